From an optimization exercise on the open Yosys and OpenROAD flow, aimed at a short achievable clock period and few clock cycles; shortcuts taken in it are not production practice. Function was checked by simulation only, so behaviour that the tests miss may differ from the original. The runs stand in the order in which they began. Some may have run side by side, so a run need not build on the results above it, and the first need not be the original design. The series may have gaps, and a smaller design here may also do less where the tests do not look. Power figures rest on the tool's default switching activity, not on a simulated workload.

`run.sh`:
```
#!/bin/bash
# synth_recipe.tcl (not shown) runs the flow's synth.tcl, then flattens the netlist and writes it again
# the make line also repeats each setting of config.mk as NAME=value (left out here)
make -C /OpenROAD-flow-scripts/flow DESIGN_CONFIG=/design/flow/config.mk WORK_HOME=/design/flow/orfs CLKGATE_MAP_FILE= SYNTH_SCRIPT=/design/flow/synth_recipe.tcl finish
```
`constraint.sdc`:
```
create_clock -name core_clock -period 10.0 [get_ports {clk}]
set_input_delay 2.0000 -clock core_clock [delete_from_list [all_inputs] [get_ports {clk}]]
set_output_delay 2.0000 -clock core_clock [all_outputs]
set_load 0.01 [all_outputs]
```
`config.mk`:
```
export PLATFORM = sky130hd
export DESIGN_NAME = cpuCore
export DESIGN_NICKNAME = cpuCore
export VERILOG_FILES = /design/flow/design.v
export SDC_FILE = /design/flow/constraint.sdc
export NUM_CORES = 4
export LEC_CHECK = 0
export CAP_MARGIN = 20
export CORE_MARGIN = 2
export CORE_UTILIZATION = 20
export SLEW_MARGIN = 20
```
`design.v`:
```
package cpuPkg;
    typedef logic [31:0] dataWord;
    typedef logic [4:0] regAddr;
    typedef logic [1:0] tNew;
    localparam dataWord resetPc = 32'h0000_3000;
    localparam logic [5:0] opRtype = 6'h00;
    localparam logic [5:0] opJal   = 6'h03;
    localparam logic [5:0] opBeq   = 6'h04;
    localparam logic [5:0] opBne   = 6'h05;
    localparam logic [5:0] opAddiu = 6'h09;
    localparam logic [5:0] opOri   = 6'h0d;
    localparam logic [5:0] opLui   = 6'h0f;
    localparam logic [5:0] opLw    = 6'h23;
    localparam logic [5:0] opSw    = 6'h2b;
    localparam logic [5:0] fnJr   = 6'h08;
    localparam logic [5:0] fnAddu = 6'h21;
    localparam logic [5:0] fnSubu = 6'h23;
    localparam logic [5:0] fnAnd  = 6'h24;
    localparam logic [5:0] fnOr   = 6'h25;
    localparam logic [5:0] fnSlt  = 6'h2a;
    typedef enum logic [2:0] {
        aluAdd,
        aluSub,
        aluAnd,
        aluOr,
        aluSlt,
        aluLui
    } aluOp;
    typedef enum logic [1:0] {
        srcAlu,
        srcLoad,
        srcLink
    } resultSrc;
    typedef enum logic [1:0] {
        fwdRf,
        fwdExecLink,
        fwdMemResult,
        fwdWbResult
    } fwdSel;
    typedef struct packed {
        aluOp     aluCtl;
        logic     immSel;
        dataWord  imm;
        regAddr   rs;
        regAddr   rt;
        dataWord  valA;
        dataWord  valB;
        regAddr   dest;
        tNew      newCount;
        resultSrc src;
        logic     memWrite;
        logic     memRead;
        dataWord  link;
    } decodeToExec;
    typedef struct packed {
        dataWord  aluResult;
        dataWord  storeData;
        regAddr   dest;
        tNew      newCount;
        resultSrc src;
        logic     memWrite;
        logic     memRead;
        dataWord  link;
    } execToMem;
    typedef struct packed {
        regAddr   dest;
        resultSrc src;
        dataWord  aluResult;
        dataWord  link;
    } memToWb;
endpackage
`timescale 1ns/1ns
module pipeReg #(
    parameter int width = 32
) (
    input  logic    clk,
    input  logic    reset,
    input  logic    hold,
    input  logic    bubble,
    input  logic [width-1:0] d,
    output logic [width-1:0] q
);
    always_ff @(posedge clk) begin
        if (reset || bubble) begin
            q <= '0;
        end else if (!hold) begin
            q <= d;
        end
    end
endmodule
`timescale 1ns/1ns
module regFile (
    input  logic            clk,
    input  logic            reset,
    input  cpuPkg::regAddr  readAddrA,
    input  cpuPkg::regAddr  readAddrB,
    input  cpuPkg::regAddr  writeAddr,
    input  cpuPkg::dataWord writeData,
    output cpuPkg::dataWord readDataA,
    output cpuPkg::dataWord readDataB
);
    cpuPkg::dataWord regs [1:31];
    always_ff @(posedge clk) begin
        if (reset) begin
            for (int i = 1; i < 32; i++) begin
                regs[i] <= '0;
            end
        end else if (writeAddr != '0) begin
            regs[writeAddr] <= writeData;
        end
    end
    assign readDataA = (readAddrA == '0) ? '0 :
                       (readAddrA == writeAddr) ? writeData : regs[readAddrA];
    assign readDataB = (readAddrB == '0) ? '0 :
                       (readAddrB == writeAddr) ? writeData : regs[readAddrB];
endmodule
`timescale 1ns/1ns
module hazardUnit (
    input  logic                clk,
    input  logic                reset,
    input  cpuPkg::regAddr      decodeRs,
    input  cpuPkg::regAddr      decodeRt,
    input  logic                decodeTUse,
    input  cpuPkg::decodeToExec execInfo,
    input  cpuPkg::execToMem    memInfo,
    input  cpuPkg::regAddr      wbDest,
    output logic                stall,
    output cpuPkg::fwdSel       fwdDecodeA,
    output cpuPkg::fwdSel       fwdDecodeB,
    output cpuPkg::fwdSel       fwdExecA,
    output cpuPkg::fwdSel       fwdExecB
);
    function automatic logic notReady(cpuPkg::regAddr src, logic tUse,
                                      cpuPkg::decodeToExec e, cpuPkg::execToMem m);
        if (src == '0) notReady = 1'b0;
        else if (src == e.dest) notReady = e.newCount > {1'b0, tUse};
        else if (src == m.dest) notReady = m.newCount > {1'b0, tUse};
        else notReady = 1'b0;
    endfunction
    function automatic cpuPkg::fwdSel decodeFwd(cpuPkg::regAddr src,
                                                cpuPkg::decodeToExec e, cpuPkg::execToMem m);
        if (src == '0) decodeFwd = cpuPkg::fwdRf;
        else if (src == e.dest) decodeFwd = (e.newCount == '0) ? cpuPkg::fwdExecLink : cpuPkg::fwdRf;
        else if (src == m.dest) decodeFwd = (m.newCount == '0) ? cpuPkg::fwdMemResult : cpuPkg::fwdRf;
        else decodeFwd = cpuPkg::fwdRf;
    endfunction
    function automatic cpuPkg::fwdSel execFwd(cpuPkg::regAddr src, cpuPkg::execToMem m,
                                              cpuPkg::regAddr wb);
        if (src == '0) execFwd = cpuPkg::fwdRf;
        else if (src == m.dest) execFwd = m.memRead ? cpuPkg::fwdRf : cpuPkg::fwdMemResult;
        else if (src == wb) execFwd = cpuPkg::fwdWbResult;
        else execFwd = cpuPkg::fwdRf;
    endfunction
    assign stall = notReady(decodeRs, decodeTUse, execInfo, memInfo)
                || notReady(decodeRt, decodeTUse, execInfo, memInfo);
    assign fwdDecodeA = decodeFwd(decodeRs, execInfo, memInfo);
    assign fwdDecodeB = decodeFwd(decodeRt, execInfo, memInfo);
    assign fwdExecA   = execFwd(execInfo.rs, memInfo, wbDest);
    assign fwdExecB   = execFwd(execInfo.rt, memInfo, wbDest);
endmodule
`timescale 1ns/1ns
module decodeStage (
    input  logic                clk,
    input  logic                reset,
    input  logic                stall,
    input  cpuPkg::dataWord     instrData,
    input  cpuPkg::fwdSel       fwdA,
    input  cpuPkg::fwdSel       fwdB,
    input  cpuPkg::dataWord     execLink,
    input  cpuPkg::dataWord     memResult,
    input  cpuPkg::dataWord     rfA,
    input  cpuPkg::dataWord     rfB,
    output cpuPkg::dataWord     instrAddr,
    output cpuPkg::regAddr      rs,
    output cpuPkg::regAddr      rt,
    output logic                tUse,
    output cpuPkg::decodeToExec toExec
);
    cpuPkg::dataWord pc, decodePc, nextPc, heldInstr, instr, valA, valB, signImm;
    logic resetDly, stallDly;
    logic [5:0] opcode, funct;
    logic useRs, useRt, isBeq, isBne, isJal, isJr, taken;
    function automatic cpuPkg::dataWord pick(cpuPkg::fwdSel sel, cpuPkg::dataWord rf,
                                             cpuPkg::dataWord link, cpuPkg::dataWord mem);
        case (sel)
            cpuPkg::fwdExecLink:  pick = link;
            cpuPkg::fwdMemResult: pick = mem;
            default:              pick = rf;
        endcase
    endfunction
    always_ff @(posedge clk) begin
        resetDly <= reset;
        heldInstr <= instr;
        if (reset) begin
            pc <= cpuPkg::resetPc;
            stallDly <= 1'b0;
        end else begin
            stallDly <= stall;
            if (!stall) begin
                pc <= nextPc;
                decodePc <= pc;
            end
        end
    end
    assign instr = resetDly ? '0 : (stallDly ? heldInstr : instrData);
    assign opcode  = instr[31:26];
    assign funct   = instr[5:0];
    assign signImm = {{16{instr[15]}}, instr[15:0]};
    assign valA = pick(fwdA, rfA, execLink, memResult);
    assign valB = pick(fwdB, rfB, execLink, memResult);
    always_comb begin
        toExec = '0;
        useRs = 1'b0;
        useRt = 1'b0;
        isBeq = 1'b0;
        isBne = 1'b0;
        isJal = 1'b0;
        isJr = 1'b0;
        toExec.imm = signImm;
        case (opcode)
            cpuPkg::opRtype: begin
                useRs = 1'b1;
                useRt = 1'b1;
                toExec.dest = instr[15:11];
                toExec.newCount = 2'd1;
                case (funct)
                    cpuPkg::fnAddu: toExec.aluCtl = cpuPkg::aluAdd;
                    cpuPkg::fnSubu: toExec.aluCtl = cpuPkg::aluSub;
                    cpuPkg::fnAnd:  toExec.aluCtl = cpuPkg::aluAnd;
                    cpuPkg::fnOr:   toExec.aluCtl = cpuPkg::aluOr;
                    cpuPkg::fnSlt:  toExec.aluCtl = cpuPkg::aluSlt;
                    cpuPkg::fnJr: begin
                        isJr = 1'b1;
                        useRt = 1'b0;
                        toExec.dest = '0;
                        toExec.newCount = 2'd0;
                    end
                    default: begin
                        useRs = 1'b0;
                        useRt = 1'b0;
                        toExec.dest = '0;
                        toExec.newCount = 2'd0;
                    end
                endcase
            end
            cpuPkg::opAddiu, cpuPkg::opOri, cpuPkg::opLui: begin
                useRs = (opcode != cpuPkg::opLui);
                toExec.immSel = 1'b1;
                toExec.dest = instr[20:16];
                toExec.newCount = 2'd1;
                if (opcode != cpuPkg::opAddiu) begin
                    toExec.imm = {16'b0, instr[15:0]};
                end
                if (opcode == cpuPkg::opOri) begin
                    toExec.aluCtl = cpuPkg::aluOr;
                end else if (opcode == cpuPkg::opLui) begin
                    toExec.aluCtl = cpuPkg::aluLui;
                end
            end
            cpuPkg::opLw: begin
                useRs = 1'b1;
                toExec.immSel = 1'b1;
                toExec.dest = instr[20:16];
                toExec.newCount = 2'd2;
                toExec.src = cpuPkg::srcLoad;
                toExec.memRead = 1'b1;
            end
            cpuPkg::opSw: begin
                useRs = 1'b1;
                useRt = 1'b1;
                toExec.immSel = 1'b1;
                toExec.memWrite = 1'b1;
            end
            cpuPkg::opBeq, cpuPkg::opBne: begin
                useRs = 1'b1;
                useRt = 1'b1;
                isBeq = (opcode == cpuPkg::opBeq);
                isBne = (opcode == cpuPkg::opBne);
            end
            cpuPkg::opJal: begin
                isJal = 1'b1;
                toExec.dest = 5'd31;
                toExec.src = cpuPkg::srcLink;
            end
            default: ;
        endcase
        toExec.rs = useRs ? instr[25:21] : '0;
        toExec.rt = useRt ? instr[20:16] : '0;
        toExec.valA = valA;
        toExec.valB = valB;
        toExec.link = decodePc + 32'd8;
    end
    assign rs = toExec.rs;
    assign rt = toExec.rt;
    assign tUse = !(isBeq || isBne || isJr);
    assign taken = (isBeq && valA == valB) || (isBne && valA != valB);
    always_comb begin
        if (isJal) begin
            nextPc = {pc[31:28], instr[25:0], 2'b00};
        end else if (isJr) begin
            nextPc = valA;
        end else if (taken) begin
            nextPc = decodePc + 32'd4 + {signImm[29:0], 2'b00};
        end else begin
            nextPc = pc + 32'd4;
        end
    end
    assign instrAddr = pc;
endmodule
`timescale 1ns/1ns
module executeStage (
    input  cpuPkg::decodeToExec fromDecode,
    input  cpuPkg::fwdSel       fwdA,
    input  cpuPkg::fwdSel       fwdB,
    input  cpuPkg::dataWord     memResult,
    input  cpuPkg::dataWord     wbResult,
    output cpuPkg::execToMem    toMem
);
    cpuPkg::dataWord opA, opB, aluB, aluOut;
    function automatic cpuPkg::dataWord pick(cpuPkg::fwdSel sel, cpuPkg::dataWord own,
                                             cpuPkg::dataWord mem, cpuPkg::dataWord wb);
        case (sel)
            cpuPkg::fwdMemResult: pick = mem;
            cpuPkg::fwdWbResult:  pick = wb;
            default:              pick = own;
        endcase
    endfunction
    assign opA = pick(fwdA, fromDecode.valA, memResult, wbResult);
    assign opB = pick(fwdB, fromDecode.valB, memResult, wbResult);
    assign aluB = fromDecode.immSel ? fromDecode.imm : opB;
    always_comb begin
        case (fromDecode.aluCtl)
            cpuPkg::aluSub: aluOut = opA - aluB;
            cpuPkg::aluAnd: aluOut = opA & aluB;
            cpuPkg::aluOr:  aluOut = opA | aluB;
            cpuPkg::aluSlt: aluOut = {31'b0, $signed(opA) < $signed(aluB)};
            cpuPkg::aluLui: aluOut = {aluB[15:0], 16'b0};
            default:        aluOut = opA + aluB;
        endcase
    end
    always_comb begin
        toMem.aluResult = aluOut;
        toMem.storeData = opB;
        toMem.dest = fromDecode.dest;
        toMem.newCount = (fromDecode.newCount == 2'd0) ? 2'd0 : fromDecode.newCount - 2'd1;
        toMem.src = fromDecode.src;
        toMem.memWrite = fromDecode.memWrite;
        toMem.memRead = fromDecode.memRead;
        toMem.link = fromDecode.link;
    end
endmodule
`timescale 1ns/1ns
module resultStage (
    input  logic             clk,
    input  logic             reset,
    input  cpuPkg::execToMem fromMem,
    input  cpuPkg::memToWb   wbInfo,
    input  cpuPkg::dataWord  dataRData,
    output cpuPkg::dataWord  dataAddr,
    output cpuPkg::dataWord  dataWData,
    output logic             dataWrite,
    output cpuPkg::memToWb   toWb,
    output cpuPkg::dataWord  memResult,
    output cpuPkg::dataWord  wbResult,
    output cpuPkg::regAddr   wbAddr
);
    assign dataAddr  = fromMem.aluResult;
    assign dataWData = fromMem.storeData;
    assign dataWrite = fromMem.memWrite;
    assign memResult = (fromMem.src == cpuPkg::srcLink) ? fromMem.link : fromMem.aluResult;
    always_comb begin
        toWb.dest = fromMem.dest;
        toWb.src = fromMem.src;
        toWb.aluResult = fromMem.aluResult;
        toWb.link = fromMem.link;
    end
    always_comb begin
        case (wbInfo.src)
            cpuPkg::srcLoad: wbResult = dataRData;
            cpuPkg::srcLink: wbResult = wbInfo.link;
            default:         wbResult = wbInfo.aluResult;
        endcase
    end
    assign wbAddr = wbInfo.dest;
endmodule
`timescale 1ns/1ns
module cpuCore (
    input  logic            clk,
    input  logic            reset,
    input  cpuPkg::dataWord instrData,
    input  cpuPkg::dataWord dataRData,
    output cpuPkg::dataWord instrAddr,
    output cpuPkg::dataWord dataAddr,
    output cpuPkg::dataWord dataWData,
    output logic            dataWrite
);
    cpuPkg::decodeToExec decodeOut, execIn;
    cpuPkg::execToMem execOut, memIn;
    cpuPkg::memToWb memOut, wbIn;
    cpuPkg::regAddr rs, rt, wbAddr;
    cpuPkg::dataWord rfA, rfB, memResult, wbResult;
    cpuPkg::fwdSel fwdDecodeA, fwdDecodeB, fwdExecA, fwdExecB;
    logic tUse, stall;
    decodeStage decode (
        .clk(clk),
        .reset(reset),
        .stall(stall),
        .instrData(instrData),
        .fwdA(fwdDecodeA),
        .fwdB(fwdDecodeB),
        .execLink(execIn.link),
        .memResult(memResult),
        .rfA(rfA),
        .rfB(rfB),
        .instrAddr(instrAddr),
        .rs(rs),
        .rt(rt),
        .tUse(tUse),
        .toExec(decodeOut)
    );
    regFile regs (
        .clk(clk),
        .reset(reset),
        .readAddrA(rs),
        .readAddrB(rt),
        .writeAddr(wbAddr),
        .writeData(wbResult),
        .readDataA(rfA),
        .readDataB(rfB)
    );
    hazardUnit hazards (
        .clk(clk),
        .reset(reset),
        .decodeRs(rs),
        .decodeRt(rt),
        .decodeTUse(tUse),
        .execInfo(execIn),
        .memInfo(memIn),
        .wbDest(wbAddr),
        .stall(stall),
        .fwdDecodeA(fwdDecodeA),
        .fwdDecodeB(fwdDecodeB),
        .fwdExecA(fwdExecA),
        .fwdExecB(fwdExecB)
    );
    pipeReg #(.width($bits(decodeOut))) execReg (
        .clk(clk),
        .reset(reset),
        .hold(1'b0),
        .bubble(stall),
        .d(decodeOut),
        .q(execIn)
    );
    executeStage execute (
        .fromDecode(execIn),
        .fwdA(fwdExecA),
        .fwdB(fwdExecB),
        .memResult(memResult),
        .wbResult(wbResult),
        .toMem(execOut)
    );
    pipeReg #(.width($bits(execOut))) memReg (
        .clk(clk),
        .reset(reset),
        .hold(1'b0),
        .bubble(1'b0),
        .d(execOut),
        .q(memIn)
    );
    resultStage result (
        .clk(clk),
        .reset(reset),
        .fromMem(memIn),
        .wbInfo(wbIn),
        .dataRData(dataRData),
        .dataAddr(dataAddr),
        .dataWData(dataWData),
        .dataWrite(dataWrite),
        .toWb(memOut),
        .memResult(memResult),
        .wbResult(wbResult),
        .wbAddr(wbAddr)
    );
    pipeReg #(.width($bits(memOut))) wbReg (
        .clk(clk),
        .reset(reset),
        .hold(1'b0),
        .bubble(1'b0),
        .d(memOut),
        .q(wbIn)
    );
endmodule
```
==> metrics.json, run 1 <==
{
  "status": "no timing/DRC/antenna violations",
  "worstHoldPathType": "reg -> reg",
  "worstSetupPathType": "in -> reg",
  "maxCapViolCount": 0,
  "proportion_of_netlist_area_held_by_the_largest_area_contributor": 0.402,
  "placed_cells_incl_taps": 13200,
  "worst-endpoint-required_ns": 10.76,
  "synth_area_leaders": "sky130_fd_sc_hd__edfxtp_1 (40%), sky130_fd_sc_hd__dfxtp_1 (9.6%), sky130_fd_sc_hd__nor2_1 (7.0%)",
  "initialDrtViolationCount": 15300,
  "area_growth_pct": 18.0,
  "cellLeakagePower_nw": 31.1,
  "ctsHoldBuffers": 0,
  "synth.yosys.seq_area_share": 0.498,
  "synthesis.area_per_instance_sq_um": 9.60,
  "design.core.area_sq_um": 393000,
  "sum_of_negative_setup_slack_ns": 0,
  "max_clock_freq_mhz": 108,
  "vdd_ir_drop_max_v": 0.000155,
  "timing.reg2reg.worst_path_depth": 22,
  "post_layout_nonfiller_instances": 13600,
  "chip_height_um": 632,
  "critical_path_startpoint_category": "input pin",
  "detail_route.vias_per_cell": 5.64,
  "timing.final.max_slew_violations": 0,
  "crit_path_top_delay_cell": "sky130_fd_sc_hd__o221ai_1",
  "drc": 0,
  "top_level_ports": 163,
  "cts_resized": 0,
  "slew-limit-headroom": 0.115,
  "grt_setup_unrepaired": "false",
  "critical_path_arrival_ns": 10.00,
  "finClkSkew_ns": 0.0835,
  "overflow": 0,
  "grt_usage": 0.210,
  "number_of_antenna_violations_at_the_first_check_in_global_routing": 38,
  "synthDistinctLibCells": 115,
  "timing.critical_path.buf_inv": 7,
  "clock_sink_count": 1435,
  "start_util": 0.201,
  "timing.final.crit_share": 0.923,
  "synth_ff_type": "sky130_fd_sc_hd__edfxtp_1",
  "setup_viol_count_final": 0,
  "wire_per_inst_um": 32.7,
  "yosys_warnings": 8,
  "grt_start_max_net_pins": 90,
  "critical_path.most_common_cell": "sky130_fd_sc_hd__buf_4",
  "cts-root-to-sink-buffers": 3,
  "hpwl_mm": 289,
  "finalCriticalPeriod_ns": 9.23,
  "buffer_ports.inserted": 162,
  "fp.dieArea_sq_um": 399000,
  "netlist_top_cells_count": "sky130_fd_sc_hd__nor2_1 (1,467), sky130_fd_sc_hd__edfxtp_1 (1,056), sky130_fd_sc_hd__nand2_1 (987)",
  "num_rows": 230,
  "first_global_vias": 68500,
  "cts.clk_slew.worst_paths_ns": 0.06,
  "cts_max_level": 4,
  "post_synth_inst_count": 8214,
  "path_max_fanout": 29,
  "synth_edf_count": 1056,
  "critPathCaptureType": "flop",
  "grt_first_pass_wirelength_mm": 588,
  "die_x_um": 632,
  "gpl.final_weighted_congestion": 1.05,
  "whs_path_depth": 1,
  "synth_most_common_cell": "sky130_fd_sc_hd__nor2_1",
  "timing.critical_path.max_delay_family": "compound AO/OA/AOI/OAI gates",
  "num_cts_buffers": 158,
  "tightest_slew_ns": 1.32,
  "nNetsFinal": 8410,
  "clock_root_buffer": "sky130_fd_sc_hd__clkbuf_16",
  "clk-insertion-delay-late_ns": 0.89,
  "detailedRoute.firstPassIterationCount": 8,
  "tritoncts": "done",
  "fill_cells": 42200,
  "ys_ff_latch": 1435,
  "drt_wl_total_mm": 443,
  "postCtsSetupRepairBufs": 0,
  "post-synth-top-area-cell": "sky130_fd_sc_hd__edfxtp_1",
  "worst-path-stages": 24,
  "power_density_nw_per_um2": 155,
  "critical_path_cell_list": "clkdlybuf4s50_1 > or2_2 > a211o_1 > a31oi_1 > buf_4 > a21o_2 > buf_4 > o21ai_4 > buf_4 > buf_4 > a21oi_1 > o21ai_1 > o221ai_1 > a21oi_1 > a31oi_2 > xnor2_1 > or4_4 > nor2_4 > mux2i_4 > buf_4 > buf_4 > nand3_1 > a21oi_1 > a22o_1",
  "postSynth.asyncResetShare": 0,
  "postRouteAntennaNets": 0,
  "hold_violations": 0,
  "synth.cell_area_sq_um": 78900,
  "critical-path-max-stage-delay_ns": 0.78,
  "post_route_cells_drive_above_1_share": 0.120,
  "num_vias": 76400
}
where the power goes:
part | internal (mW) | switching, mW
logic | 0.447 | 1.20
clock network | 3.30 | 2.74
registers | 6.57 | 0.175
total | 10.3 | 4.11
path summary, 6_finish.rpt:
| kind | from | end | slack, ns |
|---|---|---|---|
| max | instrData[3] | decode.pc[0] | 0.77 |
| min | execReg.q[35] | memReg.q[35] | 0.44 |
| max reg2reg | decode.stallDly | decode.pc[0] | 1.34 |
| min reg2reg | execReg.q[35] | memReg.q[35] | 0.44 |
logic make-up after synthesis:
| group | count (synthesis) | synth area share |
|---|---|---|
| simple gates | 3237 | 0.175 |
| mux | 362 | 0.0569 |
| buf+inv | 950 | 0.0539 |
| fa+ha+maj | 167 | 0.0268 |
| other cells | 1 | 0.0000475 |
| flops | 1435 | 0.498 |
| compound gates | 1870 | 0.168 |
| xor+xnor | 192 | 0.0213 |
cells in the final DEF (no fill, tap or decap), types with 104 or more instances in the layout:
master                            instances
sky130_fd_sc_hd__a21oi_1                391
sky130_fd_sc_hd__a221o_1                127
sky130_fd_sc_hd__a221oi_1               109
sky130_fd_sc_hd__a22oi_1                148
sky130_fd_sc_hd__a31oi_1                149
sky130_fd_sc_hd__buf_4                  346
sky130_fd_sc_hd__clkbuf_16              161
sky130_fd_sc_hd__clkdlybuf4s50_1        161
sky130_fd_sc_hd__dfxtp_1                376
sky130_fd_sc_hd__edfxtp_1              1056
sky130_fd_sc_hd__ha_1                   163
sky130_fd_sc_hd__inv_1                  172
sky130_fd_sc_hd__mux2i_1                230
sky130_fd_sc_hd__nand2_1                920
sky130_fd_sc_hd__nand3_1                222
sky130_fd_sc_hd__nor2_1                1460
sky130_fd_sc_hd__nor2b_1                126
sky130_fd_sc_hd__nor3_1                 114
sky130_fd_sc_hd__o21ai_0                243
sky130_fd_sc_hd__o22ai_1                104
sky130_fd_sc_hd__xnor2_1                115
final cells by class:
| class | count | area [sq um] | share of cell area |
|---|---|---|---|
| sequential | 1435 | 39300 | 0.422 |
| multi-input combinational | 5860 | 36400 | 0.391 |
| timing repair buffer | 542 | 4870 | 0.0523 |
| clock inverter | 90 | 917 | 0.00985 |
| inverter | 180 | 694 | 0.00746 |
| antenna | 22 | 55.1 | 0.000591 |
| clock buffer | 207 | 4300 | 0.0461 |
| tap | 5220 | 6530 | 0.0702 |
metal layers:
layer,vias up,wire [um],track usage
met2,7577,174000,0.292
met5,-,330,0.00217
met4,34,34700,0.133
li1,29700,-,-
met1,37300,158000,0.259
met3,1756,75600,0.0981
state kept, by name (all words and copies together) (netlist names):
register,flops
decode.decodePc,32
memReg.q,106
decode.pc,32
execReg.q,136
decode.stallDly,1
regs.regs,1024
wbReg.q,71
decode.heldInstr,32
decode.resetDly,1
through the flow:
| stage | hold slack [ns] | power (mW) | worst slack, ns | util | cell area (sq um) |
|---|---|---|---|---|---|
| 5_1_grt | 0.459 | 14.6 | 0.894 | 0.237 | 93000 |
| 4_1_cts | 0.440 | 14.3 | 1.39 | 0.237 | 93000 |
| 2_1_floorplan | 0.397 | 7.59 | 1.87 | - | 79000 |
| 3_5_place_dp | 0.425 | 8.39 | 0.570 | 0.224 | 87800 |
| 6_report | 0.438 | 14.4 | 0.767 | 0.237 | 93100 |
| 3_3_place_gp | 0.417 | 8.39 | 0.605 | 0.224 | 87700 |
Testbench counts, summed over its fixed seeds: cycles 53,278.
==> inputs of run 2 (changes only) <==
==> design.v (replaced) <==
package cpuPkg;
    typedef logic [31:0] dataWord;
    typedef logic [4:0] regAddr;
    localparam dataWord resetPc = 32'h0000_3000;
    localparam logic [5:0] opRtype = 6'h00;
    localparam logic [5:0] opJal   = 6'h03;
    localparam logic [5:0] opBeq   = 6'h04;
    localparam logic [5:0] opBne   = 6'h05;
    localparam logic [5:0] opAddiu = 6'h09;
    localparam logic [5:0] opOri   = 6'h0d;
    localparam logic [5:0] opLui   = 6'h0f;
    localparam logic [5:0] opLw    = 6'h23;
    localparam logic [5:0] opSw    = 6'h2b;
    localparam logic [5:0] fnJr   = 6'h08;
    localparam logic [5:0] fnAddu = 6'h21;
    localparam logic [5:0] fnSubu = 6'h23;
    localparam logic [5:0] fnAnd  = 6'h24;
    localparam logic [5:0] fnOr   = 6'h25;
    localparam logic [5:0] fnSlt  = 6'h2a;
endpackage
`timescale 1ns/1ns
module regFile (
    input  logic            clk,
    input  logic            reset,
    input  cpuPkg::regAddr  readAddrA,
    input  cpuPkg::regAddr  readAddrB,
    input  cpuPkg::regAddr  writeAddr,
    input  cpuPkg::dataWord writeData,
    output cpuPkg::dataWord readDataA,
    output cpuPkg::dataWord readDataB
);
    cpuPkg::dataWord regs [1:31];
    always_ff @(posedge clk) begin
        if (reset) begin
            for (int i = 1; i < 32; i++) begin
                regs[i] <= '0;
            end
        end else if (writeAddr != '0) begin
            regs[writeAddr] <= writeData;
        end
    end
    assign readDataA = (readAddrA == '0) ? '0 : regs[readAddrA];
    assign readDataB = (readAddrB == '0) ? '0 : regs[readAddrB];
endmodule
`timescale 1ns/1ns
module cpuCore (
    input  logic            clk,
    input  logic            reset,
    input  cpuPkg::dataWord instrData,
    input  cpuPkg::dataWord dataRData,
    output cpuPkg::dataWord instrAddr,
    output cpuPkg::dataWord dataAddr,
    output cpuPkg::dataWord dataWData,
    output logic            dataWrite
);
    typedef logic [31:0] word;
    typedef logic [4:0] ridx;
    word pc, prevPc;
    logic fv;                        
    logic skidFull, skidV;
    word skid, skidPc;
    logic irV;
    word ir, irPc;
    logic exLoad, exStore, exBr, exBne, exJr, exPred;
    logic exAdd, exSub, exAnd, exOr, exSlt;
    ridx exDest;
    word exA, exB, exC, exAlt;
    logic exFwdAM, exFwdAR, exFwdBM, exFwdBR, exFwdCM, exFwdCR;
    ridx mDest, wDest, rDest;
    logic mLoad, mStore, wLoad;
    word mResult, mWData, wResult, rVal;
    logic stall, kill, dRedirect;
    word killTarget, dTarget;
    logic [5:0] opcode, funct;
    ridx rs, rt, rd;
    word sImm, zImm, pc4, pc8, brTarget, jTarget;
    logic isR, isAlu3, isJr, isJal, isBeq, isBne, isAddiu, isOri, isLui, isLw, isSw;
    logic useRs, useRt;
    ridx dDest;
    word rfA, rfB, valA, valB;
    logic fAM, fAR, fBM, fBR;        
    logic hazA, hazB;
    word rasTop;
    assign opcode = ir[31:26];
    assign funct  = ir[5:0];
    assign rs     = ir[25:21];
    assign rt     = ir[20:16];
    assign rd     = ir[15:11];
    assign sImm   = {{16{ir[15]}}, ir[15:0]};
    assign zImm   = {16'b0, ir[15:0]};
    assign isR     = irV && opcode == cpuPkg::opRtype;
    assign isAlu3  = isR && (funct == cpuPkg::fnAddu || funct == cpuPkg::fnSubu ||
                             funct == cpuPkg::fnAnd || funct == cpuPkg::fnOr ||
                             funct == cpuPkg::fnSlt);
    assign isJr    = isR && funct == cpuPkg::fnJr;
    assign isJal   = irV && opcode == cpuPkg::opJal;
    assign isBeq   = irV && opcode == cpuPkg::opBeq;
    assign isBne   = irV && opcode == cpuPkg::opBne;
    assign isAddiu = irV && opcode == cpuPkg::opAddiu;
    assign isOri   = irV && opcode == cpuPkg::opOri;
    assign isLui   = irV && opcode == cpuPkg::opLui;
    assign isLw    = irV && opcode == cpuPkg::opLw;
    assign isSw    = irV && opcode == cpuPkg::opSw;
    assign useRs = isAlu3 || isJr || isBeq || isBne || isAddiu || isOri || isLw || isSw;
    assign useRt = isAlu3 || isBeq || isBne || isSw;
    always_comb begin
        dDest = '0;
        if (isAlu3) dDest = rd;
        else if (isAddiu || isOri || isLui || isLw) dDest = rt;
        else if (isJal) dDest = 5'd31;
    end
    assign pc4 = irPc + 32'd4;
    assign pc8 = irPc + 32'd8;
    assign brTarget = pc4 + {sImm[29:0], 2'b00};
    assign jTarget  = {pc4[31:28], ir[25:0], 2'b00};
    regFile regs (
        .clk(clk),
        .reset(reset),
        .readAddrA(rs),
        .readAddrB(rt),
        .writeAddr(rDest),
        .writeData(rVal),
        .readDataA(rfA),
        .readDataB(rfB)
    );
    function automatic word dFwd(ridx r, word rf, ridx eD, ridx mD, logic mL, word mR,
                                 ridx wD, logic wL, word wR, ridx rD, word rV);
        if (r != '0 && r != eD && r == mD && !mL) dFwd = mR;
        else if (r != '0 && r != eD && r != mD && r == wD && !wL) dFwd = wR;
        else if (r != '0 && r != eD && r != mD && r != wD && r == rD) dFwd = rV;
        else dFwd = rf;
    endfunction
    assign valA = dFwd(rs, rfA, exDest, mDest, mLoad, mResult, wDest, wLoad, wResult, rDest, rVal);
    assign valB = dFwd(rt, rfB, exDest, mDest, mLoad, mResult, wDest, wLoad, wResult, rDest, rVal);
    assign fAM = rs != '0 && rs == exDest;
    assign fAR = rs != '0 && rs != exDest && rs != mDest && rs == wDest && wLoad;
    assign fBM = rt != '0 && rt == exDest;
    assign fBR = rt != '0 && rt != exDest && rt != mDest && rt == wDest && wLoad;
    assign hazA = useRs && rs != '0 && ((rs == exDest && exLoad) ||
                                        (rs != exDest && rs == mDest && mLoad));
    assign hazB = useRt && rt != '0 && ((rt == exDest && exLoad) ||
                                        (rt != exDest && rt == mDest && mLoad));
    assign stall = hazA || hazB;
    word ras [4];
    logic [1:0] rasSp;
    assign rasTop = ras[rasSp];
    always_ff @(posedge clk) begin
        if (reset) begin
            rasSp <= '0;
        end else if (!stall) begin
            if (isJal) begin
                ras[rasSp + 2'd1] <= pc8;
                rasSp <= rasSp + 2'd1;
            end else if (isJr) begin
                rasSp <= rasSp - 2'd1;
            end
        end
    end
    assign dRedirect = isJal || isJr || ((isBeq || isBne) && ir[15]);
    assign dTarget = isJal ? jTarget : (isJr ? rasTop : brTarget);
    word inW, inPc;
    logic inV;
    assign inW  = skidFull ? skid : instrData;
    assign inV  = skidFull ? skidV : fv;
    assign inPc = skidFull ? skidPc : prevPc;
    assign instrAddr = pc;
    always_ff @(posedge clk) begin
        prevPc <= pc;
        if (reset) begin
            pc <= cpuPkg::resetPc;
            fv <= 1'b0;
            irV <= 1'b0;
            skidFull <= 1'b0;
            skidV <= 1'b0;
        end else begin
            if (kill) pc <= killTarget;
            else if (stall) pc <= pc;
            else if (dRedirect) pc <= dTarget;
            else pc <= pc + 32'd4;
            fv <= !(kill || (!stall && dRedirect));
            if (!stall) begin
                ir <= inW;
                irPc <= inPc;
                irV <= inV && !kill;
                skidFull <= 1'b0;
            end else begin
                if (!skidFull) begin
                    skid <= instrData;
                    skidPc <= prevPc;
                    skidV <= fv && !kill;
                end else if (kill) begin
                    skidV <= 1'b0;
                end
                skidFull <= 1'b1;
            end
        end
    end
    always_ff @(posedge clk) begin
        if (reset || stall || !irV) begin
            exDest <= '0;
            exLoad <= 1'b0;
            exStore <= 1'b0;
            exBr <= 1'b0;
            exJr <= 1'b0;
        end else begin
            exDest <= dDest;
            exLoad <= isLw;
            exStore <= isSw;
            exBr <= isBeq || isBne;
            exJr <= isJr;
        end
        exBne <= isBne;
        exPred <= ir[15];
        exAlt <= ir[15] ? pc8 : brTarget;
        exAdd <= isAddiu || isLw || isSw || isR && funct == cpuPkg::fnAddu;
        exSub <= isR && funct == cpuPkg::fnSubu;
        exAnd <= isR && funct == cpuPkg::fnAnd;
        exOr  <= isR && funct == cpuPkg::fnOr || isOri || isLui || isJal;
        exSlt <= isR && funct == cpuPkg::fnSlt;
        if (isJal || isLui) exA <= '0;
        else exA <= valA;
        exFwdAM <= fAM && !(isJal || isLui);
        exFwdAR <= fAR && !(isJal || isLui);
        if (isJal) exB <= pc8;
        else if (isLui) exB <= {ir[15:0], 16'b0};
        else if (isOri) exB <= zImm;
        else if (isAddiu || isLw || isSw) exB <= sImm;
        else if (isJr) exB <= rasTop;
        else exB <= valB;
        exFwdBM <= fBM && (isAlu3 || isBeq || isBne);
        exFwdBR <= fBR && (isAlu3 || isBeq || isBne);
        exC <= valB;
        exFwdCM <= fBM;
        exFwdCR <= fBR;
    end
    word opA, opB, opC, sum, aluOut;
    logic eq, lt, taken;
    assign opA = exFwdAM ? mResult : (exFwdAR ? rVal : exA);
    assign opB = exFwdBM ? mResult : (exFwdBR ? rVal : exB);
    assign opC = exFwdCM ? mResult : (exFwdCR ? rVal : exC);
    assign sum = exSub || exSlt ? opA - opB : opA + opB;
    assign lt  = (opA[31] != opB[31]) ? opA[31] : sum[31];
    assign aluOut = ({32{exAdd || exSub}} & sum) | ({32{exAnd}} & (opA & opB)) |
                    ({32{exOr}} & (opA | opB)) | {31'b0, exSlt && lt};
    assign eq = opA == opB;
    assign taken = exBne ? !eq : eq;
    assign kill = (exBr && taken != exPred) || (exJr && !eq);
    assign killTarget = exJr ? opA : exAlt;
    always_ff @(posedge clk) begin
        if (reset) begin
            mDest <= '0;
            mLoad <= 1'b0;
            mStore <= 1'b0;
        end else begin
            mDest <= exDest;
            mLoad <= exLoad;
            mStore <= exStore;
        end
        mResult <= aluOut;
        mWData <= opC;
    end
    assign dataAddr  = mResult;
    assign dataWData = mWData;
    assign dataWrite = mStore;
    always_ff @(posedge clk) begin
        if (reset) begin
            wDest <= '0;
            wLoad <= 1'b0;
            rDest <= '0;
        end else begin
            wDest <= mDest;
            wLoad <= mLoad;
            rDest <= wDest;
        end
        wResult <= mResult;
        rVal <= wLoad ? dataRData : wResult;
    end
endmodule
==> metrics.json, run 2 <==
{
  "status": "no timing/DRC/antenna violations",
  "grt_usage": {"value": 0.135, "change": "-0.0747"},
  "cts_max_level": {"value": 4, "change": "unchanged"},
  "nNetsFinal": {"value": 6671, "change": "-21%"},
  "synth.cell_area": {"value": 86800, "unit": "sq um", "change": "+10%"},
  "detail_route.vias_per_cell": {"value": 4.63, "change": "-18%"},
  "fp.dieArea": {"value": 439000, "unit": "sq um", "change": "+10%"},
  "synth_area_leaders": "sky130_fd_sc_hd__edfxtp_1 (44%), sky130_fd_sc_hd__mux4_2 (17%), sky130_fd_sc_hd__dfxtp_1 (8.7%)",
  "min_setup_slack_post_route": {"value": 4.53, "unit": "ns", "change": "+3.76 ns"},
  "max_ffs_per_register": {"value": 1024, "change": "unchanged"},
  "overflow": {"value": 0, "change": "unchanged"},
  "clock_root_buffer": "sky130_fd_sc_hd__clkbuf_16",
  "number_of_antenna_violations_at_the_first_check_in_global_routing": {"value": 29, "change": "-24%"},
  "num_vias": {"value": 57100, "change": "-25%"},
  "postSynth.asyncResetShare": {"value": 0, "change": "unchanged"},
  "synthDistinctLibCells": {"value": 88, "change": "-23%"},
  "cellLeakagePower": {"value": 34.4, "unit": "nW", "change": "+11%"},
  "worstHoldPathType": "reg -> reg",
  "synth_edf_count": {"value": 1280, "change": "+21%"},
  "num_rows": {"value": 241, "change": "+4.8%"},
  "hold_violations": {"value": 0, "change": "unchanged"},
  "ctsHoldBuffers": {"value": 0, "change": "unchanged"},
  "tritoncts": "done",
  "drt_wl_total": {"value": 309, "unit": "mm", "change": "-30%"},
  "finalCriticalPeriod": {"value": 5.47, "unit": "ns", "change": "-3.76 ns"},
  "netlist_top_cells_count": "sky130_fd_sc_hd__edfxtp_1 (1,280), sky130_fd_sc_hd__and2_1 (1,015), sky130_fd_sc_hd__mux4_2 (672)",
  "power_density": {"value": 174, "unit": "nW/um^2", "change": "+12%"},
  "clock_sink_count": {"value": 1658, "change": "+16%"},
  "drc": {"value": 0, "change": "unchanged"},
  "vdd_ir_drop_max": {"value": 0.000146, "unit": "V", "change": "-5.8%"},
  "buffer_ports.inserted": {"value": 162, "change": "unchanged"},
  "chip_height": {"value": 663, "unit": "um", "change": "+4.9%"},
  "worstSetupPathType": "reg -> reg",
  "hpwl": {"value": 208, "unit": "mm", "change": "-28%"},
  "critical_path_arrival": {"value": 6.18, "unit": "ns", "change": "-3.82 ns"},
  "initialDrtViolationCount": {"value": 7779, "change": "-49%"},
  "maxCapViolCount": {"value": 0, "change": "unchanged"},
  "post-synth-top-area-cell": "sky130_fd_sc_hd__edfxtp_1",
  "largest_registers": "regs.regs: 1024 flops, ras: 128 flops",
  "critical_path_startpoint_category": "flop",
  "first_global_vias": {"value": 55200, "change": "-19%"},
  "synth.yosys.seq_area_share": {"value": 0.530, "change": "+0.0316"},
  "setup_viol_count_final": {"value": 0, "change": "unchanged"},
  "finClkSkew": {"value": 0.0910, "unit": "ns", "change": "+0.00754 ns"},
  "postCtsSetupRepairBufs": {"value": 0, "change": "unchanged"},
  "detailedPlace.worstSlack": {"value": 4.64, "unit": "ns", "change": "+4.07 ns"},
  "slew-limit-headroom": {"value": 0.203, "change": "+0.0878"},
  "grt_setup_unrepaired": "false",
  "sum_of_negative_setup_slack": {"value": 0, "unit": "ns", "change": "unchanged"},
  "cts.clk_slew.worst_paths": {"value": 0.07, "unit": "ns", "change": "about the same"},
  "yosys_warnings": {"value": 2, "change": "-6"},
  "critPathCaptureType": "flop",
  "synth_ff_type": "sky130_fd_sc_hd__edfxtp_1",
  "max_clock_freq": {"value": 183, "unit": "MHz", "change": "+69%"},
  "num_cts_buffers": {"value": 177, "change": "+12%"},
  "tightest_slew": {"value": 1.19, "unit": "ns", "change": "-0.135 ns"},
  "post_route_cells_drive_above_1_share": {"value": 0.208, "change": "+0.0888"},
  "layout_commonest_cell": "sky130_fd_sc_hd__edfxtp_1",
  "area_growth_pct": 16.0,
  "detailedRoute.firstPassIterationCount": {"value": 8, "change": "unchanged"},
  "die_x": {"value": 663, "unit": "um", "change": "+4.9%"},
  "clk-insertion-delay-late": {"value": 0.89, "unit": "ns", "change": "about the same"},
  "gpl.final_weighted_congestion": {"value": 0.919, "change": "-12%"},
  "grt_first_pass_wirelength": {"value": 433, "unit": "mm", "change": "-26%"},
  "cts-root-to-sink-buffers": {"value": 4, "change": "+1"},
  "grt_start_max_net_pins": {"value": 112, "change": "+24%"},
  "postRouteAntennaNets": {"value": 0, "change": "unchanged"},
  "worst-endpoint-required": {"value": 10.70, "unit": "ns", "change": "-0.06 ns"},
  "post_synth_inst_count": {"value": 6533, "change": "-20%"},
  "proportion_of_netlist_area_held_by_the_largest_area_contributor": {"value": 0.443, "change": "+0.0406"},
  "cts_resized": {"value": 0, "change": "unchanged"},
  "ys_ff_latch": {"value": 1658, "change": "+16%"},
  "synth_most_common_cell": "sky130_fd_sc_hd__edfxtp_1",
  "synthesis.area_per_instance": {"value": 13.3, "unit": "sq um", "change": "+38%"},
  "path_max_fanout": {"value": 40, "change": "+38%"},
  "wire_per_inst": {"value": 25.1, "unit": "um", "change": "-23%"},
  "top_level_ports": {"value": 163, "change": "unchanged"},
  "timing.final.max_slew_violations": {"value": 0, "change": "unchanged"},
  "start_util": {"value": 0.201, "change": "+0.000297"},
  "design.core.area": {"value": 432000, "unit": "sq um", "change": "+9.9%"},
  "most_frequent_cells_in_the_layout": "sky130_fd_sc_hd__edfxtp_1 (1,280), sky130_fd_sc_hd__and2_1 (1,015), sky130_fd_sc_hd__mux4_2 (672), sky130_fd_sc_hd__dfxtp_1 (356), sky130_fd_sc_hd__nand2_1 (345)",
  "largest_register": "regs.regs",
  "timing.final.crit_share": {"value": 0.547, "change": "-0.376"}
}
-- run 2: worst paths after layout --
kind                    start     endpoint  slack (ns)  cells after the start
setup / recovery      exFwdAR       pc[26]        4.53                     13
setup reg to reg      exFwdAR       pc[26]        4.53                     13
hold reg to reg   mResult[14]  wResult[14]        0.42                      0
hold / removal    mResult[14]  wResult[14]        0.42                      0
-- run 2: through the flow --
| step | hold WS, ns | util | power [mW] | cell area (sq um) | cells |
|---|---|---|---|---|---|
| 2_1_floorplan | 0.392 | - | 9.73 | 87000 | 6564 |
| 3_3_place_gp | 0.433 | 0.220 | 10.8 | 94900 | 12000 |
| 3_5_place_dp | 0.437 | 0.220 | 10.9 | 95000 | 12000 |
| 4_1_cts | 0.406 | 0.233 | 17.5 | 101000 | 12300 |
| 5_1_grt | 0.434 | 0.233 | 18.0 | 101000 | 12300 |
| 6_report | 0.417 | 0.233 | 17.5 | 101000 | 12300 |
-- run 2: report_power, final --
part | switching (mW) | leakage [nW] | total, mW | internal (mW)
sequential | 0.237 | 16.1 | 7.94 | 7.70
clock | 2.93 | 2.81 | 6.72 | 3.80
combinational | 1.69 | 15.6 | 2.82 | 1.13
total | 4.85 | 34.4 | 17.5 | 12.6
-- run 2: area by class of cell --
type,instances,area [sq um]
diodes,19,47.5
repair buffers,317,2860
clock inverters,78,734
well taps,5710,7140
fillers,44800,331000
flip-flops and latches,1658,46100
multi-input cells,4172,38400
inverters,145,544
clock buffers,236,4960
-- run 2: metal layers --
metal | vias to the layer above | global-route usage | part of all wire
met3 | 489 | 0.0396 | 0.11
met1 | 29300 | 0.180 | 0.40
met2 | 2968 | 0.211 | 0.45
met5 | - | 0 | 0.000087
met4 | 6 | 0.0437 | 0.037
li1 | 24300 | - | -
-- run 2: worst max-delay path, cell delays in order (launching register included) --
cell and delay [ns]:
sky130_fd_sc_hd__dfxtp_2 0.60, sky130_fd_sc_hd__buf_4 0.49, sky130_fd_sc_hd__mux2i_1 0.14, sky130_fd_sc_hd__o21ai_0 0.67, sky130_fd_sc_hd__inv_1 0.11, sky130_fd_sc_hd__ha_1 0.42
sky130_fd_sc_hd__nor4_1 0.66, sky130_fd_sc_hd__nand2_1 0.10, sky130_fd_sc_hd__nor3_1 0.52, sky130_fd_sc_hd__mux2_2 0.42, sky130_fd_sc_hd__buf_4 0.28, sky130_fd_sc_hd__nand2_1 0.39
sky130_fd_sc_hd__a21oi_1 0.13, sky130_fd_sc_hd__a2111oi_1 0.37
-- run 2: cells by family after synthesis --
kind of cell,after synthesis,share of synthesized area
DFF,1658,0.530
buffers and inverters,734,0.0333
adders and majority gates,134,0.0196
xor gates and xnor gates,160,0.0161
other,1,0.0000432
AOI/OAI and AO/OA,882,0.0652
and+or+nand+nor,1992,0.125
muxes,972,0.211
Testbench counts for the RTL of run 2, summed over its fixed seeds: cycles 60,690.
==> inputs of run 3 (changes only) <==
--- a/design.v
+++ b/design.v
@@ -55,17 +55,43 @@
 );
     typedef logic [31:0] word;
     typedef logic [4:0] ridx;
-    word pc, prevPc;
+    function automatic word ksAdd(word a, word b, logic cin);
+        word p, g, pp, gg, np, ng;
+        p = a ^ b;
+        g = a & b;
+        gg = g;
+        gg[0] = g[0] | (p[0] & cin);
+        pp = p;
+        for (int d = 1; d < 32; d = d * 2) begin
+            for (int i = 0; i < 32; i++) begin
+                if (i >= d) begin
+                    ng[i] = gg[i] | (pp[i] & gg[i-d]);
+                    np[i] = pp[i] & pp[i-d];
+                end else begin
+                    ng[i] = gg[i];
+                    np[i] = pp[i];
+                end
+            end
+            gg = ng;
+            pp = np;
+        end
+        ksAdd = p ^ {gg[30:0], cin};
+    endfunction
+    word pc, prevPc, prevPc4;
     logic fv;                        
-    logic skidFull, skidV;
-    word skid, skidPc;
-    logic irV;
-    word ir, irPc;
-    logic exLoad, exStore, exBr, exBne, exJr, exPred;
-    logic exAdd, exSub, exAnd, exOr, exSlt;
+    logic fetchP, pendV;             
+    word fetchT, pendT;
+    logic skidFull, skidV, skidP;
+    word skid, skidPc, skidPc4, skidT;
+    logic irV, irP;
+    word ir, irPc, irPc4, irT;
+    logic exLoad, exStore, exBr, exBne, exJr, exJal, exPred, exBtb;
+    word exPc, exTgt;
+    logic exAnd, exOr, exSlt;
     ridx exDest;
     word exA, exB, exC, exAlt;
-    logic exFwdAM, exFwdAR, exFwdBM, exFwdBR, exFwdCM, exFwdCR;
+    logic exAX, exAM, exAR, exBX, exBM, exBR, exCX, exCM, exCR, exCtl, exInv, exAddSub, exNeg;
+    logic [8:0] exSel;
     ridx mDest, wDest, rDest;
     logic mLoad, mStore, wLoad;
     word mResult, mWData, wResult, rVal;
@@ -109,9 +135,9 @@
         else if (isAddiu || isOri || isLui || isLw) dDest = rt;
         else if (isJal) dDest = 5'd31;
     end
-    assign pc4 = irPc + 32'd4;
-    assign pc8 = irPc + 32'd8;
-    assign brTarget = pc4 + {sImm[29:0], 2'b00};
+    assign pc4 = irPc4;
+    assign pc8 = irPc4 + 32'd4;
+    assign brTarget = ksAdd(irPc4, {sImm[29:0], 2'b00}, 1'b0);
     assign jTarget  = {pc4[31:28], ir[25:0], 2'b00};
     regFile regs (
         .clk(clk),
@@ -156,38 +182,88 @@
             end
         end
     end
-    assign dRedirect = isJal || isJr || ((isBeq || isBne) && ir[15]);
-    assign dTarget = isJal ? jTarget : (isJr ? rasTop : brTarget);
-    word inW, inPc;
-    logic inV;
+    logic isCtl;
+    assign isCtl = isJal || isJr || isBeq || isBne;
+    assign dRedirect = irP ? (irV && !isCtl) : (isJal || isJr || ((isBeq || isBne) && ir[15]));
+    assign dTarget = irP ? pc8 : (isJal ? jTarget : (isJr ? rasTop : brTarget));
+    localparam int nBtb = 8;
+    logic [nBtb-1:0] bV, bRet, bHit;
+    word bKey [nBtb];
+    word bT [nBtb];
+    logic [2:0] bPtr;
+    logic hit, hitRet;
+    word hitT;
+    logic insReq, insRet;
+    word insKey, insT;
+    always_comb begin
+        hitT = '0;
+        for (int i = 0; i < nBtb; i++) begin
+            bHit[i] = bV[i] && bKey[i] == pc;
+            hitT = hitT | ({32{bHit[i]}} & bT[i]);
+        end
+        hit = |bHit;
+        hitRet = |(bHit & bRet);
+    end
+    always_ff @(posedge clk) begin
+        if (reset) begin
+            bV <= '0;
+            bPtr <= '0;
+        end else if (insReq) begin
+            bV[bPtr] <= 1'b1;
+            bKey[bPtr] <= insKey;
+            bT[bPtr] <= insT;
+            bRet[bPtr] <= insRet;
+            bPtr <= bPtr + 3'd1;
+        end
+    end
+    word inW, inPc, inPc4, inT;
+    logic inV, inP;
     assign inW  = skidFull ? skid : instrData;
     assign inV  = skidFull ? skidV : fv;
     assign inPc = skidFull ? skidPc : prevPc;
+    assign inPc4 = skidFull ? skidPc4 : prevPc4;
+    assign inP  = skidFull ? skidP : fetchP;
+    assign inT  = skidFull ? skidT : fetchT;
     assign instrAddr = pc;
     always_ff @(posedge clk) begin
         prevPc <= pc;
+        prevPc4 <= pc + 32'd4;
+        fetchT <= hitRet ? rasTop : hitT;
+        if (!pendV) pendT <= hitRet ? rasTop : hitT;
         if (reset) begin
             pc <= cpuPkg::resetPc;
             fv <= 1'b0;
             irV <= 1'b0;
             skidFull <= 1'b0;
             skidV <= 1'b0;
+            pendV <= 1'b0;
+            fetchP <= 1'b0;
         end else begin
             if (kill) pc <= killTarget;
             else if (stall) pc <= pc;
             else if (dRedirect) pc <= dTarget;
+            else if (pendV) pc <= pendT;
             else pc <= pc + 32'd4;
             fv <= !(kill || (!stall && dRedirect));
+            fetchP <= !kill && !stall && !dRedirect && !pendV && hit;
+            if (kill || (!stall && (dRedirect || pendV))) pendV <= 1'b0;
+            else if (!stall) pendV <= hit;
             if (!stall) begin
                 ir <= inW;
                 irPc <= inPc;
+                irPc4 <= inPc4;
                 irV <= inV && !kill;
+                irP <= inP;
+                irT <= inT;
                 skidFull <= 1'b0;
             end else begin
                 if (!skidFull) begin
                     skid <= instrData;
                     skidPc <= prevPc;
+                    skidPc4 <= prevPc4;
                     skidV <= fv && !kill;
+                    skidP <= fetchP;
+                    skidT <= fetchT;
                 end else if (kill) begin
                     skidV <= 1'b0;
                 end
@@ -195,6 +271,7 @@
             end
         end
     end
+    logic aM, aR, bM, bR;
     always_ff @(posedge clk) begin
         if (reset || stall || !irV) begin
             exDest <= '0;
@@ -202,49 +279,71 @@
             exStore <= 1'b0;
             exBr <= 1'b0;
             exJr <= 1'b0;
+            exJal <= 1'b0;
+            exCtl <= 1'b0;
         end else begin
             exDest <= dDest;
             exLoad <= isLw;
             exStore <= isSw;
             exBr <= isBeq || isBne;
             exJr <= isJr;
+            exJal <= isJal;
+            exCtl <= isBeq || isBne || isJr;
         end
+        exBtb <= irP;
+        exPc <= irPc;
+        exTgt <= isJal ? jTarget : brTarget;
         exBne <= isBne;
-        exPred <= ir[15];
-        exAlt <= ir[15] ? pc8 : brTarget;
-        exAdd <= isAddiu || isLw || isSw || isR && funct == cpuPkg::fnAddu;
-        exSub <= isR && funct == cpuPkg::fnSubu;
+        exPred <= irP || ir[15];
+        exAlt <= (irP || ir[15]) ? pc8 : brTarget;
         exAnd <= isR && funct == cpuPkg::fnAnd;
         exOr  <= isR && funct == cpuPkg::fnOr || isOri || isLui || isJal;
         exSlt <= isR && funct == cpuPkg::fnSlt;
         if (isJal || isLui) exA <= '0;
         else exA <= valA;
-        exFwdAM <= fAM && !(isJal || isLui);
-        exFwdAR <= fAR && !(isJal || isLui);
+        aM = fAM && !(isJal || isLui);
+        aR = fAR && !(isJal || isLui);
         if (isJal) exB <= pc8;
         else if (isLui) exB <= {ir[15:0], 16'b0};
         else if (isOri) exB <= zImm;
         else if (isAddiu || isLw || isSw) exB <= sImm;
-        else if (isJr) exB <= rasTop;
+        else if (isJr) exB <= irP ? irT : rasTop;
         else exB <= valB;
-        exFwdBM <= fBM && (isAlu3 || isBeq || isBne);
-        exFwdBR <= fBR && (isAlu3 || isBeq || isBne);
+        bM = fBM && (isAlu3 || isBeq || isBne);
+        bR = fBR && (isAlu3 || isBeq || isBne);
+        exAX <= !aM && !aR;
+        exAM <= aM;
+        exAR <= aR;
+        exBX <= !bM && !bR;
+        exBM <= bM;
+        exBR <= bR;
+        exSel <= {!aM && !aR && !bM && !bR, !aM && !aR && bM, !aM && !aR && bR,
+                  aM && !bM && !bR, aM && bM, aM && bR,
+                  aR && !bM && !bR, aR && bM, aR && bR};
+        exInv <= isJr || (isBne ^ (irP || ir[15]));
+        exAddSub <= isAddiu || isLw || isSw || isR && (funct == cpuPkg::fnAddu || funct == cpuPkg::fnSubu);
+        exNeg <= isR && (funct == cpuPkg::fnSubu || funct == cpuPkg::fnSlt);
         exC <= valB;
-        exFwdCM <= fBM;
-        exFwdCR <= fBR;
+        exCX <= !fBM && !fBR;
+        exCM <= fBM;
+        exCR <= fBR;
     end
     word opA, opB, opC, sum, aluOut;
     logic eq, lt, taken;
-    assign opA = exFwdAM ? mResult : (exFwdAR ? rVal : exA);
-    assign opB = exFwdBM ? mResult : (exFwdBR ? rVal : exB);
-    assign opC = exFwdCM ? mResult : (exFwdCR ? rVal : exC);
-    assign sum = exSub || exSlt ? opA - opB : opA + opB;
+    assign opA = ({32{exAX}} & exA) | ({32{exAM}} & mResult) | ({32{exAR}} & rVal);
+    assign opB = ({32{exBX}} & exB) | ({32{exBM}} & mResult) | ({32{exBR}} & rVal);
+    assign opC = ({32{exCX}} & exC) | ({32{exCM}} & mResult) | ({32{exCR}} & rVal);
+    assign sum = ksAdd(opA, opB ^ {32{exNeg}}, exNeg);
     assign lt  = (opA[31] != opB[31]) ? opA[31] : sum[31];
-    assign aluOut = ({32{exAdd || exSub}} & sum) | ({32{exAnd}} & (opA & opB)) |
+    assign aluOut = ({32{exAddSub}} & sum) | ({32{exAnd}} & (opA & opB)) |
                     ({32{exOr}} & (opA | opB)) | {31'b0, exSlt && lt};
-    assign eq = opA == opB;
+    logic [8:0] eqs;
+    assign eqs = {exA == exB, exA == mResult, exA == rVal,
+                  mResult == exB, 1'b1, mResult == rVal,
+                  rVal == exB, rVal == mResult, 1'b1};
+    assign eq = |(exSel & eqs);
     assign taken = exBne ? !eq : eq;
-    assign kill = (exBr && taken != exPred) || (exJr && !eq);
+    assign kill = exCtl && (eq ^ exInv);
     assign killTarget = exJr ? opA : exAlt;
     always_ff @(posedge clk) begin
         if (reset) begin
@@ -257,6 +356,10 @@
             mStore <= exStore;
         end
         mResult <= aluOut;
+        insReq <= !reset && !exBtb && ((exBr && taken) || exJal || exJr);
+        insKey <= exPc;
+        insT <= exTgt;
+        insRet <= exJr;
         mWData <= opC;
     end
     assign dataAddr  = mResult;
==> flow/run.sh (new file) <==
#!/bin/bash
# The standard layout (same synthesis, floorplan, constraints and steps), with a larger
# setup margin for ORFS's timing repair so that it keeps shortening the critical paths
# beyond the 10 ns constraint. Make's full output goes to make.log in this folder; ORFS
# also keeps each step's log under orfs/logs/.
set -euo pipefail
bash standard.sh SETUP_SLACK_MARGIN=7.5 finish > make.log 2>&1
==> standard.sh (new file) <==
#!/bin/bash
# synth_recipe.tcl (not shown) runs the flow's synth.tcl, then flattens the netlist and writes it again
# the make line also repeats each setting of config.mk as NAME=value (left out here)
make -C /OpenROAD-flow-scripts/flow DESIGN_CONFIG=/design/flow/config.mk WORK_HOME=/design/flow/orfs CLKGATE_MAP_FILE= SYNTH_SCRIPT=/design/flow/synth_recipe.tcl "${@:-finish}"
removed: run.sh
==> metrics.json, run 3 <==
{
  "grtUsageMet1": {"value": 0.201, "change": "+0.0216"},
  "max_clock_freq": {"value": 261, "unit": "MHz", "change": "+43%"},
  "synth_most_common_cell": "sky130_fd_sc_hd__edfxtp_1",
  "detailedPlace.worstSlack": {"value": 5.04, "unit": "ns", "change": "+0.399 ns"},
  "clk-insertion-delay-late": {"value": 1.05, "unit": "ns", "change": "+0.16 ns"},
  "detail_route.vias_per_cell": {"value": 5.18, "change": "+12%"},
  "timing.hold.ws": {"value": 0.304, "unit": "ns", "change": "-0.113 ns"},
  "area_growth_pct": 43.5,
  "status": "no timing/DRC/antenna violations",
  "chip_height": {"value": 775, "unit": "um", "change": "+17%"},
  "timing.critical_path.from": "mResult[6]",
  "synth_ff_type": "sky130_fd_sc_hd__edfxtp_1",
  "ys_ff_latch": {"value": 2560, "change": "+54%"},
  "drt_wl_total": {"value": 599, "unit": "mm", "change": "+94%"},
  "number_of_antenna_violations_at_the_first_check_in_global_routing": {"value": 88, "change": "+200%"},
  "ctsHoldBuffers": {"value": 0, "change": "unchanged"},
  "hold_violations": {"value": 0, "change": "unchanged"},
  "cellLeakagePower": {"value": 61.7, "unit": "nW", "change": "+79%"},
  "seq_area": {"value": 71200, "unit": "sq um", "change": "+55%"},
  "netlist_top_cells_count": "sky130_fd_sc_hd__edfxtp_1 (1,962), sky130_fd_sc_hd__and2_1 (972), sky130_fd_sc_hd__mux4_2 (670)",
  "buffer_ports.inserted": {"value": 162, "change": "unchanged"},
  "finClkSkew": {"value": 0.0958, "unit": "ns", "change": "+0.00474 ns"},
  "multiInputGateArea": {"value": 52100, "unit": "sq um", "change": "+36%"},
  "initialDrtViolationCount": {"value": 17800, "change": "+130%"},
  "post_synth_inst_count": {"value": 8390, "change": "+28%"},
  "drc": {"value": 0, "change": "unchanged"},
  "tritoncts": "done",
  "post_route_cells_drive_above_1_share": {"value": 0.438, "change": "+0.229"},
  "fill_cells": {"value": 58000, "change": "+30%"},
  "critical_path_arrival": {"value": 4.73, "unit": "ns", "change": "-1.45 ns"},
  "sum_of_negative_setup_slack": {"value": 0, "unit": "ns", "change": "unchanged"},
  "synthesis.area_per_instance": {"value": 14.2, "unit": "sq um", "change": "+6.7%"},
  "hpwl": {"value": 291, "unit": "mm", "change": "+40%"},
  "num_cts_buffers": {"value": 280, "change": "+58%"},
  "regToRegStartpoint": "mResult[6]",
  "maxCapViolCount": {"value": 0, "change": "unchanged"},
  "design.core.area": {"value": 593000, "unit": "sq um", "change": "+38%"},
  "synthDistinctLibCells": {"value": 96, "change": "+9.1%"},
  "grt_first_pass_wirelength": {"value": 736, "unit": "mm", "change": "+70%"},
  "slew-limit-headroom": {"value": 0.138, "change": "-0.0645"},
  "cts.clk_slew.worst_paths": {"value": 0.07, "unit": "ns", "change": "about the same"},
  "postRouteAntennaNets": {"value": 0, "change": "unchanged"},
  "power_density": {"value": 165, "unit": "nW/um^2", "change": "-5.1%"},
  "overflow": {"value": 0, "change": "unchanged"},
  "first_global_vias": {"value": 83900, "change": "+52%"},
  "grt_setup_unrepaired": "true",
  "critPathCaptureType": "flop",
  "clock_sink_count": {"value": 2560, "change": "+54%"},
  "vdd_ir_drop_max": {"value": 0.000152, "unit": "V", "change": "+4.6%"},
  "placed_area": {"value": 132000, "unit": "sq um", "change": "+39%"},
  "worst-endpoint-required": {"value": 10.89, "unit": "ns", "change": "+0.19 ns"},
  "worstSetupPathType": "reg -> reg",
  "path_max_fanout": {"value": 6, "change": "-85%"},
  "min_setup_slack_post_route": {"value": 6.16, "unit": "ns", "change": "+1.64 ns"},
  "timing.final.max_slew_violations": {"value": 0, "change": "unchanged"},
  "cts_max_level": {"value": 5, "change": "+1"},
  "critical_path_startpoint_category": "flop",
  "worstHoldPathType": "reg -> reg",
  "finalCriticalPeriod": {"value": 3.84, "unit": "ns", "change": "-1.64 ns"},
  "synth_edf_count": {"value": 1962, "change": "+53%"},
  "layout_commonest_cell": "sky130_fd_sc_hd__edfxtp_1",
  "post-synth-top-area-cell": "sky130_fd_sc_hd__edfxtp_1",
  "wire_per_inst": {"value": 33.2, "unit": "um", "change": "+33%"},
  "total_power": {"value": 28.1, "unit": "mW", "change": "+61%"},
  "most_frequent_cells_in_the_layout": "sky130_fd_sc_hd__edfxtp_1 (1,962), sky130_fd_sc_hd__mux4_2 (670), sky130_fd_sc_hd__and2_1 (610), sky130_fd_sc_hd__buf_4 (548), sky130_fd_sc_hd__dfxtp_1 (470)",
  "timing.final.crit_share": {"value": 0.384, "change": "-0.164"},
  "cts-root-to-sink-buffers": {"value": 4, "change": "unchanged"},
  "min_from": "exTgt[17]",
  "num_rows": {"value": 283, "change": "+17%"},
  "proportion_of_netlist_area_held_by_the_largest_area_contributor": {"value": 0.495, "change": "+0.0524"},
  "tightest_slew": {"value": 1.29, "unit": "ns", "change": "+0.105 ns"},
  "fp.dieArea": {"value": 601000, "unit": "sq um", "change": "+37%"},
  "gr-usage-met2": {"value": 0.259, "change": "+0.0475"},
  "synth.cell_area": {"value": 119000, "unit": "sq um", "change": "+37%"},
  "postSynth.asyncResetShare": {"value": 0, "change": "unchanged"},
  "clock_root_buffer": "sky130_fd_sc_hd__clkbuf_16",
  "post_layout_nonfiller_instances": {"value": 18000, "change": "+46%"},
  "num_vias": {"value": 93300, "change": "+63%"},
  "gr-max-usage-layer": "met2",
  "setup_viol_count_final": {"value": 0, "change": "unchanged"},
  "final_util": {"value": 0.288, "change": "+0.0543"},
  "grt_start_max_net_pins": {"value": 89, "change": "-21%"},
  "largest_register": "regs.regs",
  "synth.yosys.seq_area_share": {"value": 0.596, "change": "+0.0658"},
  "largest_registers": "regs.regs: 1024 flops, bKey: 256 flops, bT: 256 flops",
  "yosys_warnings": {"value": 2, "change": "unchanged"},
  "synth_area_leaders": "sky130_fd_sc_hd__edfxtp_1 (50%), sky130_fd_sc_hd__mux4_2 (13%), sky130_fd_sc_hd__dfxtp_1 (10%)",
  "top_level_ports": {"value": 163, "change": "unchanged"},
  "gpl.final_weighted_congestion": {"value": 0.953, "change": "+3.7%"},
  "post-route-cell-area": {"value": 171000, "unit": "sq um", "change": "+70%"},
  "grt_usage": {"value": 0.176, "change": "+0.0406"},
  "start_util": {"value": 0.201, "change": "-0.000692"},
  "placed_cells_incl_taps": {"value": 16000, "change": "+33%"},
  "max_ffs_per_register": {"value": 1024, "change": "unchanged"},
  "detailedRoute.firstPassIterationCount": {"value": 13, "change": "+5"},
  "nNetsFinal": {"value": 10000, "change": "+50%"},
  "grtUsageMet3": {"value": 0.0692, "change": "+0.0296"},
  "die_x": {"value": 775, "unit": "um", "change": "+17%"}
}
[run 3: cell type report]
class / instances / area share
inverters: 123 / 0.00307
well taps: 7837 / 0.0574
repair buffers: 1830 / 0.160
multi-input cells: 5059 / 0.305
flip-flops and latches: 2560 / 0.417
repair inverters: 13 / 0.00155
diodes: 69 / 0.00101
clock buffers: 367 / 0.0452
clock inverters: 149 / 0.00994
[run 3: path summary, 6_finish.rpt]
check,end,slack [ns],cells after the start
max,mResult[30],6.16,14
min,insT[17],0.30,0
max reg2reg,mResult[30],6.16,14
min reg2reg,insT[17],0.30,0
[run 3: worst max-delay path, cell delays in order (launching register included)]
cell                       delay, ns
sky130_fd_sc_hd__dfxtp_2        0.33
sky130_fd_sc_hd__buf_12         0.15
sky130_fd_sc_hd__buf_4          0.15
sky130_fd_sc_hd__a222oi_1       0.36
sky130_fd_sc_hd__buf_4          0.21
sky130_fd_sc_hd__xnor2_1        0.07
sky130_fd_sc_hd__ha_2           0.43
sky130_fd_sc_hd__o211ai_1       0.16
sky130_fd_sc_hd__o211ai_1       0.30
sky130_fd_sc_hd__nand2_2        0.15
sky130_fd_sc_hd__o31a_1         0.35
sky130_fd_sc_hd__o31ai_4        0.26
sky130_fd_sc_hd__o31a_1         0.22
sky130_fd_sc_hd__or4b_4         0.48
sky130_fd_sc_hd__o211ai_1       0.10
[run 3: kinds of logic (layout without fill, tap and decap cells)]
group,count (synthesis),count (layout),share of synthesized area
AOI/OAI and AO/OA,1110,1110,0.0649
xor gates and xnor gates,625,625,0.0460
adders and majority gates,74,74,0.00791
buffers and inverters,844,2482,0.0292
DFF,2560,2560,0.596
muxes,987,987,0.157
other,1,101,0.0000315
and+or+nand+nor,2189,2231,0.0996
[run 3: timing repair]
action / in CTS / in global routing
setup buffers: 841 / 277
cloned: 228 / 121
setup endpoints to repair: 3454 / 3277
pin swaps: 326 / 286
resized for setup: 2157 / 1001
[run 3: report_power, final]
part           total [mW]  internal [mW]  switching [mW]  leakage [nW]
clock network        10.9           6.12            4.80          4.59
registers            12.4           11.9           0.502          24.3
logic                4.82           2.18            2.64          32.8
total                28.1           20.2            7.94          61.7
[run 3: per-layer routing]
layer,routed length (um),part of all wire
met1,191000,0.32
met2,248000,0.41
met3,91000,0.15
met4,68100,0.11
met5,566,0.00095
Testbench counts for the RTL of run 3, summed over its fixed seeds: cycles 53,671.
==> inputs of run 4 (changes only) <==
--- a/design.v
+++ b/design.v
@@ -55,36 +55,14 @@
 );
     typedef logic [31:0] word;
     typedef logic [4:0] ridx;
-    function automatic word ksAdd(word a, word b, logic cin);
-        word p, g, pp, gg, np, ng;
-        p = a ^ b;
-        g = a & b;
-        gg = g;
-        gg[0] = g[0] | (p[0] & cin);
-        pp = p;
-        for (int d = 1; d < 32; d = d * 2) begin
-            for (int i = 0; i < 32; i++) begin
-                if (i >= d) begin
-                    ng[i] = gg[i] | (pp[i] & gg[i-d]);
-                    np[i] = pp[i] & pp[i-d];
-                end else begin
-                    ng[i] = gg[i];
-                    np[i] = pp[i];
-                end
-            end
-            gg = ng;
-            pp = np;
-        end
-        ksAdd = p ^ {gg[30:0], cin};
-    endfunction
-    word pc, prevPc, prevPc4;
+    word pc, prevPc;
     logic fv;                        
     logic fetchP, pendV;             
     word fetchT, pendT;
     logic skidFull, skidV, skidP;
-    word skid, skidPc, skidPc4, skidT;
+    word skid, skidPc, skidT;
     logic irV, irP;
-    word ir, irPc, irPc4, irT;
+    word ir, irPc, irT;
     logic exLoad, exStore, exBr, exBne, exJr, exJal, exPred, exBtb;
     word exPc, exTgt;
     logic exAnd, exOr, exSlt;
@@ -135,9 +113,9 @@
         else if (isAddiu || isOri || isLui || isLw) dDest = rt;
         else if (isJal) dDest = 5'd31;
     end
-    assign pc4 = irPc4;
-    assign pc8 = irPc4 + 32'd4;
-    assign brTarget = ksAdd(irPc4, {sImm[29:0], 2'b00}, 1'b0);
+    assign pc4 = irPc + 32'd4;
+    assign pc8 = irPc + 32'd8;
+    assign brTarget = pc4 + {sImm[29:0], 2'b00};
     assign jTarget  = {pc4[31:28], ir[25:0], 2'b00};
     regFile regs (
         .clk(clk),
@@ -216,18 +194,16 @@
             bPtr <= bPtr + 3'd1;
         end
     end
-    word inW, inPc, inPc4, inT;
+    word inW, inPc, inT;
     logic inV, inP;
     assign inW  = skidFull ? skid : instrData;
     assign inV  = skidFull ? skidV : fv;
     assign inPc = skidFull ? skidPc : prevPc;
-    assign inPc4 = skidFull ? skidPc4 : prevPc4;
     assign inP  = skidFull ? skidP : fetchP;
     assign inT  = skidFull ? skidT : fetchT;
     assign instrAddr = pc;
     always_ff @(posedge clk) begin
         prevPc <= pc;
-        prevPc4 <= pc + 32'd4;
         fetchT <= hitRet ? rasTop : hitT;
         if (!pendV) pendT <= hitRet ? rasTop : hitT;
         if (reset) begin
@@ -251,7 +227,6 @@
             if (!stall) begin
                 ir <= inW;
                 irPc <= inPc;
-                irPc4 <= inPc4;
                 irV <= inV && !kill;
                 irP <= inP;
                 irT <= inT;
@@ -260,7 +235,6 @@
                 if (!skidFull) begin
                     skid <= instrData;
                     skidPc <= prevPc;
-                    skidPc4 <= prevPc4;
                     skidV <= fv && !kill;
                     skidP <= fetchP;
                     skidT <= fetchT;
@@ -333,6 +307,28 @@
     assign opA = ({32{exAX}} & exA) | ({32{exAM}} & mResult) | ({32{exAR}} & rVal);
     assign opB = ({32{exBX}} & exB) | ({32{exBM}} & mResult) | ({32{exBR}} & rVal);
     assign opC = ({32{exCX}} & exC) | ({32{exCM}} & mResult) | ({32{exCR}} & rVal);
+    function automatic word ksAdd(word a, word b, logic cin);
+        word p, g, pp, gg, np, ng;
+        p = a ^ b;
+        g = a & b;
+        gg = g;
+        gg[0] = g[0] | (p[0] & cin);
+        pp = p;
+        for (int d = 1; d < 32; d = d * 2) begin
+            for (int i = 0; i < 32; i++) begin
+                if (i >= d) begin
+                    ng[i] = gg[i] | (pp[i] & gg[i-d]);
+                    np[i] = pp[i] & pp[i-d];
+                end else begin
+                    ng[i] = gg[i];
+                    np[i] = pp[i];
+                end
+            end
+            gg = ng;
+            pp = np;
+        end
+        ksAdd = p ^ {gg[30:0], cin};
+    endfunction
     assign sum = ksAdd(opA, opB ^ {32{exNeg}}, exNeg);
     assign lt  = (opA[31] != opB[31]) ? opA[31] : sum[31];
     assign aluOut = ({32{exAddSub}} & sum) | ({32{exAnd}} & (opA & opB)) |
==> run.sh (new file) <==
#!/bin/bash
# synth_recipe.tcl (not shown) runs the flow's synth.tcl, then flattens the netlist and writes it again
# the make line also repeats each setting of config.mk as NAME=value (left out here)
make -C /OpenROAD-flow-scripts/flow DESIGN_CONFIG=/design/flow/config.mk WORK_HOME=/design/flow/orfs CLKGATE_MAP_FILE= SYNTH_SCRIPT=/design/flow/synth_recipe.tcl finish
--- a/config.mk
+++ b/config.mk
@@ -8,4 +8,5 @@
 export CAP_MARGIN = 20
 export CORE_MARGIN = 2
 export CORE_UTILIZATION = 20
+export SETUP_SLACK_MARGIN = 5
 export SLEW_MARGIN = 20
removed: flow/run.sh
removed: standard.sh
==> metrics.json, run 4 <==
{
  "critical-path-max-stage-delay": {"value": 0.57, "unit": "ns", "change": "+0.09 ns"},
  "path_max_fanout": {"value": 6, "change": "unchanged"},
  "clock_root_buffer": "sky130_fd_sc_hd__clkbuf_16",
  "gpl.final_weighted_congestion": {"value": 0.929, "change": "-2.5%"},
  "status": "no timing/DRC/antenna violations",
  "power.switching_fraction": {"value": 0.260, "change": "-0.0229"},
  "synth_area_leaders": "sky130_fd_sc_hd__edfxtp_1 (49%), sky130_fd_sc_hd__mux4_2 (13%), sky130_fd_sc_hd__dfxtp_1 (9.7%)",
  "timing.critical_path.buf_inv": {"value": 0, "change": "-3"},
  "ctsHoldBuffers": {"value": 0, "change": "unchanged"},
  "fp.dieArea": {"value": 589000, "unit": "sq um", "change": "-2.1%"},
  "chip_height": {"value": 767, "unit": "um", "change": "-1.1%"},
  "power.share.clock": {"value": 0.393, "change": "+0.004"},
  "finClkSkew": {"value": 0.109, "unit": "ns", "change": "+0.0137 ns"},
  "critical_path_startpoint_category": "flop",
  "synth_edf_count": {"value": 1898, "change": "-3.3%"},
  "timing.final.max_slew_violations": {"value": 0, "change": "unchanged"},
  "timing.final.crit_share": {"value": 0.496, "change": "+0.112"},
  "worst-endpoint-required": {"value": 10.87, "unit": "ns", "change": "-0.02 ns"},
  "grt_setup_unrepaired": "true",
  "hpwl": {"value": 277, "unit": "mm", "change": "-5.0%"},
  "start_util": {"value": 0.201, "change": "about the same"},
  "tightest_slew": {"value": 1.21, "unit": "ns", "change": "-0.0856 ns"},
  "tritoncts": "done",
  "most_frequent_cells_in_the_layout": "sky130_fd_sc_hd__edfxtp_1 (1,898), sky130_fd_sc_hd__and2_1 (1,009), sky130_fd_sc_hd__mux4_2 (672), sky130_fd_sc_hd__dfxtp_1 (549), sky130_fd_sc_hd__nand2_1 (480)",
  "power.net_switching": {"value": 6.42, "unit": "mW", "change": "-19%"},
  "crit_path_top_delay_cell": "sky130_fd_sc_hd__nor3_1",
  "layout_commonest_cell": "sky130_fd_sc_hd__edfxtp_1",
  "synth.cell_area": {"value": 116000, "unit": "sq um", "change": "-2.1%"},
  "timing.critical_path.max_delay_family": "compound AO/OA/AOI/OAI gates",
  "post_synth_inst_count": {"value": 8385, "change": "-0.060%"},
  "worstSetupPathType": "reg -> reg",
  "pwr-share-comb": {"value": 0.124, "change": "-0.048"},
  "grt_usage": {"value": 0.136, "change": "-0.0405"},
  "buffer_ports.inserted": {"value": 162, "change": "unchanged"},
  "grt_start_max_net_pins": {"value": 120, "change": "+35%"},
  "num_rows": {"value": 280, "change": "-1.1%"},
  "post_route_cells_drive_above_1_share": {"value": 0.199, "change": "-0.239"},
  "setup_viol_count_final": {"value": 0, "change": "unchanged"},
  "finalCriticalPeriod": {"value": 4.96, "unit": "ns", "change": "+1.12 ns"},
  "placed_cells_incl_taps": {"value": 15900, "change": "-0.66%"},
  "die_x": {"value": 767, "unit": "um", "change": "-1.1%"},
  "critical_path_cell_list": "ha_2 > nand2_1 > nor3_1 > nand2_1 > xnor2_1 > ha_1 > nor3_1 > a211oi_1 > o31ai_2 > o31ai_4 > a31oi_1 > or4b_1 > a21oi_1 > o21ai_0 > a221o_1 > o21ai_1",
  "initialDrtViolationCount": {"value": 10500, "change": "-41%"},
  "cts.clk_slew.worst_paths": {"value": 0.07, "unit": "ns", "change": "about the same"},
  "num_vias": {"value": 75100, "change": "-20%"},
  "cts-root-to-sink-buffers": {"value": 4, "change": "unchanged"},
  "wire_per_inst": {"value": 25.5, "unit": "um", "change": "-23%"},
  "detailedRoute.firstPassIterationCount": {"value": 14, "change": "+1"},
  "overflow": {"value": 0, "change": "unchanged"},
  "max_ffs_per_register": {"value": 1024, "change": "unchanged"},
  "critical_path_arrival": {"value": 5.83, "unit": "ns", "change": "+1.10 ns"},
  "detail_route.vias_per_cell": {"value": 4.60, "change": "-11%"},
  "final_util": {"value": 0.235, "change": "-0.0526"},
  "largest_register": "regs.regs",
  "critPathCaptureType": "flop",
  "clk-insertion-delay-late": {"value": 0.94, "unit": "ns", "change": "-0.11 ns"},
  "clock_sink_count": {"value": 2464, "change": "-3.8%"},
  "top_level_ports": {"value": 163, "change": "unchanged"},
  "ys_ff_latch": {"value": 2464, "change": "-3.8%"},
  "post-synth-top-area-cell": "sky130_fd_sc_hd__edfxtp_1",
  "power_density": {"value": 181, "unit": "nW/um^2", "change": "+10%"},
  "slew-limit-headroom": {"value": 0.190, "change": "+0.0513"},
  "worstHoldPathType": "reg -> reg",
  "r2r_slack": {"value": 5.04, "unit": "ns", "change": "-1.12 ns"},
  "synth_ff_type": "sky130_fd_sc_hd__edfxtp_1",
  "post_layout_nonfiller_instances": {"value": 16300, "change": "-9.3%"},
  "netlist_top_cells_count": "sky130_fd_sc_hd__edfxtp_1 (1,898), sky130_fd_sc_hd__and2_1 (1,009), sky130_fd_sc_hd__mux4_2 (672)",
  "cell_int_power": {"value": 18.3, "unit": "mW", "change": "-9.2%"},
  "hold_violations": {"value": 0, "change": "unchanged"},
  "vdd_ir_drop_max": {"value": 0.000162, "unit": "V", "change": "+6.6%"},
  "synth.yosys.seq_area_share": {"value": 0.587, "change": "-0.00903"},
  "proportion_of_netlist_area_held_by_the_largest_area_contributor": {"value": 0.489, "change": "-0.00572"},
  "cts_max_level": {"value": 4, "change": "-1"},
  "maxCapViolCount": {"value": 0, "change": "unchanged"},
  "number_of_antenna_violations_at_the_first_check_in_global_routing": {"value": 45, "change": "-49%"},
  "synth_most_common_cell": "sky130_fd_sc_hd__edfxtp_1",
  "total_power": {"value": 24.7, "unit": "mW", "change": "-12%"},
  "largest_registers": "regs.regs: 1024 flops, bKey: 256 flops, bT: 256 flops",
  "share_seq_of_total_power": {"value": 0.482, "change": "+0.042"},
  "postRouteAntennaNets": {"value": 0, "change": "unchanged"},
  "synthDistinctLibCells": {"value": 88, "change": "-8.3%"},
  "yosys_warnings": {"value": 2, "change": "unchanged"},
  "max_clock_freq": {"value": 202, "unit": "MHz", "change": "-23%"},
  "cellLeakagePower": {"value": 46.2, "unit": "nW", "change": "-25%"},
  "grt_first_pass_wirelength": {"value": 577, "unit": "mm", "change": "-22%"},
  "num_cts_buffers": {"value": 245, "change": "-13%"},
  "drc": {"value": 0, "change": "unchanged"},
  "nNetsFinal": {"value": 8496, "change": "-15%"},
  "design.core.area": {"value": 581000, "unit": "sq um", "change": "-2.1%"},
  "area_growth_pct": 17.2,
  "timing.hold.ws": {"value": 0.319, "unit": "ns", "change": "+0.0151 ns"},
  "sum_of_negative_setup_slack": {"value": 0, "unit": "ns", "change": "unchanged"},
  "postSynth.asyncResetShare": {"value": 0, "change": "unchanged"},
  "first_global_vias": {"value": 72800, "change": "-13%"},
  "synthesis.area_per_instance": {"value": 13.9, "unit": "sq um", "change": "-2.1%"},
  "drt_wl_total": {"value": 416, "unit": "mm", "change": "-30%"}
}
## run 4: cell families (layout without fill, tap and decap cells)
kind of cell / Yosys count / after routing / synth area share
AOI/OAI and AO/OA: 1093 / 1093 / 0.0648
xor gates and xnor gates: 644 / 644 / 0.0484
adders and majority gates: 74 / 74 / 0.00808
buffers and inverters: 843 / 988 / 0.0296
DFF: 2464 / 2464 / 0.587
muxes: 930 / 930 / 0.156
other: 1 / 57 / 0.0000322
and+or+nand+nor: 2336 / 2336 / 0.107
## run 4: timing repair
action	CTS	global route
hold endpoints to repair	0	0
cloned	0	0
resized for setup	5	7
pin swaps	1	4
setup buffers	0	8
endpoints found under the setup margin	31	86
## run 4: routing by layer
metal / track usage / vias up / share of wire
met1: 0.185 / 38500 / 0.41
met5: 0 / - / 0.000070
met2: 0.203 / 4283 / 0.43
met3: 0.0338 / 742 / 0.11
met4: 0.0587 / 6 / 0.048
li1: - / 31500 / -
## run 4: path summary, 6_finish.rpt
| check | start | endpoint | depth (start not counted) |
|---|---|---|---|
| max | irPc[4] | pc[24] | 16 |
| min | exPc[29] | insKey[29] | 0 |
| max reg2reg | irPc[4] | pc[24] | 16 |
| min reg2reg | exPc[29] | insKey[29] | 0 |
## run 4: power groups by stage
| stage | logic, mW | clock network [mW] | registers (mW) |
|---|---|---|---|
| floorplan | 1.92 | 0 | 11.9 |
| global placement | 3.01 | 0 | 12.1 |
| detailed placement | 3.02 | 0 | 12.1 |
| CTS | 3.03 | 9.86 | 11.9 |
| global route | 3.24 | 10.2 | 12.0 |
| finish | 3.08 | 9.73 | 11.9 |
## run 4: stage by stage
stage          setup slack (ns)  instance area [sq um]
2_1_floorplan              4.46                 117000
3_3_place_gp               3.43                 128000
3_5_place_dp               4.15                 128000
4_1_cts                    5.00                 136000
5_1_grt                    4.82                 137000
6_report                   5.04                 137000
## run 4: layout make-up
cell class	instances	area (sq um)
Clock buffer	321	6900
Tap cell	7755	9700
Sequential cell	2464	68400
Multi-Input combinational cell	5109	45700
Timing Repair Buffer	422	3890
Clock inverter	131	1470
Inverter	114	443
Antenna cell	25	62.6
Fill cell	60600	444000
Testbench counts for the RTL of run 4, summed over its fixed seeds: cycles 53,671.
==> inputs of run 5 (changes only) <==
--- a/design.v
+++ b/design.v
@@ -55,14 +55,36 @@
 );
     typedef logic [31:0] word;
     typedef logic [4:0] ridx;
-    word pc, prevPc;
+    function automatic word ksAdd(word a, word b, logic cin);
+        word p, g, pp, gg, np, ng;
+        p = a ^ b;
+        g = a & b;
+        gg = g;
+        gg[0] = g[0] | (p[0] & cin);
+        pp = p;
+        for (int d = 1; d < 32; d = d * 2) begin
+            for (int i = 0; i < 32; i++) begin
+                if (i >= d) begin
+                    ng[i] = gg[i] | (pp[i] & gg[i-d]);
+                    np[i] = pp[i] & pp[i-d];
+                end else begin
+                    ng[i] = gg[i];
+                    np[i] = pp[i];
+                end
+            end
+            gg = ng;
+            pp = np;
+        end
+        ksAdd = p ^ {gg[30:0], cin};
+    endfunction
+    word pc, pcNext, pcLook, prevPc, prevPc4;
     logic fv;                        
     logic fetchP, pendV;             
     word fetchT, pendT;
     logic skidFull, skidV, skidP;
-    word skid, skidPc, skidT;
+    word skid, skidPc, skidPc4, skidT;
     logic irV, irP;
-    word ir, irPc, irT;
+    word ir, irPc, irPc4, irT;
     logic exLoad, exStore, exBr, exBne, exJr, exJal, exPred, exBtb;
     word exPc, exTgt;
     logic exAnd, exOr, exSlt;
@@ -72,7 +94,7 @@
     logic [8:0] exSel;
     ridx mDest, wDest, rDest;
     logic mLoad, mStore, wLoad;
-    word mResult, mWData, wResult, rVal;
+    word mResult, mAddr, mWData, wResult, rVal;
     logic stall, kill, dRedirect;
     word killTarget, dTarget;
     logic [5:0] opcode, funct;
@@ -113,9 +135,9 @@
         else if (isAddiu || isOri || isLui || isLw) dDest = rt;
         else if (isJal) dDest = 5'd31;
     end
-    assign pc4 = irPc + 32'd4;
-    assign pc8 = irPc + 32'd8;
-    assign brTarget = pc4 + {sImm[29:0], 2'b00};
+    assign pc4 = irPc4;
+    assign pc8 = irPc4 + 32'd4;
+    assign brTarget = ksAdd(irPc4, {sImm[29:0], 2'b00}, 1'b0);
     assign jTarget  = {pc4[31:28], ir[25:0], 2'b00};
     regFile regs (
         .clk(clk),
@@ -176,7 +198,7 @@
     always_comb begin
         hitT = '0;
         for (int i = 0; i < nBtb; i++) begin
-            bHit[i] = bV[i] && bKey[i] == pc;
+            bHit[i] = bV[i] && bKey[i] == pcLook;
             hitT = hitT | ({32{bHit[i]}} & bT[i]);
         end
         hit = |bHit;
@@ -194,16 +216,28 @@
             bPtr <= bPtr + 3'd1;
         end
     end
-    word inW, inPc, inT;
+    word inW, inPc, inPc4, inT;
     logic inV, inP;
     assign inW  = skidFull ? skid : instrData;
     assign inV  = skidFull ? skidV : fv;
     assign inPc = skidFull ? skidPc : prevPc;
+    assign inPc4 = skidFull ? skidPc4 : prevPc4;
     assign inP  = skidFull ? skidP : fetchP;
     assign inT  = skidFull ? skidT : fetchT;
     assign instrAddr = pc;
+    always_comb begin
+        if (kill) pcNext = killTarget;
+        else if (stall) pcNext = pc;
+        else if (dRedirect) pcNext = dTarget;
+        else if (pendV) pcNext = pendT;
+        else pcNext = pc + 32'd4;
+    end
+    always_ff @(posedge clk) begin
+        pcLook <= pcNext;
+    end
     always_ff @(posedge clk) begin
         prevPc <= pc;
+        prevPc4 <= pc + 32'd4;
         fetchT <= hitRet ? rasTop : hitT;
         if (!pendV) pendT <= hitRet ? rasTop : hitT;
         if (reset) begin
@@ -215,11 +249,7 @@
             pendV <= 1'b0;
             fetchP <= 1'b0;
         end else begin
-            if (kill) pc <= killTarget;
-            else if (stall) pc <= pc;
-            else if (dRedirect) pc <= dTarget;
-            else if (pendV) pc <= pendT;
-            else pc <= pc + 32'd4;
+            pc <= pcNext;
             fv <= !(kill || (!stall && dRedirect));
             fetchP <= !kill && !stall && !dRedirect && !pendV && hit;
             if (kill || (!stall && (dRedirect || pendV))) pendV <= 1'b0;
@@ -227,6 +257,7 @@
             if (!stall) begin
                 ir <= inW;
                 irPc <= inPc;
+                irPc4 <= inPc4;
                 irV <= inV && !kill;
                 irP <= inP;
                 irT <= inT;
@@ -235,6 +266,7 @@
                 if (!skidFull) begin
                     skid <= instrData;
                     skidPc <= prevPc;
+                    skidPc4 <= prevPc4;
                     skidV <= fv && !kill;
                     skidP <= fetchP;
                     skidT <= fetchT;
@@ -307,28 +339,6 @@
     assign opA = ({32{exAX}} & exA) | ({32{exAM}} & mResult) | ({32{exAR}} & rVal);
     assign opB = ({32{exBX}} & exB) | ({32{exBM}} & mResult) | ({32{exBR}} & rVal);
     assign opC = ({32{exCX}} & exC) | ({32{exCM}} & mResult) | ({32{exCR}} & rVal);
-    function automatic word ksAdd(word a, word b, logic cin);
-        word p, g, pp, gg, np, ng;
-        p = a ^ b;
-        g = a & b;
-        gg = g;
-        gg[0] = g[0] | (p[0] & cin);
-        pp = p;
-        for (int d = 1; d < 32; d = d * 2) begin
-            for (int i = 0; i < 32; i++) begin
-                if (i >= d) begin
-                    ng[i] = gg[i] | (pp[i] & gg[i-d]);
-                    np[i] = pp[i] & pp[i-d];
-                end else begin
-                    ng[i] = gg[i];
-                    np[i] = pp[i];
-                end
-            end
-            gg = ng;
-            pp = np;
-        end
-        ksAdd = p ^ {gg[30:0], cin};
-    endfunction
     assign sum = ksAdd(opA, opB ^ {32{exNeg}}, exNeg);
     assign lt  = (opA[31] != opB[31]) ? opA[31] : sum[31];
     assign aluOut = ({32{exAddSub}} & sum) | ({32{exAnd}} & (opA & opB)) |
@@ -352,13 +362,14 @@
             mStore <= exStore;
         end
         mResult <= aluOut;
+        mAddr <= sum;
         insReq <= !reset && !exBtb && ((exBr && taken) || exJal || exJr);
         insKey <= exPc;
         insT <= exTgt;
         insRet <= exJr;
         mWData <= opC;
     end
-    assign dataAddr  = mResult;
+    assign dataAddr  = mAddr;
     assign dataWData = mWData;
     assign dataWrite = mStore;
     always_ff @(posedge clk) begin
==> flow/run.sh (new file) <==
#!/bin/bash
# The standard layout (same synthesis, floorplan, constraints and steps), with a larger
# setup margin for ORFS's timing repair so that it keeps shortening the critical paths
# beyond the 10 ns constraint. Make's full output goes to make.log in this folder; ORFS
# also keeps each step's log under orfs/logs/.
set -euo pipefail
bash standard.sh SETUP_SLACK_MARGIN=7.5 finish > make.log 2>&1
==> standard.sh (new file) <==
#!/bin/bash
# synth_recipe.tcl (not shown) runs the flow's synth.tcl, then flattens the netlist and writes it again
# the make line also repeats each setting of config.mk as NAME=value (left out here)
make -C /OpenROAD-flow-scripts/flow DESIGN_CONFIG=/design/flow/config.mk WORK_HOME=/design/flow/orfs CLKGATE_MAP_FILE= SYNTH_SCRIPT=/design/flow/synth_recipe.tcl "${@:-finish}"
--- a/config.mk
+++ b/config.mk
@@ -7,6 +7,6 @@
 export LEC_CHECK = 0
 export CAP_MARGIN = 20
 export CORE_MARGIN = 2
-export CORE_UTILIZATION = 20
-export SETUP_SLACK_MARGIN = 5
+export CORE_UTILIZATION = 45
 export SLEW_MARGIN = 20
+export TNS_END_PERCENT = 10
removed: run.sh
==> metrics.json, run 5 <==
{
  "postSynth.asyncResetShare": {"value": 0, "change": "unchanged"},
  "critical_path_cell_list": "bufbuf_16 > a22oi_2 > nand2_1 > ha_1 > nand2_1 > nor2_2 > nand2_1 > nor2_1 > a211o_1 > xor2_1 > a221o_1",
  "r2r_slack": {"value": 6.10, "unit": "ns", "change": "+1.06 ns"},
  "overflow": {"value": 0, "change": "unchanged"},
  "synth_edf_count": {"value": 1962, "change": "+3.4%"},
  "regToRegEndpoint": "mResult[19]",
  "tritoncts": "done",
  "detail_route.vias_per_cell": {"value": 6.53, "change": "+42%"},
  "post_route_cells_drive_above_1_share": {"value": 0.334, "change": "+0.135"},
  "synth_ff_type": "sky130_fd_sc_hd__edfxtp_1",
  "clock_root_buffer": "sky130_fd_sc_hd__clkbuf_16",
  "critical-path-max-stage-delay": {"value": 0.88, "unit": "ns", "change": "+0.31 ns"},
  "hpwl": {"value": 281, "unit": "mm", "change": "+1.5%"},
  "critPathCaptureType": "flop",
  "proportion_of_netlist_area_held_by_the_largest_area_contributor": {"value": 0.490, "change": "+0.000535"},
  "synthDistinctLibCells": {"value": 90, "change": "+2.3%"},
  "setup_viol_count_final": {"value": 0, "change": "unchanged"},
  "critical_path_arrival": {"value": 4.77, "unit": "ns", "change": "-1.06 ns"},
  "power_density": {"value": 186, "unit": "nW/um^2", "change": "+2.4%"},
  "chip_height": {"value": 521, "unit": "um", "change": "-32%"},
  "gpl.final_weighted_congestion": {"value": 0.979, "change": "+5.4%"},
  "cts_max_level": {"value": 5, "change": "+1"},
  "maxCapViolCount": {"value": 0, "change": "unchanged"},
  "tightest_slew": {"value": 1.37, "unit": "ns", "change": "+0.162 ns"},
  "slew-limit-headroom": {"value": 0.0865, "change": "-0.103"},
  "largest_register": "regs.regs",
  "post_synth_inst_count": {"value": 8448, "change": "+0.75%"},
  "finalCriticalPeriod": {"value": 3.90, "unit": "ns", "change": "-1.06 ns"},
  "sum_of_negative_setup_slack": {"value": 0, "unit": "ns", "change": "unchanged"},
  "area_growth_pct": 25.8,
  "detailedPlace.worstSlack": {"value": 3.87, "unit": "ns", "change": "-0.275 ns"},
  "max_ffs_per_register": {"value": 1024, "change": "unchanged"},
  "grt_first_pass_wirelength": {"value": 620, "unit": "mm", "change": "+7.5%"},
  "detailedRoute.firstPassIterationCount": {"value": 11, "change": "-3"},
  "fill_cells": {"value": 20600, "change": "-66%"},
  "num_vias": {"value": 85400, "change": "+14%"},
  "drc": {"value": 0, "change": "unchanged"},
  "num_rows": {"value": 189, "change": "-33%"},
  "synth_area_leaders": "sky130_fd_sc_hd__edfxtp_1 (49%), sky130_fd_sc_hd__mux4_2 (13%), sky130_fd_sc_hd__dfxtp_1 (11%)",
  "max_clock_freq": {"value": 256, "unit": "MHz", "change": "+27%"},
  "die_x": {"value": 521, "unit": "um", "change": "-32%"},
  "timing.critical_path.buf_inv": {"value": 1, "change": "+1"},
  "timing.critical_path.max_delay_family": "simple AND/OR/NAND/NOR gates",
  "num_cts_buffers": {"value": 292, "change": "+19%"},
  "fp.dieArea": {"value": 271000, "unit": "sq um", "change": "-54%"},
  "clock_sink_count": {"value": 2624, "change": "+6.5%"},
  "drt_wl_total": {"value": 482, "unit": "mm", "change": "+16%"},
  "timing.final.crit_share": {"value": 0.390, "change": "-0.106"},
  "worst_hold_path_endpoint": "insT[20]",
  "hold_violations": {"value": 0, "change": "unchanged"},
  "worstSetupPathType": "reg -> reg",
  "seq_area": {"value": 72500, "unit": "sq um", "change": "+6.1%"},
  "design.core.area": {"value": 266000, "unit": "sq um", "change": "-54%"},
  "start_util": {"value": 0.453, "change": "+0.252"},
  "worst-endpoint-required": {"value": 10.87, "unit": "ns", "change": "about the same"},
  "wire_per_inst": {"value": 36.8, "unit": "um", "change": "+45%"},
  "min_setup_slack_post_route": {"value": 6.10, "unit": "ns", "change": "+1.06 ns"},
  "number_of_antenna_violations_at_the_first_check_in_global_routing": {"value": 53, "change": "+18%"},
  "final_util": {"value": 0.570, "change": "+0.335"},
  "critical_path.most_common_cell": "sky130_fd_sc_hd__nand2_1",
  "synth.yosys.seq_area_share": {"value": 0.600, "change": "+0.0134"},
  "netlist_top_cells_count": "sky130_fd_sc_hd__edfxtp_1 (1,962), sky130_fd_sc_hd__and2_1 (1,029), sky130_fd_sc_hd__mux4_2 (671)",
  "timing.hold.ws": {"value": 0.322, "unit": "ns", "change": "+0.00279 ns"},
  "critical_path_startpoint_category": "flop",
  "timing.final.max_slew_violations": {"value": 0, "change": "unchanged"},
  "post-synth-top-area-cell": "sky130_fd_sc_hd__edfxtp_1",
  "vdd_ir_drop_max": {"value": 0.000138, "unit": "V", "change": "-15%"},
  "grt_setup_unrepaired": "true",
  "regToRegStartpoint": "exAX",
  "yosys_warnings": {"value": 2, "change": "unchanged"},
  "post_layout_nonfiller_instances": {"value": 13100, "change": "-20%"},
  "cts-root-to-sink-buffers": {"value": 4, "change": "unchanged"},
  "postRouteAntennaNets": {"value": 0, "change": "unchanged"},
  "grt_start_max_net_pins": {"value": 65, "change": "-46%"},
  "cellLeakagePower": {"value": 55.7, "unit": "nW", "change": "+20%"},
  "status": "no timing/DRC/antenna violations",
  "finClkSkew": {"value": 0.0667, "unit": "ns", "change": "-0.0428 ns"},
  "most_frequent_cells_in_the_layout": "sky130_fd_sc_hd__edfxtp_1 (1,962), sky130_fd_sc_hd__and2_1 (1,016), sky130_fd_sc_hd__mux4_2 (671), sky130_fd_sc_hd__buf_4 (592), sky130_fd_sc_hd__dfxtp_1 (530)",
  "grt_usage": {"value": 0.326, "change": "+0.191"},
  "synth.cell_area": {"value": 120000, "unit": "sq um", "change": "+3.3%"},
  "worstHoldPathType": "reg -> reg",
  "top_level_ports": {"value": 163, "change": "unchanged"},
  "synth_most_common_cell": "sky130_fd_sc_hd__edfxtp_1",
  "synthesis.area_per_instance": {"value": 14.2, "unit": "sq um", "change": "+2.5%"},
  "layout_commonest_cell": "sky130_fd_sc_hd__edfxtp_1",
  "crit_path_top_delay_cell": "sky130_fd_sc_hd__xor2_1",
  "initialDrtViolationCount": {"value": 14100, "change": "+35%"},
  "nNetsFinal": {"value": 9430, "change": "+11%"},
  "clk-insertion-delay-late": {"value": 0.94, "unit": "ns", "change": "about the same"},
  "multiInputGateArea": {"value": 49800, "unit": "sq um", "change": "+8.9%"},
  "cts.clk_slew.worst_paths": {"value": 0.06, "unit": "ns", "change": "about the same"},
  "first_global_vias": {"value": 78000, "change": "+7.1%"},
  "buffer_ports.inserted": {"value": 162, "change": "unchanged"},
  "path_max_fanout": {"value": 16, "change": "+10"},
  "whs_path_depth": {"value": 0, "change": "unchanged"},
  "min_from": "exTgt[20]",
  "ys_ff_latch": {"value": 2624, "change": "+6.5%"},
  "timing.reg2reg.worst_path_depth": {"value": 11, "change": "-5"},
  "ctsHoldBuffers": {"value": 0, "change": "unchanged"},
  "largest_registers": "regs.regs: 1024 flops, bKey: 256 flops, bT: 256 flops",
  "placed_cells_incl_taps": {"value": 11700, "change": "-26%"}
}
[run 5: how the worst max path moves through the flow]
stage                     slack (ns)  cells past startpoint                 to  startpoint
final                           6.10                     11        mResult[19]        exAX
after global routing            6.15                     15        mResult[31]        exBX
after CTS                       6.35                     15        mResult[29]        exBX
after detailed placement        3.87                      6    regs.regs[7][0]       reset
after global placement          3.89                      7  regs.regs[11][17]       reset
after floorplan                 5.39                      3              skidP       reset
[run 5: per-layer routing]
metal,routed length [um],global-route usage,vias to the layer above,share of wire
met4,28900,0.150,30,0.060
met2,203000,0.470,6509,0.42
met1,182000,0.458,43800,0.38
li1,-,-,33800,-
met3,67100,0.0921,1247,0.14
met5,798,0,-,0.0017
[run 5: per-stage QoR]
| step | power (mW) | instance area [sq um] |
|---|---|---|
| after floorplan | 14.7 | 121000 |
| after global placement | 16.3 | 126000 |
| after detailed placement | 16.4 | 126000 |
| after CTS | 27.3 | 142000 |
| after global routing | 28.6 | 151000 |
| final | 28.1 | 151000 |
[run 5: power by group]
part | internal [mW] | switching (mW)
registers | 12.2 | 0.538
logic | 2.01 | 2.57
clock network | 6.15 | 4.58
[run 5: cell type report]
type,instances,share of cell area
repair inverters,1,0.0000579
multi-input cells,5068,0.329
clock inverters,133,0.00827
repair buffers,1198,0.0972
flip-flops and latches,2624,0.479
inverters,106,0.00279
clock buffers,391,0.0535
diodes,33,0.000546
well taps,3533,0.0292
[run 5: what timing repair did]
| item | 4_1_cts | 5_1_grt |
|---|---|---|
| setup buffers | 289 | 378 |
| endpoints found under the hold margin | 0 | 0 |
| gates resized for setup | 710 | 981 |
| pin swaps | 124 | 206 |
| cloned | 66 | 87 |
| endpoints found under the setup margin | 3434 | 3426 |
[run 5: cell families after synthesis]
group                      synth area share
DFF                                   0.600
xor gates and xnor gates             0.0463
muxes                                 0.157
buffers and inverters                0.0264
AOI/OAI and AO/OA                    0.0614
other                             0.0000312
adders and majority gates           0.00772
and+or+nand+nor                       0.101
Testbench counts for the RTL of run 5, summed over its fixed seeds: cycles 53,671.
==> inputs of run 6 (changes only) <==
--- a/design.v
+++ b/design.v
@@ -90,6 +90,8 @@
     logic exAnd, exOr, exSlt;
     ridx exDest;
     word exA, exB, exC, exAlt;
+    logic exBXp, exBXn, exBMp, exBMn, exBRp, exBRn;
+    word opBs, exBn, mResultN, rValN;
     logic exAX, exAM, exAR, exBX, exBM, exBR, exCX, exCM, exCR, exCtl, exInv, exAddSub, exNeg;
     logic [8:0] exSel;
     ridx mDest, wDest, rDest;
@@ -277,7 +279,8 @@
             end
         end
     end
-    logic aM, aR, bM, bR;
+    logic aM, aR, bM, bR, dNeg;
+    assign dNeg = isR && (funct == cpuPkg::fnSubu || funct == cpuPkg::fnSlt);
     always_ff @(posedge clk) begin
         if (reset || stall || !irV) begin
             exDest <= '0;
@@ -315,6 +318,7 @@
         else if (isAddiu || isLw || isSw) exB <= sImm;
         else if (isJr) exB <= irP ? irT : rasTop;
         else exB <= valB;
+        exBn <= ~valB;
         bM = fBM && (isAlu3 || isBeq || isBne);
         bR = fBR && (isAlu3 || isBeq || isBne);
         exAX <= !aM && !aR;
@@ -323,12 +327,18 @@
         exBX <= !bM && !bR;
         exBM <= bM;
         exBR <= bR;
+        exBXp <= !bM && !bR && !dNeg;
+        exBXn <= !bM && !bR && dNeg;
+        exBMp <= bM && !dNeg;
+        exBMn <= bM && dNeg;
+        exBRp <= bR && !dNeg;
+        exBRn <= bR && dNeg;
         exSel <= {!aM && !aR && !bM && !bR, !aM && !aR && bM, !aM && !aR && bR,
                   aM && !bM && !bR, aM && bM, aM && bR,
                   aR && !bM && !bR, aR && bM, aR && bR};
         exInv <= isJr || (isBne ^ (irP || ir[15]));
         exAddSub <= isAddiu || isLw || isSw || isR && (funct == cpuPkg::fnAddu || funct == cpuPkg::fnSubu);
-        exNeg <= isR && (funct == cpuPkg::fnSubu || funct == cpuPkg::fnSlt);
+        exNeg <= dNeg;
         exC <= valB;
         exCX <= !fBM && !fBR;
         exCM <= fBM;
@@ -337,10 +347,13 @@
     word opA, opB, opC, sum, aluOut;
     logic eq, lt, taken;
     assign opA = ({32{exAX}} & exA) | ({32{exAM}} & mResult) | ({32{exAR}} & rVal);
+    assign opBs = ({32{exBXp}} & exB) | ({32{exBXn}} & exBn) |
+                  ({32{exBMp}} & mResult) | ({32{exBMn}} & mResultN) |
+                  ({32{exBRp}} & rVal) | ({32{exBRn}} & rValN);
     assign opB = ({32{exBX}} & exB) | ({32{exBM}} & mResult) | ({32{exBR}} & rVal);
     assign opC = ({32{exCX}} & exC) | ({32{exCM}} & mResult) | ({32{exCR}} & rVal);
-    assign sum = ksAdd(opA, opB ^ {32{exNeg}}, exNeg);
-    assign lt  = (opA[31] != opB[31]) ? opA[31] : sum[31];
+    assign sum = ksAdd(opA, opBs, exNeg);
+    assign lt  = (opA[31] == opBs[31]) ? opA[31] : sum[31];
     assign aluOut = ({32{exAddSub}} & sum) | ({32{exAnd}} & (opA & opB)) |
                     ({32{exOr}} & (opA | opB)) | {31'b0, exSlt && lt};
     logic [8:0] eqs;
@@ -362,6 +375,7 @@
             mStore <= exStore;
         end
         mResult <= aluOut;
+        mResultN <= ~aluOut;
         mAddr <= sum;
         insReq <= !reset && !exBtb && ((exBr && taken) || exJal || exJr);
         insKey <= exPc;
@@ -384,5 +398,6 @@
         end
         wResult <= mResult;
         rVal <= wLoad ? dataRData : wResult;
+        rValN <= ~(wLoad ? dataRData : wResult);
     end
 endmodule
==> metrics.json, run 6 <==
{
  "status": "no timing/DRC/antenna violations",
  "grt_usage": {"value": 0.353, "change": "+0.0270"},
  "grt_setup_unrepaired": "true",
  "tightest_slew": {"value": 1.32, "unit": "ns", "change": "-0.0509 ns"},
  "synthesis.area_per_instance": {"value": 14.0, "unit": "sq um", "change": "-1.5%"},
  "cts.clk_slew.worst_paths": {"value": 0.06, "unit": "ns", "change": "about the same"},
  "worstHoldPathType": "reg -> reg",
  "post_synth_inst_count": {"value": 8841, "change": "+4.7%"},
  "cts-root-to-sink-buffers": {"value": 4, "change": "unchanged"},
  "most_frequent_cells_in_the_layout": "sky130_fd_sc_hd__edfxtp_1 (1,962), sky130_fd_sc_hd__and2_1 (980), sky130_fd_sc_hd__mux4_2 (670), sky130_fd_sc_hd__dfxtp_1 (582), sky130_fd_sc_hd__buf_4 (543)",
  "wl_met3": {"value": 66.1, "unit": "mm", "change": "-1.5%"},
  "synth_edf_count": {"value": 1962, "change": "unchanged"},
  "finClkSkew": {"value": 0.0769, "unit": "ns", "change": "+0.0102 ns"},
  "chip_height": {"value": 529, "unit": "um", "change": "+1.5%"},
  "yosys_warnings": {"value": 2, "change": "unchanged"},
  "synth.yosys.seq_area_share": {"value": 0.599, "change": "-0.00142"},
  "maxCapViolCount": {"value": 0, "change": "unchanged"},
  "critical_path_arrival": {"value": 4.92, "unit": "ns", "change": "+0.15 ns"},
  "layout_commonest_cell": "sky130_fd_sc_hd__edfxtp_1",
  "proportion_of_netlist_area_held_by_the_largest_area_contributor": {"value": 0.475, "change": "-0.0146"},
  "initialDrtViolationCount": {"value": 14900, "change": "+5.8%"},
  "synth_most_common_cell": "sky130_fd_sc_hd__edfxtp_1",
  "num_rows": {"value": 192, "change": "+1.6%"},
  "postSynth.asyncResetShare": {"value": 0, "change": "unchanged"},
  "slew-limit-headroom": {"value": 0.121, "change": "+0.0349"},
  "cts_max_level": {"value": 5, "change": "unchanged"},
  "nNetsFinal": {"value": 9669, "change": "+2.5%"},
  "setup_viol_count_final": {"value": 0, "change": "unchanged"},
  "number_of_antenna_violations_at_the_first_check_in_global_routing": {"value": 51, "change": "-3.8%"},
  "largest_register": "regs.regs",
  "dr_wl_met2": {"value": 223, "unit": "mm", "change": "+9.8%"},
  "synth.cell_area": {"value": 124000, "unit": "sq um", "change": "+3.1%"},
  "cellLeakagePower": {"value": 56.5, "unit": "nW", "change": "+1.5%"},
  "num_cts_buffers": {"value": 299, "change": "+2.4%"},
  "critPathCaptureType": "flop",
  "clk-insertion-delay-late": {"value": 0.95, "unit": "ns", "change": "about the same"},
  "ys_ff_latch": {"value": 2726, "change": "+3.9%"},
  "tritoncts": "done",
  "timing.final.crit_share": {"value": 0.412, "change": "+0.0220"},
  "gpl.final_weighted_congestion": {"value": 0.997, "change": "+1.8%"},
  "clock_root_buffer": "sky130_fd_sc_hd__clkbuf_16",
  "first_global_vias": {"value": 82600, "change": "+5.9%"},
  "max_clock_freq": {"value": 243, "unit": "MHz", "change": "-5.3%"},
  "post_route_cells_drive_above_1_share": {"value": 0.324, "change": "-0.0100"},
  "wire_per_inst": {"value": 38.2, "unit": "um", "change": "+3.7%"},
  "drc": {"value": 0, "change": "unchanged"},
  "detailedPlace.worstSlack": {"value": 4.59, "unit": "ns", "change": "+0.721 ns"},
  "largest_registers": "regs.regs: 1024 flops, bKey: 256 flops, bT: 256 flops",
  "timing.final.max_slew_violations": {"value": 0, "change": "unchanged"},
  "top_level_ports": {"value": 163, "change": "unchanged"},
  "ctsHoldBuffers": {"value": 0, "change": "unchanged"},
  "post-synth-top-area-cell": "sky130_fd_sc_hd__edfxtp_1",
  "synthDistinctLibCells": {"value": 99, "change": "+10%"},
  "top_layer_used": "met5",
  "detailedRoute.firstPassIterationCount": {"value": 10, "change": "-1"},
  "path_max_fanout": {"value": 5, "change": "-11"},
  "worstSetupPathType": "reg -> reg",
  "min_setup_slack_post_route": {"value": 5.88, "unit": "ns", "change": "-0.220 ns"},
  "hold_violations": {"value": 0, "change": "unchanged"},
  "power_density": {"value": 188, "unit": "nW/um^2", "change": "+1.5%"},
  "synth_ff_type": "sky130_fd_sc_hd__edfxtp_1",
  "area_growth_pct": 24.2,
  "clock_sink_count": {"value": 2726, "change": "+3.9%"},
  "drt_wl_total": {"value": 511, "unit": "mm", "change": "+6.1%"},
  "grt_start_max_net_pins": {"value": 72, "change": "+11%"},
  "overflow": {"value": 0, "change": "unchanged"},
  "netlist_top_cells_count": "sky130_fd_sc_hd__edfxtp_1 (1,962), sky130_fd_sc_hd__and2_1 (991), sky130_fd_sc_hd__dfxtp_1 (764)",
  "postRouteAntennaNets": {"value": 0, "change": "unchanged"},
  "synth_area_leaders": "sky130_fd_sc_hd__edfxtp_1 (48%), sky130_fd_sc_hd__dfxtp_1 (12%), sky130_fd_sc_hd__mux4_2 (12%)",
  "worst-endpoint-required": {"value": 10.80, "unit": "ns", "change": "-0.07 ns"},
  "detailed_routing_wirelength_on_met1": {"value": 189, "unit": "mm", "change": "+3.8%"},
  "num_vias": {"value": 87800, "change": "+2.8%"},
  "finalCriticalPeriod": {"value": 4.12, "unit": "ns", "change": "+0.220 ns"},
  "die_x": {"value": 529, "unit": "um", "change": "+1.5%"},
  "fp.dieArea": {"value": 280000, "unit": "sq um", "change": "+3.0%"},
  "total_power": {"value": 29.0, "unit": "mW", "change": "+3.3%"},
  "hpwl": {"value": 303, "unit": "mm", "change": "+7.6%"},
  "critical_path_startpoint_category": "flop",
  "vdd_ir_drop_max": {"value": 0.000168, "unit": "V", "change": "+22%"},
  "grt_first_pass_wirelength": {"value": 683, "unit": "mm", "change": "+10%"},
  "sum_of_negative_setup_slack": {"value": 0, "unit": "ns", "change": "unchanged"},
  "detail_route.vias_per_cell": {"value": 6.56, "change": "+0.45%"},
  "start_util": {"value": 0.453, "change": "about the same"},
  "buffer_ports.inserted": {"value": 162, "change": "unchanged"},
  "max_ffs_per_register": {"value": 1024, "change": "unchanged"},
  "design.core.area": {"value": 274000, "unit": "sq um", "change": "+3.1%"}
}
## run 6: cell count changes after synthesis, moves of 38 or more
cell	before	now
sky130_fd_sc_hd__nand2_1	450	383
sky130_fd_sc_hd__mux2_2	284	199
sky130_fd_sc_hd__dfxtp_1	662	764
sky130_fd_sc_hd__nand3_1	105	144
sky130_fd_sc_hd__o21ai_1	1	42
sky130_fd_sc_hd__inv_1	104	178
sky130_fd_sc_hd__mux2i_1	58	119
sky130_fd_sc_hd__xor2_1	263	302
sky130_fd_sc_hd__and2_1	1029	991
sky130_fd_sc_hd__a22oi_1	145	236
sky130_fd_sc_hd__xnor2_1	373	301
sky130_fd_sc_hd__nor2_1	274	337
sky130_fd_sc_hd__buf_2	84	146
## run 6: layer usage
| metal | GRT usage | vias to the layer above |
|---|---|---|
| li1 | - | 34800 |
| met1 | 0.466 | 45200 |
| met2 | 0.525 | 6417 |
| met3 | 0.106 | 1311 |
| met4 | 0.188 | 24 |
| met5 | 0 | - |
## run 6: cell type report
type / instances / area (sq um)
Fill cell: 21700 / 120000
Sequential cell: 2726 / 74600
Multi-Input combinational cell: 5217 / 50500
Timing Repair Buffer: 1106 / 13700
Clock buffer: 408 / 8440
Tap cell: 3589 / 4490
Clock inverter: 137 / 1520
Inverter: 179 / 713
Antenna cell: 25 / 62.6
Timing Repair inverter: 2 / 17.5
## run 6: through the flow
step	cells	hold slack [ns]	util	cell area, sq um
finish	13400	0.297	0.562	154000
global route	13400	0.295	0.562	154000
CTS	13100	0.285	0.547	150000
detailed placement	12100	0.312	0.475	130000
global placement	12100	0.311	0.474	130000
floorplan	8872	0.310	-	124000
## run 6: timing repair
item,4_1_cts,5_1_grt
resized for setup,1036,806
setup buffers,341,222
pin swaps,174,129
endpoints found under the setup margin,3459,3485
gates cloned,101,24
## run 6: power breakdown
part / total, mW / switching, mW / internal (mW)
logic: 4.46 / 2.51 / 1.95
registers: 13.2 / 0.546 / 12.7
clock network: 11.3 / 4.77 / 6.56
## run 6: worst paths after layout
check / slack (ns) / endpoint / depth (start not counted) / from
max: 5.88 / mResult[30] / 15 / exAX
min: 0.30 / insKey[19] / 0 / exPc[19]
max reg2reg: 5.88 / mResult[30] / 15 / exAX
min reg2reg: 0.30 / insKey[19] / 0 / exPc[19]
## run 6: cells by family (layout without fill, tap and decap cells)
family	count (synthesis)	after routing	synth area share
AO/OA/AOI/OAI	1177	1177	0.0672
XOR/XNOR	603	603	0.0426
adder cells (fa/ha/maj)	73	73	0.00753
buffers and inverters	935	1832	0.0309
flip-flops	2726	2726	0.599
multiplexers	1017	1017	0.152
other	1	57	0.0000302
AND/OR/NAND/NOR	2309	2315	0.101
## run 6: worst max-delay path: stages (launching register included)
cell                       delay (ns)
sky130_fd_sc_hd__dfxtp_4         0.35
sky130_fd_sc_hd__buf_12          0.14
sky130_fd_sc_hd__a222oi_1        0.47
sky130_fd_sc_hd__buf_2           0.25
sky130_fd_sc_hd__fa_2            0.24
sky130_fd_sc_hd__fa_2            0.23
sky130_fd_sc_hd__nor2b_2         0.05
sky130_fd_sc_hd__o31a_1          0.30
sky130_fd_sc_hd__o211ai_1        0.30
sky130_fd_sc_hd__o31a_1          0.18
sky130_fd_sc_hd__buf_6           0.14
sky130_fd_sc_hd__o31ai_4         0.08
sky130_fd_sc_hd__o41a_1          0.38
sky130_fd_sc_hd__a21o_1          0.21
sky130_fd_sc_hd__mux2i_2         0.17
sky130_fd_sc_hd__or4_1           0.47
Testbench counts for the RTL of run 6, summed over its fixed seeds: cycles 53,671.
==> inputs of run 7 (changes only) <==
==> design.v: back to that of run 5 <==
--- a/config.mk
+++ b/config.mk
@@ -7,6 +7,6 @@
 export LEC_CHECK = 0
 export CAP_MARGIN = 20
 export CORE_MARGIN = 2
-export CORE_UTILIZATION = 45
+export CORE_UTILIZATION = 25
 export SLEW_MARGIN = 20
 export TNS_END_PERCENT = 10
==> metrics.json, run 7 <==
{
  "post-synth-top-area-cell": "sky130_fd_sc_hd__edfxtp_1",
  "cts-root-to-sink-buffers": {"value": 4, "change": "unchanged"},
  "slew-limit-headroom": {"value": 0.177, "change": "+0.0559"},
  "timing.reg2reg.worst_path_depth": {"value": 14, "change": "-1"},
  "tritoncts": "done",
  "number_of_antenna_violations_at_the_first_check_in_global_routing": {"value": 64, "change": "+25%"},
  "power.net_switching": {"value": 7.47, "unit": "mW", "change": "-4.6%"},
  "final_util": {"value": 0.317, "change": "-0.245"},
  "worst-path-stages": {"value": 14, "change": "-1"},
  "ctsHoldBuffers": {"value": 0, "change": "unchanged"},
  "grt_setup_unrepaired": "true",
  "worst-endpoint-required": {"value": 10.84, "unit": "ns", "change": "+0.04 ns"},
  "regToRegEndpoint": "mResult[31]",
  "synth_ff_type": "sky130_fd_sc_hd__edfxtp_1",
  "detailedRoute.firstPassIterationCount": {"value": 10, "change": "unchanged"},
  "chip_height": {"value": 698, "unit": "um", "change": "+32%"},
  "clock_root_buffer": "sky130_fd_sc_hd__clkbuf_16",
  "synth_area_leaders": "sky130_fd_sc_hd__edfxtp_1 (49%), sky130_fd_sc_hd__mux4_2 (13%), sky130_fd_sc_hd__dfxtp_1 (11%)",
  "status": "no timing/DRC/antenna violations",
  "power.share.clock": {"value": 0.363, "change": "-0.028"},
  "cellLeakagePower": {"value": 54.4, "unit": "nW", "change": "-3.6%"},
  "critPathCaptureType": "flop",
  "clk-insertion-delay-late": {"value": 0.96, "unit": "ns", "change": "about the same"},
  "die_x": {"value": 698, "unit": "um", "change": "+32%"},
  "cts.clk_slew.worst_paths": {"value": 0.07, "unit": "ns", "change": "about the same"},
  "area_growth_pct": 26.4,
  "hold_violations": {"value": 0, "change": "unchanged"},
  "overflow": {"value": 0, "change": "unchanged"},
  "num_vias": {"value": 82500, "change": "-6.0%"},
  "drt_wl_total": {"value": 483, "unit": "mm", "change": "-5.5%"},
  "post_route_cells_drive_above_1_share": {"value": 0.331, "change": "+0.00664"},
  "top_level_ports": {"value": 163, "change": "unchanged"},
  "path_max_fanout": {"value": 8, "change": "+3"},
  "max_ffs_per_register": {"value": 1024, "change": "unchanged"},
  "largest_registers": "regs.regs: 1024 flops, bKey: 256 flops, bT: 256 flops",
  "synthesis.area_per_instance": {"value": 14.2, "unit": "sq um", "change": "+1.5%"},
  "timing.final.max_slew_violations": {"value": 0, "change": "unchanged"},
  "worstHoldPathType": "reg -> reg",
  "cts_max_level": {"value": 4, "change": "-1"},
  "synth.yosys.seq_area_share": {"value": 0.600, "change": "+0.00142"},
  "critical_path_startpoint_category": "flop",
  "drc": {"value": 0, "change": "unchanged"},
  "crit_path_top_delay_cell": "sky130_fd_sc_hd__o41ai_4",
  "initialDrtViolationCount": {"value": 13000, "change": "-13%"},
  "power_density": {"value": 179, "unit": "nW/um^2", "change": "-5.1%"},
  "synthDistinctLibCells": {"value": 90, "change": "-9.1%"},
  "critical_path_cell_list": "buf_12 > a222oi_1 > buf_4 > xnor2_1 > ha_1 > o21ai_0 > a21oi_2 > nor2_2 > a211oi_4 > a221o_2 > a41oi_4 > o41ai_4 > xnor2_2 > a221o_1",
  "synth_edf_count": {"value": 1962, "change": "unchanged"},
  "num_cts_buffers": {"value": 249, "change": "-17%"},
  "power.switching_fraction": {"value": 0.275, "change": "+0.00497"},
  "post_synth_inst_count": {"value": 8448, "change": "-4.4%"},
  "layout_commonest_cell": "sky130_fd_sc_hd__edfxtp_1",
  "cell_int_power": {"value": 19.7, "unit": "mW", "change": "-6.9%"},
  "fill_cells": {"value": 46700, "change": "+120%"},
  "num_rows": {"value": 254, "change": "+32%"},
  "netlist_top_cells_count": "sky130_fd_sc_hd__edfxtp_1 (1,962), sky130_fd_sc_hd__and2_1 (1,029), sky130_fd_sc_hd__mux4_2 (671)",
  "critical-path-max-stage-delay": {"value": 0.65, "unit": "ns", "change": "+0.18 ns"},
  "critical_path.endpoint": "mResult[31]",
  "fp.dieArea": {"value": 487000, "unit": "sq um", "change": "+74%"},
  "hpwl": {"value": 290, "unit": "mm", "change": "-4.1%"},
  "clock_sink_count": {"value": 2624, "change": "-3.7%"},
  "ys_ff_latch": {"value": 2624, "change": "-3.7%"},
  "total_power": {"value": 27.2, "unit": "mW", "change": "-6.3%"},
  "pwr-share-comb": {"value": 0.163, "change": "+0.009"},
  "maxCapViolCount": {"value": 0, "change": "unchanged"},
  "largest_register": "regs.regs",
  "postRouteAntennaNets": {"value": 0, "change": "unchanged"},
  "timing.final.crit_share": {"value": 0.379, "change": "-0.0334"},
  "grt_start_max_net_pins": {"value": 117, "change": "+63%"},
  "yosys_warnings": {"value": 2, "change": "unchanged"},
  "first_global_vias": {"value": 76400, "change": "-7.5%"},
  "share_seq_of_total_power": {"value": 0.473, "change": "+0.017"},
  "finalCriticalPeriod": {"value": 3.79, "unit": "ns", "change": "-0.334 ns"},
  "grt_first_pass_wirelength": {"value": 633, "unit": "mm", "change": "-7.3%"},
  "critical_path_arrival": {"value": 4.63, "unit": "ns", "change": "-0.29 ns"},
  "design.core.area": {"value": 479000, "unit": "sq um", "change": "+75%"},
  "grt_usage": {"value": 0.184, "change": "-0.170"},
  "tightest_slew": {"value": 1.23, "unit": "ns", "change": "-0.0926 ns"},
  "finClkSkew": {"value": 0.0893, "unit": "ns", "change": "+0.0124 ns"},
  "proportion_of_netlist_area_held_by_the_largest_area_contributor": {"value": 0.490, "change": "+0.0146"},
  "timing.critical_path.buf_inv": {"value": 2, "change": "-1"},
  "gpl.final_weighted_congestion": {"value": 0.959, "change": "-3.9%"},
  "timing.critical_path.from": "exBX",
  "regToRegStartpoint": "exBX",
  "r2r_slack": {"value": 6.21, "unit": "ns", "change": "+0.33 ns"},
  "vdd_ir_drop_max": {"value": 0.000151, "unit": "V", "change": "-10%"},
  "postSynth.asyncResetShare": {"value": 0, "change": "unchanged"},
  "worstSetupPathType": "reg -> reg",
  "nNetsFinal": {"value": 9298, "change": "-3.8%"},
  "start_util": {"value": 0.251, "change": "-0.202"},
  "detail_route.vias_per_cell": {"value": 5.22, "change": "-20%"},
  "timing.critical_path.max_delay_family": "compound AO/OA/AOI/OAI gates",
  "max_clock_freq": {"value": 264, "unit": "MHz", "change": "+8.8%"},
  "most_frequent_cells_in_the_layout": "sky130_fd_sc_hd__edfxtp_1 (1,962), sky130_fd_sc_hd__and2_1 (1,014), sky130_fd_sc_hd__mux4_2 (671), sky130_fd_sc_hd__buf_4 (564), sky130_fd_sc_hd__dfxtp_1 (483)",
  "sum_of_negative_setup_slack": {"value": 0, "unit": "ns", "change": "unchanged"},
  "synth_most_common_cell": "sky130_fd_sc_hd__edfxtp_1",
  "synth.cell_area": {"value": 120000, "unit": "sq um", "change": "-3.0%"},
  "setup_viol_count_final": {"value": 0, "change": "unchanged"},
  "buffer_ports.inserted": {"value": 162, "change": "unchanged"},
  "wire_per_inst": {"value": 30.6, "unit": "um", "change": "-20%"}
}
[run 7: worst register-to-register path, delay by kind of cell, from the launching register on]
family | cells | cell delay (ns)
simple gates | 1 | 0.08
compound gates | 8 | 2.27
buf+inv | 2 | 0.34
fa+ha+maj | 1 | 0.37
xor+xnor | 2 | 0.23
flops | 1 | 0.40
[run 7: cells by family after synthesis]
| kind of cell | synth area share |
|---|---|
| buf+inv | 0.0264 |
| flops | 0.600 |
| other cells | 0.0000312 |
| simple gates | 0.101 |
| compound gates | 0.0614 |
| fa+ha+maj | 0.00772 |
| mux | 0.157 |
| xor+xnor | 0.0463 |
[run 7: power by group through the flow]
stage	Sequential, mW	Clock, mW	Combinational [mW]
after floorplan	12.7	0	1.94
after global placement	13.1	0	3.39
after detailed placement	13.1	0	3.40
after CTS	12.8	9.97	3.78
after global routing	12.9	10.3	4.56
final	12.9	9.88	4.44
[run 7: worst min-delay path by stage]
stage	start	endpoint	slack, ns	cells after the start
finish	irPc[6]	exPc[6]	0.31	0
global route	irPc[21]	exPc[21]	0.33	0
CTS	exTgt[1]	insT[1]	0.33	0
detailed placement	exPc[19]	insKey[19]	0.31	0
global placement	exPc[19]	insKey[19]	0.31	0
floorplan	exPc[0]	insKey[0]	0.31	0
[run 7: per-layer routing]
| metal | track usage | vias to the layer above | part of all wire | wire length (um) |
|---|---|---|---|---|
| met3 | 0.0413 | 1180 | 0.11 | 52900 |
| met2 | 0.277 | 5564 | 0.43 | 210000 |
| met4 | 0.109 | 30 | 0.072 | 35000 |
| li1 | - | 33400 | - | - |
| met1 | 0.241 | 42300 | 0.38 | 185000 |
| met5 | 0 | - | 0.00037 | 178 |
[run 7: final cells by class]
class,count,area (sq um),share of cell area
Timing Repair inverter,1,8.76,0.0000576
Multi-Input combinational cell,5060,48900,0.321
Antenna cell,24,60.1,0.000395
Timing Repair Buffer,1117,13700,0.0901
Inverter,106,424,0.00279
Clock inverter,148,1550,0.0102
Clock buffer,311,6820,0.0448
Tap cell,6400,8010,0.0527
Sequential cell,2624,72600,0.478
[run 7: metrics by stage]
| step | instance area (sq um) | hold slack [ns] | instances | setup slack [ns] |
|---|---|---|---|---|
| global placement | 130000 | 0.310 | 14600 | 4.37 |
| detailed placement | 130000 | 0.312 | 14600 | 4.35 |
| global route | 152000 | 0.328 | 15800 | 6.17 |
| CTS | 145000 | 0.325 | 15400 | 6.30 |
| finish | 152000 | 0.314 | 15800 | 6.21 |
| floorplan | 121000 | 0.310 | 8479 | 5.39 |
[run 7: timing repair]
action | CTS | global route
hold endpoints to repair | 0 | 0
gates cloned | 65 | 71
pin swaps | 136 | 114
endpoints found under the setup margin | 3469 | 3437
setup buffers | 299 | 275
resized for setup | 885 | 967
Testbench counts for the RTL of run 7, summed over its fixed seeds: cycles 53,671.

==> static timing again, ports no longer ideal <==
The flow's constraints put no driver on any port. The routed layouts listed below were extracted and timed again, unchanged, in two steps. Step 1 sets driving cells, clkbuf_16 on the clock port and buf_2 on the other inputs (assumed; they add their load-dependent delay and slew). Step 2 times the ports against the registers' clock, not the clock port: input delays grow and output delays shrink by t, the midpoint of the rising clock arrivals with the driver on. Three values: ideal, step 1, step 2; two values: the first two.
run	t, ns	setup slack, ns	clock arrival spread, ns	slew at the worst register clock pin (ns)	pins driven straight from the clock port
run 1	0.922	0.767 / 0.819 / -0.103	0.092 / 0.092	0.07 / 0.07	1
run 2	0.920	4.527 / 4.527 / 4.527	0.100 / 0.101	0.07 / 0.07	1
run 3	1.091	6.164 / 6.133 / 5.902	0.102 / 0.102	0.08 / 0.08	1
run 4	0.992	5.039 / 5.039 / 4.486	0.111 / 0.110	0.08 / 0.08	1
run 5	1.002	6.098 / 6.098 / 5.475	0.067 / 0.067	0.07 / 0.07	1
run 6	1.004	5.878 / 5.878 / 5.396	0.085 / 0.085	0.07 / 0.07	1
run 7	1.030	6.211 / 6.211 / 5.638	0.092 / 0.091	0.08 / 0.08	1
Met with ideal ports but missed after step 2: setup timing in run 1. The setup slack of run 1, which loses most, moves by +0.052 ns with the drivers and by -0.870 ns with both steps.
